Background: an optimization exercise with open tools, aiming at small area. Do not read the settings as production practice.
In this exercise RTL edits were held to simulation tests only and were not proved equivalent to the original.
The runs stand in the order in which they began. Some may have run side by side, so a run need not build on the results above it, and the first need not be the original design.
The series may have gaps, and a smaller design here may also do less where the tests do not look.

**design.v**
```verilog
module control_core #(
  parameter int          NUM_REGS = 16,
  parameter logic [31:0] RESET_PC = 32'h0000_0000
) (
  input  logic        clock,
  input  logic        reset,
  output logic        fetch_req_valid,
  input  logic        fetch_req_ready,
  output logic [31:0] fetch_req_pc,
  output logic        fetch_req_epoch,
  input  logic        iss_valid,
  output logic        iss_ready,
  input  logic        iss_epoch,
  input  logic [4:0]  iss_rs1,
  input  logic [4:0]  iss_rs2,
  input  logic [4:0]  iss_rd,
  output logic [31:0] iss_rs1_data,
  output logic [31:0] iss_rs2_data,
  input  logic        wb_valid,
  input  logic [4:0]  wb_rd,
  input  logic [31:0] wb_data,
  input  logic        redir_valid,
  input  logic [31:0] redir_pc,
  output logic        err_reg,
  output logic        err_align
);
  localparam int AW = $clog2(NUM_REGS);
  logic [31:0]         pc_q, pc_d;
  logic                epoch_q, epoch_d;
  logic                err_reg_q, err_reg_d;
  logic                err_align_q, err_align_d;
  logic [NUM_REGS-1:0] busy_q, busy_d;
  logic [31:0]         regs_q [NUM_REGS];
  logic [31:0]         regs_d [NUM_REGS];
  logic [31:0] busy_ext;
  logic        rs1_ok, rs2_ok, rd_ok, wb_ok;
  logic        fwd1, fwd2, hazard, stale, accept_cur, handshake, redir_ok;
  logic [31:0] rs1_rf, rs2_rf;
  function automatic logic in_range(input logic [4:0] idx);
    in_range = ({27'd0, idx} < NUM_REGS);
  endfunction
  assign busy_ext = 32'(busy_q);
  assign rs1_ok = in_range(iss_rs1) && (iss_rs1 != 5'd0);
  assign rs2_ok = in_range(iss_rs2) && (iss_rs2 != 5'd0);
  assign rd_ok  = in_range(iss_rd)  && (iss_rd  != 5'd0);
  assign wb_ok  = wb_valid && in_range(wb_rd) && (wb_rd != 5'd0);
  always_comb begin
    rs1_rf = '0;
    rs2_rf = '0;
    if (rs1_ok) rs1_rf = regs_q[iss_rs1[AW-1:0]];
    if (rs2_ok) rs2_rf = regs_q[iss_rs2[AW-1:0]];
  end
  assign fwd1 = 1'b0;
  assign fwd2 = 1'b0;
  assign iss_rs1_data = fwd1 ? wb_data : rs1_rf;
  assign iss_rs2_data = fwd2 ? wb_data : rs2_rf;
  assign hazard     = (busy_ext[iss_rs1] & ~fwd1) | (busy_ext[iss_rs2] & ~fwd2) | busy_ext[iss_rd];
  assign stale      = (iss_epoch != epoch_q);
  assign iss_ready  = stale | ~hazard;
  assign accept_cur = iss_valid && !stale && !hazard;
  assign fetch_req_valid = reset;
  assign fetch_req_pc    = pc_q;
  assign fetch_req_epoch = epoch_q;
  assign err_reg         = err_reg_q;
  assign err_align       = err_align_q;
  assign handshake = fetch_req_valid && fetch_req_ready;
  assign redir_ok  = redir_valid && (redir_pc[1:0] == 2'b00);
  always_comb begin
    pc_d        = pc_q;
    epoch_d     = epoch_q;
    err_reg_d   = err_reg_q;
    err_align_d = err_align_q;
    busy_d      = busy_q;
    for (int i = 0; i < NUM_REGS; i++) regs_d[i] = regs_q[i];
    if (redir_ok) begin
      pc_d    = redir_pc;
      epoch_d = ~epoch_q;
    end else if (handshake) begin
      pc_d = pc_q + 32'd4;
    end
    if (redir_valid && !redir_ok) err_align_d = 1'b1;
    if (wb_valid && !in_range(wb_rd)) err_reg_d = 1'b1;
    if (accept_cur && !(in_range(iss_rs1) && in_range(iss_rs2) && in_range(iss_rd)))
      err_reg_d = 1'b1;
    if (wb_ok) begin
      regs_d[wb_rd[AW-1:0]] = wb_data;
      busy_d[wb_rd[AW-1:0]] = 1'b0;
    end
    if (accept_cur && rd_ok) busy_d[iss_rd[AW-1:0]] = 1'b1;
  end
  always_ff @(posedge clock) begin
    if (!reset) begin
      pc_q        <= RESET_PC;
      epoch_q     <= 1'b0;
      err_reg_q   <= 1'b0;
      err_align_q <= 1'b0;
      busy_q      <= '0;
      for (int i = 0; i < NUM_REGS; i++) regs_q[i] <= '0;
    end else begin
      pc_q        <= pc_d;
      epoch_q     <= epoch_d;
      err_reg_q   <= err_reg_d;
      err_align_q <= err_align_d;
      busy_q      <= busy_d;
      for (int i = 0; i < NUM_REGS; i++) regs_q[i] <= regs_d[i];
    end
  end
endmodule
```
**run.sh**
```bash
#!/bin/bash
# synth_recipe.tcl (not shown) runs the flow's synth.tcl, then flattens the netlist and writes it again
# the make line also repeats each setting of config.mk as NAME=value (left out here)
make -C /OpenROAD-flow-scripts/flow DESIGN_CONFIG=/design/flow/config.mk WORK_HOME=/design/flow/orfs CLKGATE_MAP_FILE= SYNTH_SCRIPT=/design/flow/synth_recipe.tcl finish
```
**config.mk**
```make
export PLATFORM = sky130hd
export DESIGN_NAME = control_core
export DESIGN_NICKNAME = control_core
export VERILOG_FILES = /design/flow/design.v
export SDC_FILE = /design/flow/constraint.sdc
export NUM_CORES = 4
export LEC_CHECK = 0
export CAP_MARGIN = 20
export CORE_MARGIN = 2
export CORE_UTILIZATION = 40
export SLEW_MARGIN = 20
```
**constraint.sdc**
```tcl
create_clock -name core_clock -period 6.5 [get_ports {clock}]
set_input_delay 1.3000 -clock core_clock [delete_from_list [all_inputs] [get_ports {clock}]]
set_output_delay 1.3000 -clock core_clock [all_outputs]
set_load 0.01 [all_outputs]
```
==> results of run 1 <==
per-layer routing:
layer | vias up | wire length (um) | GRT usage
met1 | 12700 | 42700 | 0.421
met5 | - | 0 | 0
met4 | 0 | 7610 | 0.201
met3 | 558 | 14400 | 0.0759
met2 | 2143 | 50500 | 0.513
li1 | 11500 | - | -
sequential cells by signal (all words and copies together), names as in the netlist:
| register | flops |
|---|---|
| err_align_q | 1 |
| busy_q | 16 |
| epoch_q | 1 |
| pc_q | 32 |
| regs_q | 480 |
| err_reg_q | 1 |
cell type report:
type	instances	area, sq um
inverters	21	86.3
well taps	855	1070
flip-flops and latches	531	10600
repair buffers	282	2930
clock buffers	90	1780
multi-input cells	2260	14200
clock inverters	22	295
diodes	4	10.0
fillers	6180	33500
layout by cell type, fill, tap and decap left out, drive strengths merged, types with 78 or more instances in the layout:
cell / instances
a221oi: 82
a21oi: 356
nand2: 665
buf: 91
a22oi: 227
nor2: 186
mux2i: 174
dfxtp: 531
clkdlybuf4s50: 191
clkbuf: 90
a22o: 78
metrics by stage:
step | std cells | util | hold slack [ns] | worst slack, ns | area, sq um
global route | 4064 | 0.481 | 0.478 | 0.459 | 31000
finish | 4065 | 0.481 | 0.451 | 0.485 | 31000
detailed placement | 3949 | 0.448 | 0.442 | 0.596 | 28900
CTS | 4061 | 0.480 | 0.451 | 0.585 | 31000
global placement | 3949 | 0.448 | 0.433 | 0.613 | 28900
floorplan | 3128 | - | 0.445 | 2.40 | 26100
worst max path at each step:
stage,from,end,slack (ns),cells after the start
floorplan,iss_rd[0],iss_ready,2.40,6
global placement,iss_rs1[0],iss_rs1_data[4],0.61,7
detailed placement,iss_rs1[0],iss_rs1_data[4],0.60,7
CTS,iss_rs1[0],iss_rs1_data[4],0.58,7
global route,iss_rs1[1],iss_rs1_data[2],0.46,8
finish,iss_rs1[1],iss_rs1_data[2],0.49,8
worst register-to-register path, delay by kind of cell (launching register included):
family                     cells  cell delay (ns)
adders and majority gates      1             0.21
and+or+nand+nor                3             1.17
xor gates and xnor gates       1             0.15
AOI/OAI and AO/OA              1             0.08
DFF                            1             0.37
cells by family (layout without fill, tap and decap cells):
kind of cell	after synthesis	in the layout	share of synthesized area
other	0	4	0
AOI/OAI and AO/OA	962	962	0.259
muxes	181	181	0.0724
and+or+nand+nor	1075	1075	0.186
xor gates and xnor gates	30	30	0.0101
buffers and inverters	337	415	0.0591
DFF	531	531	0.408
adders and majority gates	12	12	0.00576
==> results.txt, run 1 <==
- The core region is 0.0645 sq mm.
- After clock tree synthesis, the setup repair step added 0 buffers.
* Number of design rule violations left after detail routing: 0
- Async set-or-reset flop fraction in the synthesized netlist: 0
- Top fanout value on the critical path: 24
* Kind of cell adding the most delay to the critical path: buffers and inverters
* Max_cap viols: 0
* Crit path DAT: 4.71 ns
- At the end of the flow, the number of nets in the layout was 3258.
- The root buffer cell chosen for the clock tree is sky130_fd_sc_hd__clkbuf_16.
- Along the worst hold path, the cell count comes to 2.
* Worst Path Class, Setup: input pin to output port
* Leading post-synthesis cells by cell area: sky130_fd_sc_hd__dfxtp_1, sky130_fd_sc_hd__nand2_1, sky130_fd_sc_hd__a21oi_1
- The floorplan step defined a die boundary enclosing 0.0672 sq mm.
- The first routing iteration left 4562 violations.
* Initial antenna violation count: 3
* Clock insertion delay at the later pin of the skew report: 0.63 ns
- RSZ-0062 raised after global routing: no
* Number of clock sinks: 531
* Period minus WS final: 6.01 ns
- Vertical die dimension: 259 um
- The count of endpoints failing hold in the final timing report was 0.
- The largest individual stage delay along the critical path comes from the cell sky130_fd_sc_hd__clkdlybuf4s50_1.
- The number of buffers and inverters on the critical path is 3.
- Of the cells placed in the final design, the portion with a size suffix greater than 1 is 0.0880.
- Setup violations remaining at the end of the flow were counted as 0.
- CP Launch Type: input pin
* Clock Skew: 0.0104 ns
* Number of placed I/O pins: 192
* WHS Endpoint: err_align_q
- Hold repair after CTS inserted 0 buffers.
- The first global-routing pass estimated 168 mm of wire.
* Clock Path Buffers: 3
- Cells on worst reg2reg path: 6
- Clock transition at the registers of the reported paths: 0.06 ns
- In this run the remaining antenna-violating nets after routing total 0.
* Worst setup slack for register-to-register paths: 4.37 ns
- Syn-to-layout area delta: 18.9%
- Relative slew slack: 0.148
* Commonest cells in the netlist: sky130_fd_sc_hd__nand2_1, sky130_fd_sc_hd__dfxtp_1, sky130_fd_sc_hd__a21oi_1
* Capturing element type of the critical path: output port
- Of the post-synthesis cell area, the dominant cell type holds 0.408.
- The worst hold path begins at err_align_q.
- Dividing the synthesized area by the synthesized cell count gives 8.33 sq um.
* Vias in the first global route: 25700
- Cell variety after synth: 79
- Data required time of the worst path: 5.20 ns
- The detailed router placed 26900 vias in this run.
- The final layout contains routed wiring with a total length of 115 mm.
* Part of the Yosys area used for sequential elements: 0.408
- Final-report max-slew violation count: 0
* Number of standard-cell rows in the floorplan: 93
* Post-synth top flop: sky130_fd_sc_hd__dfxtp_1
- Post-route setup TNS: 0 ns
- Reg-to-Reg Start: pc_q[2]
- Starting utilization of the core area: 0.404
- Clock tree synthesis inserted a total of 59 buffers.
* Transition at the pin with the smallest max-transition slack: 1.28 ns
- Post-CTS repair changed the size of 0 cells.
- Clock H-tree levels: 2
* Overall routing resource usage: 0.332
* Cell area after synthesis: 0.0261 sq mm
- The die is 259 um wide.
- During synthesis, Yosys emitted a total of 3 warnings.
- Cell mode on critical path: sky130_fd_sc_hd__clkdlybuf4s50_1
- The run finished with no timing, DRC or antenna violations.
- CTS tree: done
* Pin count of the biggest net entering global routing: 224
- Counting flops with a built-in enable in the synthesized netlist gives 0.
* Number of iterations in the first detailed-routing pass: 12
- Routability-driven placement finished with a final weighted congestion of 0.917.
- In this run the tool buffered the top-level ports with 191 buffer cells.
* Count of state elements after synthesis: 531
* Final period util: 0.925
- Dividing the detail-routed via count by the number of cells gives 6.62.
- The worst register-to-register path ends at pc_q[28].
- Half-perimeter wire length after detailed placement: 64.6 mm
* Delay of the slowest cell on the worst path: 1.00 ns
* Routed WL per cell: 28.4 um
* Number of cells produced by synthesis: 3128
- Cell breakdown of the critical path: clkdlybuf4s50_1 -> nand2_1 -> nor3b_2 -> buf_12 -> a22oi_1 -> and3_1 -> a31oi_1 -> clkdlybuf4s50_1
- Summed over all layers, the global routing overflow is 0.
- In this run the worst hold path is classified as flip-flop to flip-flop.
* Area leader, netlist: sky130_fd_sc_hd__dfxtp_1
- sky130_fd_sc_hd__nand2_1 is the most common cell in the netlist.
* Maximum clock frequency: 166 MHz
Power of run 1 is not shown: the default activity estimate is doubtful for this run.
==> run 2: changes to the inputs <==
==> design.v (replaced) <==
module control_core #(
  parameter int          NUM_REGS = 16,
  parameter logic [31:0] RESET_PC = 32'h0000_0000
) (
  input  logic        clock,
  input  logic        reset,
  output logic        fetch_req_valid,
  input  logic        fetch_req_ready,
  output logic [31:0] fetch_req_pc,
  output logic        fetch_req_epoch,
  input  logic        iss_valid,
  output logic        iss_ready,
  input  logic        iss_epoch,
  input  logic [4:0]  iss_rs1,
  input  logic [4:0]  iss_rs2,
  input  logic [4:0]  iss_rd,
  output logic [31:0] iss_rs1_data,
  output logic [31:0] iss_rs2_data,
  input  logic        wb_valid,
  input  logic [4:0]  wb_rd,
  input  logic [31:0] wb_data,
  input  logic        redir_valid,
  input  logic [31:0] redir_pc,
  output logic        err_reg,
  output logic        err_align
);
  logic [31:2] pc_q;
  logic        epoch_q, err_reg_q, err_align_q;
  logic [15:1] busy_q;
  logic [31:0] regs_q [1:15];
  logic [15:1] sel1, sel2, selrd, selwb;
  always_comb begin
    for (int i = 1; i < 16; i++) begin
      sel1[i]  = (iss_rs1 == 5'(i));
      sel2[i]  = (iss_rs2 == 5'(i));
      selrd[i] = (iss_rd  == 5'(i));
      selwb[i] = (wb_rd   == 5'(i));
    end
  end
  always_comb begin
    iss_rs1_data = '0;
    iss_rs2_data = '0;
    for (int i = 1; i < 16; i++) begin
      iss_rs1_data = iss_rs1_data | (regs_q[i] & {32{sel1[i]}});
      iss_rs2_data = iss_rs2_data | (regs_q[i] & {32{sel2[i]}});
    end
  end
  logic hazard, stale, accept, oor_iss, redir_ok;
  assign hazard   = |((sel1 | sel2 | selrd) & busy_q);
  assign stale    = (iss_epoch != epoch_q);
  assign iss_ready = stale | ~hazard;
  assign accept   = iss_valid & ~stale & ~hazard;
  assign oor_iss  = iss_rs1[4] | iss_rs2[4] | iss_rd[4];
  assign redir_ok = redir_valid & (redir_pc[1:0] == 2'b00);
  assign fetch_req_valid = reset;
  assign fetch_req_pc    = {pc_q, 2'b00};
  assign fetch_req_epoch = epoch_q;
  assign err_reg         = err_reg_q;
  assign err_align       = err_align_q;
  logic [31:0] wdata;
  logic [15:1] wen;
  assign wdata = wb_data & {32{reset}};
  assign wen   = {15{~reset}} | (selwb & {15{wb_valid}});
  always_ff @(posedge clock) begin
    for (int i = 1; i < 16; i++)
      if (wen[i]) regs_q[i] <= wdata;
  end
  always_ff @(posedge clock) begin
    if (!reset) begin
      pc_q        <= '0;
      epoch_q     <= 1'b0;
      err_reg_q   <= 1'b0;
      err_align_q <= 1'b0;
      busy_q      <= '0;
    end else begin
      if (redir_ok) begin
        pc_q    <= redir_pc[31:2];
        epoch_q <= ~epoch_q;
      end else if (fetch_req_ready) begin
        pc_q <= pc_q + 30'd1;
      end
      if (redir_valid & ~redir_ok) err_align_q <= 1'b1;
      if ((wb_valid & wb_rd[4]) | (accept & oor_iss)) err_reg_q <= 1'b1;
      busy_q <= (busy_q & ~(selwb & {15{wb_valid}})) | (selrd & {15{accept}});
    end
  end
endmodule
==> run 2 against run 1 <==
Compared with the run above: cell area decreased by 10%; sequential share of layout area increased by 21 points; register-to-register slack got worse by 0.16 ns; hold slack improved by 0.012 ns; core utilization increased by 1.5 points; critical path depth unchanged; clock-buffer cell count decreased by 29; die area decreased by 13%; final cell count decreased by 34%; via count decreased by 33%; critical path type unchanged; critical endpoint is now iss_rs2_data[17].
==> results.txt, run 2 <==
* Status: timing/DRC/antenna clean
* Grt total ovfl: 0 (unchanged)
- The number of clock sinks seen by CTS was 528 (-0.56%).
- Ys Warns: 2 (-1)
* Relative slew slack: 0.196 (+0.0487)
- Root buf cell: sky130_fd_sc_hd__clkbuf_16
* Vias in the first global route: 17700 (-31%)
- Cell variety after synth: 57 (-28%)
- Commonest non-fill, non-tap cells in the layout: sky130_fd_sc_hd__edfxtp_1, sky130_fd_sc_hd__a22oi_1, sky130_fd_sc_hd__clkdlybuf4s50_1
* Hold Worst Slack: 0.464 ns (+0.0123 ns)
- The number of H-tree branching levels was 2 (unchanged).
- Top fanout value on the critical path: 13 (-46%)
* Cell mode on critical path: sky130_fd_sc_hd__clkdlybuf4s50_1
- Delay of the slowest cell on the worst path: 0.70 ns (-0.30 ns)
- Final core utilization: 0.496 (+0.0155)
* Vias after detailed routing: 18100 (-33%)
* Initial antenna violation count: 1 (-2)
* Final period util: 0.882 (-0.0435)
- Counting instances in the post-synthesis netlist gives the leading cell types as sky130_fd_sc_hd__edfxtp_1, sky130_fd_sc_hd__a22oi_1, sky130_fd_sc_hd__nand2_1.
- Die boundary width: 242 um (-6.7%)
- Setup repair after global routing left no endpoint under its margin.
- Pin count of the biggest net entering global routing: 60 (-73%)
- The vertical extent of the die is 242 um (-6.7%).
* Buffers inserted by post-CTS timing repair: 0 (unchanged)
- Final-report max-slew violation count: 0 (unchanged)
* Max reg flops: 480 (unchanged)
- Area fraction of the dominant cell type after synthesis: 0.637 (+0.229)
- Data required time of the worst path: 5.20 ns (about the same)
* Avg Inst Size Synth: 13.6 sq um (+63%)
- Number of setup violations in the final report: 0 (unchanged)
- The number of buffers created by CTS is 54 (-8.5%).
* Count of flip-flops with a built-in enable after synthesis: 480 (+480)
- Commonest non-fill, non-tap cell in the layout: sky130_fd_sc_hd__edfxtp_1
- Die outline area: 0.0585 sq mm (-13%)
- The total detailed-routing wirelength was 85.6 mm (-26%).
- The data arrival at the endpoint of the critical path is 4.43 ns (-0.28 ns).
* Period minus WS final: 5.73 ns (-0.282 ns)
* Clock Path Buffers: 3 (unchanged)
* Post-detailed-route count of antenna-violating nets: 0 (unchanged)
- The layout cell share with drive strength beyond 1 was 0.118 (+0.0298).
- Clock transition at the registers of the reported paths: 0.06 ns (about the same)
- The mapped cell area was 0.0226 sq mm (-13%).
- The worst setup path is of the input pin to output port kind.
- Total of cells resized after clock tree synthesis: 0 (unchanged)
* Worst reg2reg path endpoint: busy_q[9]
- The share of synthesized registers carrying an async set or reset was 0 (unchanged).
* Top reg by flops: regs_q
- The final-layout setup total negative slack is 0 ns (unchanged).
* # diodes: 0 (-4)
- WHS Endpoint: err_align_q
- Syn-to-layout area delta: 23.2%
- Hold-fix buffers at CTS: 0 (unchanged)
- Last weighted congestion value of the routability-driven placer: 0.913 (-0.43%)
* Number of placed I/O pins: 192 (unchanged)
- Worst setup slack for register-to-register paths: 4.21 ns (-0.16 ns)
- The worst hold path belongs to the class flip-flop to flip-flop.
- Buf+Inv Stages, Crit Path: 3 (unchanged)
- The most used flip-flop cell after synthesis is sky130_fd_sc_hd__edfxtp_1.
- Among all stages on the critical path, the largest delay is contributed by sky130_fd_sc_hd__nor2_4.
- The largest total area in the synthesized netlist belongs to sky130_fd_sc_hd__edfxtp_1.
- TritonCTS built the clock tree.
- The worst hold path begins at err_align_q.
- The latest clock arrival within the worst-skew pair was 0.61 ns (-0.02 ns).
- The overall fraction of global-route tracks in use is 0.282 (-0.0497).
* Registers with the most flip-flops: regs_q (480), pc_q (30), busy_q (15)
- Leading post-synthesis cells by cell area: sky130_fd_sc_hd__edfxtp_1, sky130_fd_sc_hd__a22oi_1, sky130_fd_sc_hd__dfxtp_1
- Capturing element type of the critical path: output port
- The detailed-route DRC error count came to 0 (unchanged).
* Transition at the pin with the smallest max-transition slack: 1.20 ns (-0.0776 ns)
- Number of design-rule violations left by the first detailed-router iteration: 3967 (-13%)
* Drt via density: 6.78 (+2.4%)
- Number of standard-cell rows in the floorplan: 87 (-6.5%)
- The max-cap check violation count came to 0 (unchanged).
- The first-pass GRT wire length was 121 mm (-28%).
- The setup clock skew after layout was 0.00653 ns (-0.00384 ns).
* Count of state elements after synthesis: 528 (-0.56%)
* Core region area: 0.0562 sq mm (-13%)
- The cell family contributing the most delay on the critical path is simple AND/OR/NAND/NOR gates.
- The achievable clock frequency is 174 MHz (+4.9%).
- The number of detailed-routing iterations run before antenna repair came to 10 (-2).
* Final nets: 1961 (-40%)
* Part of the Yosys area used for sequential elements: 0.680 (+0.272)
* Number of port buffers: 189 (-1.0%)
- The number of cell instances on the worst register-to-register path is 6 (unchanged).
- Cell breakdown of the critical path: clkdlybuf4s50_1 -> nand3b_1 -> nor2_4 -> buf_4 -> a22oi_1 -> and4_1 -> nand4_1 -> clkdlybuf4s50_1
- The routed length per placed instance came to 32.1 um (+13%).
- sky130_fd_sc_hd__edfxtp_1 is the most common cell in the netlist.
- Final Hold Fails: 0 (unchanged)
* Hold Path Cell Cnt: 2 (unchanged)
- The startpoint identified for the worst register-to-register timing path is busy_q[8].
- The estimated wirelength of the detail-placed design was 50.2 mm (-22%).
- The effective utilization at floorplan came to 0.403 (-0.00157).
- The number of instances in the synthesized netlist is 1664 (-47%).
* CP Launch Type: input pin
## run 2: cell types whose count changed after synthesis, sizes merged, moves of 88 or more
cell	previous run	this run
mux2i	174	5
nor2	186	98
clkbuf	202	99
edfxtp	0	480
a21oi	356	20
dfxtp	531	48
buf	114	19
nand2	665	101
a22oi	227	379
## run 2: worst max path at each step
stage          startpoint               end  cells after the start
4_1_cts        iss_rs2[3]  iss_rs2_data[30]                      8
6_report       iss_rs2[4]  iss_rs2_data[17]                      8
3_5_place_dp   iss_rs2[3]  iss_rs2_data[30]                      8
5_1_grt        iss_rs2[3]  iss_rs2_data[30]                      8
2_1_floorplan    wb_rd[4]         busy_q[4]                      4
3_3_place_gp   iss_rs2[3]  iss_rs2_data[30]                      8
## run 2: cell type report
cell class                      instances  area [sq um]
Clock buffer                           61          1400
Clock inverter                         37           383
Fill cell                            4861         28300
Inverter                               19          71.3
Multi-Input combinational cell       1000          7100
Sequential cell                       528         15400
Tap cell                              756           946
Timing Repair Buffer                  266          2590
## run 2: cell families (layout without fill, tap and decap cells)
| family | count (synthesis) | in the layout | share of synthesized area |
|---|---|---|---|
| XOR/XNOR | 29 | 29 | 0.0112 |
| flip-flops | 528 | 528 | 0.680 |
| multiplexers | 6 | 6 | 0.00321 |
| AO/OA/AOI/OAI | 557 | 557 | 0.186 |
| other | 1 | 2 | 0.000166 |
| buffers and inverters | 137 | 383 | 0.0242 |
| AND/OR/NAND/NOR | 405 | 405 | 0.0945 |
| adder cells (fa/ha/maj) | 1 | 1 | 0.000553 |
## run 2: routing by layer
metal  GRT usage  wire, um  vias up
li1            -         -     7318
met1       0.359     30700     8758
met2       0.451     39100     1599
met3      0.0572     10400      401
met4       0.159      5370        0
met5           0         0        -
## run 2: worst register-to-register path, delay by kind of cell (launching register included)
kind | cells | cell delay, ns
AO/OA/AOI/OAI | 2 | 0.76
multiplexers | 1 | 0.45
flip-flops | 1 | 0.35
AND/OR/NAND/NOR | 3 | 0.65
## run 2: through the flow
| stage | cell area (sq um) | setup WS [ns] | instances |
|---|---|---|---|
| 3_5_place_dp | 26100 | 0.857 | 2569 |
| 5_1_grt | 27900 | 0.776 | 2667 |
| 4_1_cts | 27900 | 0.856 | 2667 |
| 3_3_place_gp | 26100 | 0.889 | 2568 |
| 6_report | 27900 | 0.768 | 2667 |
| 2_1_floorplan | 22600 | 1.67 | 1665 |
Power of run 2 is not shown: the default activity estimate is doubtful for this run.
==> run 3: changes to the inputs <==
--- a/config.mk
+++ b/config.mk
@@ -8,4 +8,5 @@
 export CAP_MARGIN = 20
 export CORE_MARGIN = 2
-export CORE_UTILIZATION = 40
+export CORE_UTILIZATION = 60
+export CTS_BUF_LIST = sky130_fd_sc_hd__clkbuf_4
 export SLEW_MARGIN = 20
==> run 3 against run 2 <==
Compared with the run above: highest routed layer unchanged; synthesized cell count stayed put; largest cell class unchanged; fmax is 0.67% lower; critical path depth stayed put; still clean; die area is 33% lower; area after synthesis stayed put; sequential share of layout area is 0.53 points higher; clock skew is 0.0097 ns higher; final cell count is 4.1% lower; cell area is 0.96% lower; routed wire length is 4.5% lower; clock-buffer cell count is 130 higher; register-to-register slack hardly changed.
==> results.txt, run 3 <==
* Status: timing/DRC/antenna clean
- Top fanout value on the critical path: 13 (unchanged)
- The clock-pin transition on the worst setup and hold timing paths is 0.06 ns (about the same).
- The worst setup path is of the input pin to output port kind.
* Total of cells resized after clock tree synthesis: 0 (unchanged)
- The sequential cell area fraction in the yosys report is 0.680 (unchanged).
* CP Launch Type: input pin
- Routed WL per cell: 31.9 um (-0.47%)
- The first-iteration detailed-routing DRC count came to 3420 (-14%).
- The synthesized area divided by synthesized cell count is 13.6 sq um (unchanged).
- The post-cts hold buffer count was 0 (unchanged).
- Leaving out fill and tap cells, the most frequent cell in the layout is sky130_fd_sc_hd__edfxtp_1.
- Path type of the worst min-delay path: flip-flop to flip-flop
- Of all cell types, the one taking the most synthesized area is sky130_fd_sc_hd__edfxtp_1.
* Cell variety after synth: 57 (unchanged)
- Yosys instantiated no cell more often than sky130_fd_sc_hd__edfxtp_1.
- Initial antenna violation count: 2 (+1)
- Number of cells in the finished layout apart from fillers: 2558 (-4.1%)
- Top reg by flops: regs_q
- The total count of max-transition violations in the final report came to 0 (unchanged).
- The remaining antenna violation count was 0 (unchanged).
- Area share of fa/ha/maj cells after synthesis: 0.000553 (unchanged)
- The layout cell share with drive strength beyond 1 was 0.170 (+0.0519).
- The number of instances in the synthesized netlist came to 1664 (unchanged).
* Vertical die dimension: 198 um (-18%)
- The minimum clock period after layout came to 5.77 ns (+0.0389 ns).
- The final cycle utilization of the critical path was 0.888 (+0.00598).
* Half-perimeter wire length after detailed placement: 45.5 mm (-9.2%)
* Cell area after synthesis: 0.0226 sq mm (unchanged)
* Clock Path Buffers: 3 (unchanged)
* Data required time of the worst path: 5.20 ns (about the same)
- Root buf cell: sky130_fd_sc_hd__clkbuf_4
* Capturing element type of the critical path: output port
* Core region area: 0.0374 sq mm (-33%)
* Die boundary width: 198 um (-18%)
- The most used flip-flop cell after synthesis is sky130_fd_sc_hd__edfxtp_1.
- The count of flip-flops with a built-in enable after synthesis came to 480 (unchanged).
* Registers with the most flip-flops: regs_q (480), pc_q (30), busy_q (15)
- The post-synthesis compound-gate area fraction was 0.186 (unchanged).
* Clock buffers created by TritonCTS: 134 (+150%)
- The number of flip-flops under the largest register name was 480 (unchanged).
- The number of setup buffers added after CTS was 0 (unchanged).
- The total placed cells including tap cells is 2317 (-9.8%).
* Grt total ovfl: 0 (unchanged)
- The top cell type's share of synthesized area is 0.637 (unchanged).
- The overall fraction of global-route tracks in use is 0.419 (+0.137).
- The final-layout setup total negative slack came to 0 ns (unchanged).
- The number of detailed-routing iterations run before antenna repair was 10 (unchanged).
- Max_cap viols: 0 (unchanged)
* Drt via density: 7.34 (+8.3%)
- The first-pass GRT wire length came to 118 mm (-3.0%).
- The number of H-tree branching levels came to 4 (+2).
- Dominant combinational cell family by area after synthesis: compound AO/OA/AOI/OAI gates
- Transition at the pin with the smallest max-transition slack: 1.15 ns (-0.0532 ns)
- The pin count of the biggest net entering global routing is 60 (unchanged).
- Number of port buffers: 189 (unchanged)
- Vias in the first global route: 18400 (+4.0%)
- The effective utilization at floorplan was 0.605 (+0.202).
- The latest clock arrival within the worst-skew pair came to 0.83 ns (+0.22 ns).
- Async set-or-reset flop fraction in the synthesized netlist: 0 (unchanged)
- TritonCTS built the clock tree.
- Post-detailed-routing wire length: 81.7 mm (-4.5%)
* Clock Skew: 0.0162 ns (+0.00968 ns)
- The multiplexer share of the synthesized area came to 0.00321 (unchanged).
* Crit path DAT: 4.47 ns (+0.04 ns)
* Simple-gate share of the synthesized area: 0.0945 (unchanged)
- Xor/xnor cell area share of the yosys netlist: 0.0112 (unchanged)
* Vias after detailed routing: 18800 (+3.9%)
- The area growth from synthesis to layout is 22.0%.
* Number of standard-cell rows in the floorplan: 71 (-18%)
- The routability congestion estimate from global placement was 0.945 (+3.5%).
* Commonest cells in the netlist: sky130_fd_sc_hd__edfxtp_1, sky130_fd_sc_hd__a22oi_1, sky130_fd_sc_hd__nand2_1
- Number of placed I/O pins: 192 (unchanged)
* Number of setup violations in the final report: 0 (unchanged)
* Die outline area: 0.0393 sq mm (-33%)
* Final Hold Fails: 0 (unchanged)
* Ys Warns: 2 (unchanged)
- Relative slew slack: 0.232 (+0.0356)
* Final nets: 2036 (+3.8%)
- RSZ-0062 raised after global routing: no
- Fill cell instance count of the final layout: 2425 (-50%)
- The synthesized flop and latch total came to 528 (unchanged).
- Sorting the synthesized cells by area gives the leading types as sky130_fd_sc_hd__edfxtp_1, sky130_fd_sc_hd__a22oi_1, sky130_fd_sc_hd__dfxtp_1.
- Number of design rule violations left after detail routing: 0 (unchanged)
- Commonest non-fill, non-tap cells in the layout: sky130_fd_sc_hd__edfxtp_1, sky130_fd_sc_hd__a22oi_1, sky130_fd_sc_hd__clkbuf_4
* Number of clock sinks: 528 (unchanged)
* Maximum clock frequency: 173 MHz (-0.67%)
==> run 3: final cells by class <==
| class | count | area, sq um | area share |
|---|---|---|---|
| inverter | 19 | 71.3 | 0.00258 |
| clock buffer | 191 | 1430 | 0.0520 |
| clock inverter | 46 | 310 | 0.0112 |
| sequential | 528 | 15400 | 0.557 |
| tap | 511 | 639 | 0.0232 |
| antenna | 2 | 5.00 | 0.000181 |
| timing repair buffer | 261 | 2670 | 0.0966 |
| multi-input combinational | 1000 | 7100 | 0.257 |
==> run 3: kinds of logic (layout without fill, tap and decap cells) <==
| kind of cell | after synthesis | in the layout |
|---|---|---|
| AO/OA/AOI/OAI | 557 | 557 |
| XOR/XNOR | 29 | 29 |
| adder cells (fa/ha/maj) | 1 | 1 |
| buffers and inverters | 137 | 517 |
| flip-flops | 528 | 528 |
| multiplexers | 6 | 6 |
| other | 1 | 4 |
| AND/OR/NAND/NOR | 405 | 405 |
==> run 3: path summary, 6_finish.rpt <==
kind / from / to / slack [ns] / depth (start not counted)
worst min-delay path: err_align_q / err_align_q / 0.47 / 2
worst min register to register: err_align_q / err_align_q / 0.47 / 2
worst max register to register: busy_q[11] / busy_q[9] / 4.22 / 6
worst max-delay path: iss_rs2[3] / iss_rs2_data[14] / 0.73 / 8
==> run 3: layer usage <==
layer,GRT usage,vias up,wire length (um)
li1,-,7574,-
met1,0.536,8837,27100
met2,0.632,1952,36400
met3,0.143,414,13400
met4,0.227,0,4770
met5,0,-,0
==> run 3: critical path, cell delays in order <==
cell	delay, ns
sky130_fd_sc_hd__clkdlybuf4s50_1	0.59
sky130_fd_sc_hd__or3b_2	0.64
sky130_fd_sc_hd__nor2_4	0.53
sky130_fd_sc_hd__buf_4	0.34
sky130_fd_sc_hd__a22oi_1	0.09
sky130_fd_sc_hd__and4_1	0.18
sky130_fd_sc_hd__nand4_1	0.19
sky130_fd_sc_hd__clkdlybuf4s50_1	0.58
==> run 3: stage by stage <==
step	worst slack [ns]	utilization	hold slack [ns]	instance area, sq um
2_1_floorplan	1.67	-	0.443	22600
3_3_place_gp	0.803	0.689	0.434	25800
3_5_place_dp	0.841	0.690	0.472	25800
4_1_cts	0.832	0.737	0.480	27500
5_1_grt	0.719	0.738	0.488	27600
6_report	0.729	0.738	0.473	27600
Power of run 3 is not shown: the default activity estimate is doubtful for this run.
==> run 4: changes to the inputs <==
--- a/config.mk
+++ b/config.mk
@@ -6,7 +6,7 @@
 export NUM_CORES = 4
 export LEC_CHECK = 0
-export CAP_MARGIN = 20
+export CAP_MARGIN = 0
 export CORE_MARGIN = 2
 export CORE_UTILIZATION = 60
-export CTS_BUF_LIST = sky130_fd_sc_hd__clkbuf_4
-export SLEW_MARGIN = 20
+export CTS_BUF_LIST = sky130_fd_sc_hd__clkbuf_2
+export SLEW_MARGIN = 0
==> run 4 against run 3 <==
Compared with the run above: register-to-register slack better by 0.03 ns; synthesized cell count stayed put; clock skew increased by 0.036 ns; cell area down 1.7%; clock-buffer cell count down 13; via count is 1.3% lower; core utilization decreased by 1.3 points; sequential share of layout area is 0.99 points higher; hold slack improved by 0.0074 ns; fmax down 0.23%; routed wire length decreased by 0.52%.
==> results.txt, run 4 <==
* Cells on worst reg2reg path: 6 (unchanged)
* Worst Path Class, Setup: input pin to output port
- The final cell count without fillers is 2552 (-0.23%).
- The run finished with no timing, DRC or antenna violations.
* Data required time of the worst path: 5.20 ns (about the same)
- The vertical extent of the die is 198 um (unchanged).
* Async set-or-reset flop fraction in the synthesized netlist: 0 (unchanged)
- Half-perimeter wire length after detailed placement: 45.4 mm (-0.32%)
- Worst slack, placed: 0.794 ns (-0.0465 ns)
- Crit path DAT: 4.48 ns (about the same)
- The worst hold path terminates at err_align_q.
* Clock H-tree levels: 4 (unchanged)
* Initial antenna violation count: 3 (+1)
- The max-cap check violation count came to 0 (unchanged).
* Part of the Yosys area used for sequential elements: 0.680 (unchanged)
- Routed WL per cell: 31.8 um (-0.29%)
- The first-iteration detailed-routing DRC count came to 3533 (+3.3%).
- Drt via density: 7.27 (-1.0%)
- Starting utilization of the core area: 0.605 (unchanged)
- Clock insertion delay at the later pin of the skew report: 1.10 ns (+0.27 ns)
- The number of distinct standard cells referenced by the synthesized netlist came to 57 (unchanged).
* Count of flip-flops with a built-in enable after synthesis: 480 (unchanged)
- The library cell used most frequently in the layout, excluding fill and tap cells, is sky130_fd_sc_hd__edfxtp_1.
* Post-detailed-route count of antenna-violating nets: 0 (unchanged)
- Maximum clock frequency: 173 MHz (-0.23%)
* Die boundary width: 198 um (unchanged)
* Clock transition at the registers of the reported paths: 0.07 ns (about the same)
- Die outline area: 0.0393 sq mm (unchanged)
- The final-report setup violation count came to 0 (unchanged).
* Fin worst setup slack: 0.715 ns (-0.0134 ns)
* Vias in the first global route: 18300 (-0.56%)
- The post-cts hold buffer count came to 0 (unchanged).
- Commonest cells in the netlist: sky130_fd_sc_hd__edfxtp_1, sky130_fd_sc_hd__a22oi_1, sky130_fd_sc_hd__nand2_1
- The hold-critical path depth is 2 (unchanged).
- Among all cell types in the netlist, the one instantiated most often is sky130_fd_sc_hd__edfxtp_1.
- Final-report max-slew violation count: 0 (unchanged)
- By area the synthesized netlist is led by sky130_fd_sc_hd__edfxtp_1, sky130_fd_sc_hd__a22oi_1, sky130_fd_sc_hd__dfxtp_1.
- Fraction of final layout cells sized beyond drive strength 1: 0.164 (-0.00522)
* Clock Path Buffers: 3 (unchanged)
- Pin count of the biggest net entering global routing: 60 (unchanged)
* Reg-to-Reg Start: busy_q[11]
- The number of detailed-routing iterations run before antenna repair came to 12 (+2).
- Number of design rule violations left after detail routing: 0 (unchanged)
* Number of standard-cell rows in the floorplan: 71 (unchanged)
- CTS tree: done
* Path type of the worst min-delay path: flip-flop to flip-flop
- The top cell type's share of synthesized area came to 0.637 (unchanged).
- Period minus WS final: 5.78 ns (+0.0134 ns)
- For this run, the leading register cell type out of synthesis is sky130_fd_sc_hd__edfxtp_1.
* Number of placed I/O pins: 192 (unchanged)
- The cell sitting at the root of the clock tree is a sky130_fd_sc_hd__clkbuf_2.
- The tightest slew margin relative to the limit came to 0.139 (-0.0926).
- Clock buffers created by TritonCTS: 131 (-2.2%)
- The number of clock sinks seen by CTS came to 528 (unchanged).
- Setup repair after global routing left no endpoint under its margin.
- The number of flip-flops under the largest register name came to 480 (unchanged).
* Last weighted congestion value of the routability-driven placer: 0.945 (unchanged)
- The total placed cells including tap cells is 2316 (-0.043%).
- Core region area: 0.0374 sq mm (unchanged)
* Final Hold Fails: 0 (unchanged)
- Hold Worst Slack: 0.481 ns (+0.00737 ns)
* Vias after detailed routing: 18500 (-1.3%)
- First-pass GRT wire length: 117 mm (-0.80%)
* Top reg by flops: regs_q
- Buffers inserted by post-CTS timing repair: 0 (unchanged)
- The total detailed-routing wirelength is 81.2 mm (-0.52%).
* Avg Inst Size Synth: 13.6 sq um (unchanged)
* Grt total ovfl: 0 (unchanged)
- In this run the most critical hold path is launched from err_align_q.
- The synthesized flop and latch total came to 528 (unchanged).
* Number of port buffers: 189 (unchanged)
- Of all cell types, the one taking the most synthesized area is sky130_fd_sc_hd__edfxtp_1.
- Commonest non-fill, non-tap cells in the layout: sky130_fd_sc_hd__edfxtp_1, sky130_fd_sc_hd__a22oi_1, sky130_fd_sc_hd__clkdlybuf4s50_1
- The mapped cell area is 0.0226 sq mm (unchanged).
* Overall routing resource usage: 0.416 (-0.00282)
- Transition at the pin with the smallest max-transition slack: 1.29 ns (+0.138 ns)
* Ys Warns: 2 (unchanged)
- Registers with the most flip-flops: regs_q (480), pc_q (30), busy_q (15)
* Worst setup slack for register-to-register paths: 4.25 ns (+0.03 ns)
- Total of cells resized after clock tree synthesis: 0 (unchanged)
- In this run the critical register-to-register path is captured at busy_q[6].
* Final period util: 0.890 (+0.00206)
- The number of instances in the synthesized netlist was 1664 (unchanged).
- The total number of nets in the final design is 2030 (-0.29%).
- The worst setup path is launched from an input pin.
- The biggest fanout along the worst timing path was 13 (unchanged).
- Post-route setup TNS: 0 ns (unchanged)
* Clock Skew: 0.0523 ns (+0.0361 ns)
- The worst setup path is captured at an output port.
* Syn-to-layout area delta: 19.9%
[run 4: critical path, stage by stage]
cell and delay, ns:
sky130_fd_sc_hd__clkdlybuf4s50_1 0.60, sky130_fd_sc_hd__or3b_2 0.65, sky130_fd_sc_hd__nor2_4 0.53, sky130_fd_sc_hd__buf_4 0.33, sky130_fd_sc_hd__a22oi_1 0.10, sky130_fd_sc_hd__and4_1 0.18
sky130_fd_sc_hd__nand4_1 0.20, sky130_fd_sc_hd__clkdlybuf4s50_1 0.58
[run 4: stage by stage]
stage               instance area, sq um  utilization
detailed placement                 25800        0.689
finish                             27100        0.725
CTS                                27100        0.725
global route                       27100        0.725
global placement                   25800        0.689
floorplan                          22600            -
[run 4: cell type report]
| cell class | instances | area [sq um] |
|---|---|---|
| fill | 2518 | 10300 |
| antenna | 4 | 10.0 |
| tap | 511 | 639 |
| inverter | 19 | 71.3 |
| sequential | 528 | 15400 |
| clock buffer | 178 | 891 |
| clock inverter | 54 | 437 |
| timing repair buffer | 258 | 2590 |
| multi-input combinational | 1000 | 7100 |
[run 4: logic make-up (layout without fill, tap and decap cells)]
group                      after synthesis  count (layout)  share of synthesized area
other                                    1               6                   0.000166
and+or+nand+nor                        405             405                     0.0945
AOI/OAI and AO/OA                      557             557                      0.186
xor gates and xnor gates                29              29                     0.0112
DFF                                    528             528                      0.680
adders and majority gates                1               1                   0.000553
buffers and inverters                  137             509                     0.0242
muxes                                    6               6                    0.00321
[run 4: metal layers]
layer	track usage	up-vias	wire length, um
li1	-	7541	-
met5	0	-	0
met1	0.534	8605	27200
met2	0.631	1982	35900
met4	0.217	0	4550
met3	0.140	413	13600
[run 4: worst max-delay path by stage]
| stage | from | end | cells past startpoint |
|---|---|---|---|
| after floorplan | wb_rd[4] | busy_q[4] | 4 |
| after detailed placement | iss_rs2[3] | iss_rs2_data[17] | 8 |
| final | iss_rs2[3] | iss_rs2_data[14] | 8 |
| after global routing | iss_rs2[3] | iss_rs2_data[14] | 8 |
| after global placement | iss_rs2[3] | iss_rs2_data[17] | 8 |
| after CTS | iss_rs2[3] | iss_rs2_data[17] | 8 |
Power of run 4 is not shown: the default activity estimate is doubtful for this run.
==> run 5: changes to the inputs <==
--- a/design.v
+++ b/design.v
@@ -66,7 +66,20 @@
       if (wen[i]) regs_q[i] <= wdata;
   end
+  logic [31:2] pc_inc;
+  logic [32:2] pc_c;
+  logic        pc_sel_redir, pc_sel_step;
+  always_comb begin
+    pc_c[2] = fetch_req_ready;
+    for (int i = 2; i < 32; i++) begin
+      pc_inc[i]  = pc_q[i] ^ pc_c[i];
+      pc_c[i+1]  = pc_c[i] & pc_q[i];
+    end
+  end
+  assign pc_sel_redir = reset & redir_ok;
+  assign pc_sel_step  = reset & ~redir_ok;
+  always_ff @(posedge clock)
+    pc_q <= (redir_pc[31:2] & {30{pc_sel_redir}}) | (pc_inc & {30{pc_sel_step}});
   always_ff @(posedge clock) begin
     if (!reset) begin
-      pc_q        <= '0;
       epoch_q     <= 1'b0;
       err_reg_q   <= 1'b0;
@@ -74,10 +87,5 @@
       busy_q      <= '0;
     end else begin
-      if (redir_ok) begin
-        pc_q    <= redir_pc[31:2];
-        epoch_q <= ~epoch_q;
-      end else if (fetch_req_ready) begin
-        pc_q <= pc_q + 30'd1;
-      end
+      if (redir_ok) epoch_q <= ~epoch_q;
       if (redir_valid & ~redir_ok) err_align_q <= 1'b1;
       if ((wb_valid & wb_rd[4]) | (accept & oor_iss)) err_reg_q <= 1'b1;
==> flow/run.sh (new file) <==
#!/bin/bash
# Standard ORFS layout with two changes: ports are buffered with the smallest
# buffer, and clock tree synthesis does not insert dummy loads.
set -e
cp standard.sh standard_sh_copy.log
cat >> config.mk <<EOF
export BUFFER_PORTS_ARGS = -buffer_cell sky130_fd_sc_hd__buf_1
export CTS_ARGS = -sink_clustering_enable -repair_clock_nets -dont_use_dummy_load
EOF
bash standard.sh > standard.log 2>&1
==> standard.sh (new file) <==
#!/bin/bash
# synth_recipe.tcl (not shown) runs the flow's synth.tcl, then flattens the netlist and writes it again
# the make line also repeats each setting of config.mk as NAME=value (left out here)
make -C /OpenROAD-flow-scripts/flow DESIGN_CONFIG=/design/flow/config.mk WORK_HOME=/design/flow/orfs CLKGATE_MAP_FILE= SYNTH_SCRIPT=/design/flow/synth_recipe.tcl "${@:-finish}"
--- a/config.mk
+++ b/config.mk
@@ -6,7 +6,8 @@
 export NUM_CORES = 4
 export LEC_CHECK = 0
-export CAP_MARGIN = 0
+export CAP_MARGIN = 20
 export CORE_MARGIN = 2
-export CORE_UTILIZATION = 60
-export CTS_BUF_LIST = sky130_fd_sc_hd__clkbuf_2
-export SLEW_MARGIN = 0
+export CORE_UTILIZATION = 40
+export SLEW_MARGIN = 20
+export BUFFER_PORTS_ARGS = -buffer_cell sky130_fd_sc_hd__buf_1
+export CTS_ARGS = -sink_clustering_enable -repair_clock_nets -dont_use_dummy_load
removed: run.sh
==> run 5 against run 4 <==
Compared with the run above: cell area down 3.8%; die area rose by 49%; non-clock buffer count did not move; hold slack worse by 0.034 ns; synthesized cell count down 3.7%; critical path type is now input pin to flip-flop.
==> results.txt, run 5 <==
* Last weighted congestion value of the routability-driven placer: 0.887 (-6.1%)
- The biggest fanout along the worst timing path came to 1 (-12).
* Post-synth top flop: sky130_fd_sc_hd__edfxtp_1
- Commonest cells in the netlist: sky130_fd_sc_hd__edfxtp_1, sky130_fd_sc_hd__a22oi_1, sky130_fd_sc_hd__nand2_1
* Transition at the pin with the smallest max-transition slack: 1.04 ns (-0.250 ns)
- The final-layout setup total negative slack is 0 ns (unchanged).
* Vias after detailed routing: 17400 (-6.0%)
- Part of the Yosys area used for sequential elements: 0.681 (+0.00117)
- Vias in the first global route: 17100 (-6.5%)
- The number of clock sinks seen by CTS is 528 (unchanged).
- Number of design-rule violations left by the first detailed-router iteration: 3108 (-12%)
- The top cell types in the final layout, fill and taps aside, are sky130_fd_sc_hd__edfxtp_1, sky130_fd_sc_hd__a22oi_1, sky130_fd_sc_hd__buf_1.
* Vertical die dimension: 242 um (+22%)
- The worst setup path is of the input pin to flip-flop kind.
* Count of flip-flops with a built-in enable after synthesis: 480 (unchanged)
* Die boundary width: 242 um (+22%)
* Crit path DAT: 6.78 ns (+2.30 ns)
* Final nets: 1920 (-5.4%)
- The count of yosys warnings during synthesis was 2 (unchanged).
- First-pass GRT wire length: 119 mm (+2.0%)
- The post-cts hold buffer count came to 0 (unchanged).
- Core region area: 0.0561 sq mm (+50%)
- Clock transition at the registers of the reported paths: 0.05 ns (-0.02 ns)
- Half-perimeter wire length after detailed placement: 46.7 mm (+2.8%)
- The routed length per placed instance came to 32.8 um (+3.1%).
* Buffers inserted by post-CTS timing repair: 0 (unchanged)
- Cell mode on critical path: sky130_fd_sc_hd__ha_1
- STA classifies the critical path endpoint as a flip-flop.
* Final period util: 0.962 (+0.0725)
- Die outline area: 0.0584 sq mm (+49%)
- The slowest stage of the critical path belongs to the cell sky130_fd_sc_hd__ha_2.
- Max reg flops: 480 (unchanged)
- Multi-input logic area: 0.00701 sq mm (-1.3%)
- The number of buffers created by CTS was 53 (-60%).
* Number of standard-cell rows in the floorplan: 87 (+23%)
* Number of design rule violations left after detail routing: 0 (unchanged)
* Post-detailed-route count of antenna-violating nets: 0 (unchanged)
- The overall fraction of global-route tracks in use came to 0.278 (-0.138).
- Cell area after synthesis: 0.0226 sq mm (-0.17%)
- The layout cell share with drive strength beyond 1 was 0.110 (-0.0549).
- Leading post-synthesis cells by cell area: sky130_fd_sc_hd__edfxtp_1, sky130_fd_sc_hd__a22oi_1, sky130_fd_sc_hd__dfxtp_1
- The number of H-tree branching levels came to 2 (-2).
* Root buf cell: sky130_fd_sc_hd__clkbuf_16
- sky130_fd_sc_hd__edfxtp_1 is the most common cell in the netlist.
* Count of state elements after synthesis: 528 (unchanged)
- Status: timing/DRC/antenna clean
- The number of port buffers was 189 (unchanged).
- The synthesized area divided by synthesized cell count is 14.1 sq um (+3.6%).
- The minimum clock period after layout is 6.26 ns (+0.471 ns).
- Path type of the worst min-delay path: flip-flop to flip-flop
- The biggest area contributor in the post-synthesis netlist is sky130_fd_sc_hd__edfxtp_1.
- The remaining global-route overflow is 0 (unchanged).
- The number of detailed-routing iterations run before antenna repair was 9 (-3).
- The number of instances in the synthesized netlist was 1603 (-3.7%).
* Initial antenna violation count: 1 (-2)
- Delay of the slowest cell on the worst path: 0.31 ns (-0.34 ns)
* RSZ-0062 raised after global routing: no
* Max_cap viols: 0 (unchanged)
* Pin count of the biggest net entering global routing: 53 (-12%)
* Cell variety after synth: 57 (unchanged)
- Top reg by flops: regs_q
- Total of cells resized after clock tree synthesis: 0 (unchanged)
- The total detailed-routing wirelength was 83.8 mm (+3.2%).
- Final core utilization: 0.465 (-0.260)
- Commonest non-fill, non-tap cell in the layout: sky130_fd_sc_hd__edfxtp_1
- Final Hold Fails: 0 (unchanged)
- The final-report setup violation count is 0 (unchanged).
- Compared with the post-synthesis result, the final layout area differs by 15.5%.
* Fill cell instance count of the final layout: 4904 (+95%)
* Area fraction of the dominant cell type after synthesis: 0.638 (+0.00109)
- The total count of max-transition violations in the final report came to 0 (unchanged).
* Async set-or-reset flop fraction in the synthesized netlist: 0 (unchanged)
- Starting utilization of the core area: 0.403 (-0.202)
- The tightest slew margin relative to the limit came to 0.309 (+0.170).
- Data required time of the worst path: 7.02 ns (+1.82 ns)
- The latest clock arrival within the worst-skew pair is 0.61 ns (-0.49 ns).
- The setup clock skew after layout was 0.0641 ns (+0.0118 ns).
- The mean number of vias per cell is 6.82 (-6.2%).
- The worst setup path is launched from an input pin.
- Number of placed I/O pins: 192 (unchanged)
* CTS tree: done
- The flip-flop and latch area came to 0.0154 sq mm (unchanged).
- Registers with the most flip-flops: regs_q (480), pc_q (30), busy_q (15)
- Clock Path Buffers: 3 (unchanged)
- The achievable clock frequency was 160 MHz (-7.5%).
==> run 5: cell types whose count changed after synthesis, sizes merged, moves of 14 or more <==
cell    change
a22oi      -34
nand2      +14
o21ai      -17
a22o       +18
nor2       -45
buf        +55
ha         +28
and3       +14
clkbuf     -56
xnor2      -14
a221oi     +18
==> run 5: worst max-delay path: cells and delay by family <==
kind	cells	cell delay, ns
AOI/OAI and AO/OA	1	0.15
adders and majority gates	29	5.18
buffers and inverters	1	0.08
and+or+nand+nor	1	0.04
==> run 5: logic make-up after synthesis <==
kind of cell / count (synthesis) / synth area share
AOI/OAI and AO/OA: 541 / 0.184
xor gates and xnor gates: 3 / 0.00116
adders and majority gates: 29 / 0.0161
buffers and inverters: 133 / 0.0272
DFF: 528 / 0.681
muxes: 3 / 0.00133
other: 1 / 0.000166
and+or+nand+nor: 365 / 0.0889
==> run 5: final timing paths <==
path / from / to / slack, ns / cells after the start
hold reg to reg: err_align_q / err_align_q / 0.45 / 2
setup / recovery: fetch_req_ready / pc_q[30] / 0.24 / 32
setup reg to reg: pc_q[2] / pc_q[30] / 0.70 / 31
hold / removal: err_align_q / err_align_q / 0.45 / 2
==> run 5: metal layers <==
layer,vias to the layer above,track usage,share of wire
li1,7061,-,-
met1,8539,0.352,0.36
met2,1486,0.452,0.46
met3,334,0.0586,0.12
met4,0,0.145,0.054
met5,-,0,0
==> run 5: per-stage QoR <==
| stage | hold slack [ns] | cell area, sq um | std cells | setup slack, ns |
|---|---|---|---|---|
| floorplan | 0.442 | 22600 | 1604 | 0.00976 |
| global placement | 0.431 | 24700 | 2501 | -0.341 |
| detailed placement | 0.440 | 24700 | 2501 | -0.373 |
| CTS | 0.446 | 26100 | 2554 | 0.251 |
| global route | 0.509 | 26100 | 2554 | 0.0146 |
| finish | 0.447 | 26100 | 2555 | 0.244 |
==> run 5: cell type report <==
| type | instances | area share |
|---|---|---|
| Tap cell | 756 | 0.0363 |
| Clock buffer | 53 | 0.0509 |
| Multi-Input combinational cell | 943 | 0.269 |
| Antenna cell | 1 | 0.0000960 |
| Timing Repair Buffer | 258 | 0.0520 |
| Inverter | 16 | 0.00230 |
| Sequential cell | 528 | 0.590 |
Power of run 5 is not shown: the default activity estimate is doubtful for this run.
==> run 6: changes to the inputs <==
==> flow/run.sh (replaced) <==
#!/bin/bash
# The standard ORFS layout (standard.sh, unchanged synthesis), with two changes:
#  - ports are buffered with the smallest buffer (buf_1) instead of clkdlybuf4s50_1;
#  - clock tree synthesis uses clkbuf_8 leaf clusters of up to 15 sinks and no dummy loads.
set -euo pipefail
cat >> config.mk <<EOF
export BUFFER_PORTS_ARGS = -buffer_cell sky130_fd_sc_hd__buf_1
export CTS_ARGS = -sink_clustering_enable -repair_clock_nets -dont_use_dummy_load -buf_list sky130_fd_sc_hd__clkbuf_8 -sink_clustering_size 15 -sink_clustering_max_diameter 100
EOF
bash standard.sh > standard.log 2>&1
--- a/config.mk
+++ b/config.mk
@@ -8,6 +8,6 @@
 export CAP_MARGIN = 20
 export CORE_MARGIN = 2
-export CORE_UTILIZATION = 40
+export CORE_UTILIZATION = 70
 export SLEW_MARGIN = 20
 export BUFFER_PORTS_ARGS = -buffer_cell sky130_fd_sc_hd__buf_1
-export CTS_ARGS = -sink_clustering_enable -repair_clock_nets -dont_use_dummy_load
+export CTS_ARGS = -sink_clustering_enable -repair_clock_nets -dont_use_dummy_load -buf_list sky130_fd_sc_hd__clkbuf_8 -sink_clustering_size 15 -sink_clustering_max_diameter 100
==> run 6 against run 5 <==
Compared with the run above: sequential share of layout area is 3.0 points higher; largest cell class unchanged; via count is 2.6% higher; core utilization is 32 points higher; still clean; non-clock buffer count is 7 lower; die area is 42% lower.
==> results.txt, run 6 <==
- The run finished with no timing, DRC or antenna violations.
- Vertical die dimension: 184 um (-24%)
* Clock Path Buffers: 3 (unchanged)
- The number of distinct standard cells referenced by the synthesized netlist came to 57 (unchanged).
- The number of inserted diodes was 0 (-1).
* Post-synth top flop: sky130_fd_sc_hd__edfxtp_1
- The achievable clock frequency came to 160 MHz (about the same).
* Initial antenna violation count: 0 (-1)
- The final cycle utilization of the critical path was 0.962 (about the same).
- Clock buffers created by TritonCTS: 41 (-23%)
* Final Hold Fails: 0 (unchanged)
* Count of state elements after synthesis: 528 (unchanged)
- Final-report max-slew violation count: 0 (unchanged)
* Root buf cell: sky130_fd_sc_hd__clkbuf_8
- The total detailed-routing wirelength was 76.4 mm (-8.9%).
- Die outline area: 0.0337 sq mm (-42%)
- Last weighted congestion value of the routability-driven placer: 0.910 (+2.5%)
- Setup repair after global routing left no endpoint under its margin.
* Number of design rule violations left after detail routing: 0 (unchanged)
* Part of the Yosys area used for sequential elements: 0.681 (unchanged)
- Relative slew slack: 0.186 (-0.123)
- The estimated wirelength of the detail-placed design came to 42.8 mm (-8.2%).
* Top fanout value on the critical path: 1 (unchanged)
- Grt total ovfl: 0 (unchanged)
* Transition at the pin with the smallest max-transition slack: 1.22 ns (+0.182 ns)
- STA classifies the critical path startpoint as an input pin.
* Data required time of the worst path: 7.05 ns (+0.03 ns)
* Number of placed I/O pins: 192 (unchanged)
- The die width was 184 um (-24%).
- The first-pass GRT wire length was 109 mm (-8.0%).
- The area of the core was 0.0316 sq mm (-44%).
* Starting utilization of the core area: 0.714 (+0.311)
* Clock insertion delay at the later pin of the skew report: 0.63 ns (+0.02 ns)
* Number of standard-cell rows in the floorplan: 65 (-25%)
- The total number of nets in the final design is 1901 (-0.99%).
* Crit path DAT: 6.80 ns (+0.02 ns)
- Commonest non-fill, non-tap cell in the layout: sky130_fd_sc_hd__edfxtp_1
- The number of flip-flops under the largest register name is 480 (unchanged).
- Cell mode on critical path: sky130_fd_sc_hd__ha_1
- The max-cap check violation count came to 0 (unchanged).
- Drt via density: 8.19 (+20%)
- Capturing element type of the critical path: flip-flop
* Number of port buffers: 189 (unchanged)
* Cell with the largest stage delay on the worst path: sky130_fd_sc_hd__ha_2
- Routed WL per cell: 35.0 um (+6.7%)
* Avg Inst Size Synth: 14.1 sq um (unchanged)
- Count of flip-flops with a built-in enable after synthesis: 480 (unchanged)
- The via total after detailed routing is 17900 (+2.6%).
- Worst Path Class, Setup: input pin to flip-flop
- Buf+Inv Stages, Crit Path: 1 (unchanged)
* Async set-or-reset flop fraction in the synthesized netlist: 0 (unchanged)
- Period minus WS final: 6.25 ns (-0.00351 ns)
* Cell area after synthesis: 0.0226 sq mm (unchanged)
- Most repeated cell in the gate-level netlist after synthesis: sky130_fd_sc_hd__edfxtp_1
- Number of setup violations in the final report: 0 (unchanged)
- Vias in the first global route: 17200 (+0.13%)
- Number of clock sinks: 528 (unchanged)
* Overall routing resource usage: 0.452 (+0.174)
- Ranked by flip-flop count, first place goes to regs_q.
- The delay of the slowest critical-path stage came to 0.30 ns (about the same).
* Number of iterations in the first detailed-routing pass: 10 (+1)
- The clock-pin transition on the worst setup and hold timing paths was 0.09 ns (+0.04 ns).
* Kind of cell adding the most delay to the critical path: adder cells
- From synthesis to final layout, the design area changed by 9.91%.
- TritonCTS built the clock tree.
- Number of cells produced by synthesis: 1603 (unchanged)
- The final cell count without fillers is 2181 (-15%).
- Registers with the most flip-flops: regs_q (480), pc_q (30), busy_q (15)
- Cell count after placement: 2140 (-14%)
* Leading post-synthesis cells by cell area: sky130_fd_sc_hd__edfxtp_1, sky130_fd_sc_hd__a22oi_1, sky130_fd_sc_hd__dfxtp_1
* Fraction of final layout cells sized beyond drive strength 1: 0.103 (-0.00670)
- Area fraction of the dominant cell type after synthesis: 0.638 (unchanged)
* Area leader, netlist: sky130_fd_sc_hd__edfxtp_1
- Number of design-rule violations left by the first detailed-router iteration: 4442 (+43%)
- The remaining antenna violation count was 0 (unchanged).
* Commonest cells in the netlist: sky130_fd_sc_hd__edfxtp_1, sky130_fd_sc_hd__a22oi_1, sky130_fd_sc_hd__nand2_1
- Path type of the worst min-delay path: flip-flop to flip-flop
- Buffers inserted by post-CTS timing repair: 0 (unchanged)
* Pin count of the biggest net entering global routing: 36 (-32%)
- Commonest non-fill, non-tap cells in the layout: sky130_fd_sc_hd__edfxtp_1, sky130_fd_sc_hd__a22oi_1, sky130_fd_sc_hd__buf_1
- Clock Skew: 0.0558 ns (-0.00834 ns)
- Clock H-tree levels: 2 (unchanged)
* Ys Warns: 2 (unchanged)
run 6: cell counts after synthesis:
Identical to the previous run, type by type.
run 6: cell type report:
type | count | area, sq um
timing repair buffer | 251 | 1290
fill | 1863 | 6820
clock buffer | 41 | 564
multi-input combinational | 943 | 7030
inverter | 16 | 60.1
sequential | 528 | 15400
tap | 402 | 503
run 6: cell families after synthesis:
group / share of synthesized area
and+or+nand+nor: 0.0889
DFF: 0.681
adders and majority gates: 0.0161
buffers and inverters: 0.0272
AOI/OAI and AO/OA: 0.184
xor gates and xnor gates: 0.00116
muxes: 0.00133
other: 0.000166
run 6: path summary, 6_finish.rpt:
check                       start           to  slack [ns]  cells past startpoint
hold reg to reg       err_align_q  err_align_q        0.50                      2
setup / recovery  fetch_req_ready     pc_q[30]        0.25                     32
setup reg to reg          pc_q[2]     pc_q[30]        0.70                     31
hold / removal        err_align_q  err_align_q        0.50                      2
run 6: timing repair:
| action | CTS | global route |
|---|---|---|
| setup endpoints to repair | 0 | 2 |
| gates resized for setup | 0 | 5 |
| endpoints found under the hold margin | 0 | 0 |
| hold buffers | 0 | 0 |
run 6: worst min-delay path, delay by kind of cell, from the launching register on:
family	cells	cell delay, ns
DFF	1	0.33
AOI/OAI and AO/OA	1	0.07
buffers and inverters	1	0.05
run 6: metrics by stage:
| stage | setup TNS (ns) | setup WS [ns] | instance area [sq um] | hold WS, ns | utilization |
|---|---|---|---|---|---|
| 2_1_floorplan | 0 | 0.00976 | 22600 | 0.442 | - |
| 3_3_place_gp | -0.575 | -0.253 | 24200 | 0.433 | 0.766 |
| 3_5_place_dp | -1.21 | -0.438 | 24200 | 0.483 | 0.766 |
| 4_1_cts | 0 | 0.198 | 24800 | 0.499 | 0.784 |
| 5_1_grt | 0 | 0.0121 | 24800 | 0.514 | 0.785 |
| 6_report | 0 | 0.248 | 24800 | 0.496 | 0.785 |
run 6: per-layer routing:
layer	up-vias	part of all wire	track usage
met2	2099	0.44	0.685
met4	0	0.070	0.248
met1	8310	0.31	0.593
li1	7009	-	-
met5	-	0	0
met3	452	0.18	0.136
Power of run 6 is not shown: the default activity estimate is doubtful for this run.
==> run 7: changes to the inputs <==
--- a/design.v
+++ b/design.v
@@ -66,12 +66,18 @@
       if (wen[i]) regs_q[i] <= wdata;
   end
-  logic [31:2] pc_inc;
-  logic [32:2] pc_c;
-  logic        pc_sel_redir, pc_sel_step;
+  logic [31:2]  pc_inc;
+  logic [17:2]  pc_cl;
+  logic [32:17] pc_ch;
+  logic         pc_sel_redir, pc_sel_step;
   always_comb begin
-    pc_c[2] = fetch_req_ready;
-    for (int i = 2; i < 32; i++) begin
-      pc_inc[i]  = pc_q[i] ^ pc_c[i];
-      pc_c[i+1]  = pc_c[i] & pc_q[i];
+    pc_cl[2] = fetch_req_ready;
+    for (int i = 2; i < 17; i++) begin
+      pc_inc[i]  = pc_q[i] ^ pc_cl[i];
+      pc_cl[i+1] = pc_cl[i] & pc_q[i];
+    end
+    pc_ch[17] = 1'b1;
+    for (int i = 17; i < 32; i++) begin
+      pc_inc[i]  = pc_q[i] ^ (pc_ch[i] & pc_cl[17]);
+      pc_ch[i+1] = pc_ch[i] & pc_q[i];
     end
   end
==> run 7 against run 6 <==
Compared with the run above: critical path type is now input pin to output port; highest routed layer unchanged; clock skew down 0.0048 ns; critical path depth down 24; register-to-register slack better by 1.4 ns; non-clock buffer count down 3; die area up 0.35%; area after synthesis up 0.37%.
==> results.txt, run 7 <==
* Root buf cell: sky130_fd_sc_hd__clkbuf_8
- Post-route setup TNS: 0 ns (unchanged)
* CP Launch Type: input pin
- The count of flip-flops with a built-in enable after synthesis is 480 (unchanged).
- Data required time of the worst path: 5.20 ns (-1.85 ns)
- The buffers plus inverters on the worst setup path was 3 (+2).
- Count of state elements after synthesis: 528 (unchanged)
- The total number of nets in the final design was 1907 (+0.32%).
- Capturing element type of the critical path: output port
- Relative to the synthesized area, the layout overhead comes to 9.21%.
- The biggest fanout along the worst timing path came to 22 (+21).
- Status: timing/DRC/antenna clean
- Fin worst setup slack: 0.920 ns (+0.673 ns)
- Traced cell by cell, the critical path runs through buf_1 -> nand2b_1 -> nor2_4 -> buf_4 -> a222oi_1 -> and3_1 -> nand4_1 -> buf_1.
- RSZ-0062 raised after global routing: no
- Final period util: 0.858 (-0.103)
* Die boundary width: 184 um (+0.18%)
- Async set-or-reset flop fraction in the synthesized netlist: 0 (unchanged)
- By area the synthesized netlist is led by sky130_fd_sc_hd__edfxtp_1, sky130_fd_sc_hd__a22oi_1, sky130_fd_sc_hd__dfxtp_1.
- Transition at the pin with the smallest max-transition slack: 1.28 ns (+0.0608 ns)
- Area fraction of the dominant cell type after synthesis: 0.636 (-0.00233)
- The area enclosed by the die boundary is 0.0338 sq mm (+0.35%).
* Post-synth top flop: sky130_fd_sc_hd__edfxtp_1
* Vertical die dimension: 184 um (+0.18%)
* Number of clock sinks: 528 (unchanged)
* Final-report max-slew violation count: 0 (unchanged)
- The mapped cell area was 0.0227 sq mm (+0.37%).
* Area leader, netlist: sky130_fd_sc_hd__edfxtp_1
- The delay of the slowest critical-path stage came to 0.89 ns (+0.59 ns).
- The clock-pin transition on the worst setup and hold timing paths came to 0.09 ns (about the same).
- The number of inserted diodes was 0 (unchanged).
- Most repeated cell in the gate-level netlist after synthesis: sky130_fd_sc_hd__edfxtp_1
- Total of cells resized after clock tree synthesis: 0 (unchanged)
- Drt via density: 8.21 (+0.19%)
- The synthesized area divided by synthesized cell count was 13.9 sq um (-1.3%).
- The number of H-tree branching levels came to 2 (unchanged).
- Cell with the largest stage delay on the worst path: sky130_fd_sc_hd__nor2_4
* Number of design rule violations left after detail routing: 0 (unchanged)
- The max-cap check violation count is 0 (unchanged).
* Buffers inserted by post-CTS timing repair: 0 (unchanged)
* Overall routing resource usage: 0.450 (-0.00231)
- The post-cts hold buffer count came to 0 (unchanged).
- Relative slew slack: 0.145 (-0.0406)
- The most numerous cell type found on the critical path is sky130_fd_sc_hd__buf_1.
- Grt total ovfl: 0 (unchanged)
- Initial antenna violation count: 0 (unchanged)
- Final Hold Fails: 0 (unchanged)
- The pin count of the biggest net entering global routing was 51 (+42%).
- Starting utilization of the core area: 0.715 (+0.000773)
* Number of design-rule violations left by the first detailed-router iteration: 4046 (-8.9%)
* Number of port buffers: 189 (unchanged)
- Vias after detailed routing: 18100 (+1.1%)
- The final-report setup violation count came to 0 (unchanged).
- The number of ports placed on the die boundary came to 192 (unchanged).
- Fraction of final layout cells sized beyond drive strength 1: 0.0945 (-0.00832)
- Maximum clock frequency: 179 MHz (+12%)
* Core region area: 0.0317 sq mm (+0.26%)
- Half-perimeter wire length after detailed placement: 41.8 mm (-2.4%)
- CTS tree: done
- Last weighted congestion value of the routability-driven placer: 0.911 (+0.11%)
- The count of yosys warnings during synthesis was 2 (unchanged).
- Post-detailed-routing wire length: 76.5 mm (+0.19%)
- The remaining antenna violation count came to 0 (unchanged).
- Commonest cells in the netlist: sky130_fd_sc_hd__edfxtp_1, sky130_fd_sc_hd__a22oi_1, sky130_fd_sc_hd__nand2_1
- Leaving out fill and tap cells, the most frequent cell in the layout is sky130_fd_sc_hd__edfxtp_1.
- The latest clock arrival within the worst-skew pair was 0.59 ns (-0.04 ns).
- The via count of the first global-routing pass is 17500 (+1.7%).
* Cell variety after synth: 58 (+1.8%)
- Clock buffers created by TritonCTS: 41 (unchanged)
* Part of the Yosys area used for sequential elements: 0.678 (-0.00248)
- The min-delay analysis places its worst path in the category flip-flop to flip-flop.
* Number of iterations in the first detailed-routing pass: 10 (unchanged)
- Clock Path Buffers: 3 (unchanged)
* Top reg by flops: regs_q
* Crit path DAT: 4.28 ns (-2.52 ns)
- The count of standard-cell rows was 65 (unchanged).
* Registers with the most flip-flops: regs_q (480), pc_q (30), busy_q (15)
- The minimum clock period after layout was 5.58 ns (-0.673 ns).
- The routed length per placed instance came to 34.8 um (-0.68%).
- Number of cells produced by synthesis: 1630 (+1.7%)
- The critical path is of the input pin to output port type.
* Commonest non-fill, non-tap cells in the layout: sky130_fd_sc_hd__edfxtp_1, sky130_fd_sc_hd__a22oi_1, sky130_fd_sc_hd__buf_1
- Kind of cell adding the most delay to the critical path: simple AND/OR/NAND/NOR gates
- Worst setup slack for register-to-register paths: 2.14 ns (+1.44 ns)
* Worst slack, placed: 1.05 ns (+1.49 ns)
- The number of flip-flops under the largest register name came to 480 (unchanged).
- Clock Skew: 0.0510 ns (-0.00478 ns)
- First-pass GRT wire length: 109 mm (about the same)
==> run 7: cell count changes after synthesis, moves of 11 or more <==
| cell | before | now |
|---|---|---|
| sky130_fd_sc_hd__a22oi_1 | 345 | 333 |
| sky130_fd_sc_hd__and3_1 | 19 | 30 |
| sky130_fd_sc_hd__buf_2 | 56 | 29 |
| sky130_fd_sc_hd__clkbuf_1 | 43 | 76 |
| sky130_fd_sc_hd__ha_1 | 29 | 16 |
| sky130_fd_sc_hd__nand2_1 | 115 | 97 |
| sky130_fd_sc_hd__o211ai_1 | 2 | 13 |
| sky130_fd_sc_hd__o22ai_1 | 15 | 4 |
==> run 7: final timing paths <==
kind,from,endpoint,cells past startpoint
worst max-delay path,iss_rs2[1],iss_rs2_data[28],8
worst min-delay path,err_align_q,err_align_q,2
worst max register to register,pc_q[2],pc_q[31],21
worst min register to register,err_align_q,err_align_q,2
==> run 7: stage by stage <==
step / std cells / hold WS (ns) / utilization / cell area, sq um
2_1_floorplan: 1631 / 0.470 / - / 22700
3_3_place_gp: 2159 / 0.432 / 0.763 / 24200
3_5_place_dp: 2159 / 0.456 / 0.763 / 24200
4_1_cts: 2200 / 0.471 / 0.780 / 24800
5_1_grt: 2200 / 0.514 / 0.780 / 24800
6_report: 2200 / 0.472 / 0.780 / 24800
==> run 7: area by class of cell <==
cell class	count	area, sq um
sequential	528	15400
multi-input combinational	969	7100
inverter	12	45.0
fill	1890	6970
tap	402	503
timing repair buffer	248	1170
clock buffer	41	564
==> run 7: per-layer routing <==
layer | global-route usage | part of all wire
met5 | 0 | 0
met4 | 0.263 | 0.073
met3 | 0.132 | 0.18
met1 | 0.589 | 0.31
met2 | 0.678 | 0.44
==> run 7: worst reg2reg max path, stage by stage, from the launching register on <==
cell                      delay [ns]
sky130_fd_sc_hd__dfxtp_1        0.33
sky130_fd_sc_hd__ha_1           0.18
sky130_fd_sc_hd__ha_1           0.18
sky130_fd_sc_hd__ha_1           0.18
sky130_fd_sc_hd__ha_1           0.18
sky130_fd_sc_hd__ha_1           0.18
sky130_fd_sc_hd__ha_1           0.18
sky130_fd_sc_hd__ha_1           0.18
sky130_fd_sc_hd__ha_1           0.18
sky130_fd_sc_hd__ha_1           0.18
sky130_fd_sc_hd__ha_1           0.18
sky130_fd_sc_hd__ha_1           0.19
sky130_fd_sc_hd__ha_1           0.19
sky130_fd_sc_hd__ha_1           0.18
sky130_fd_sc_hd__ha_1           0.18
sky130_fd_sc_hd__ha_1           0.19
sky130_fd_sc_hd__and3_1         0.23
sky130_fd_sc_hd__and4_1         0.25
sky130_fd_sc_hd__and3_1         0.29
sky130_fd_sc_hd__nand4_1        0.17
sky130_fd_sc_hd__xor2_1         0.17
sky130_fd_sc_hd__a21oi_1        0.08
==> run 7: kinds of logic after synthesis <==
family	share of synthesized area
AO/OA/AOI/OAI	0.189
flip-flops	0.678
AND/OR/NAND/NOR	0.0884
buffers and inverters	0.0256
adder cells (fa/ha/maj)	0.00883
XOR/XNOR	0.00541
multiplexers	0.00425
other	0.000165
Power of run 7 is not shown: the default activity estimate is doubtful for this run.
==> run 8: changes to the inputs <==
==> flow/run.sh (replaced) <==
#!/bin/bash
# The standard ORFS layout (standard.sh, unchanged synthesis), with three changes:
#  - ports are buffered with the smallest buffer (buf_1) instead of clkdlybuf4s50_1;
#  - clock tree synthesis uses clkbuf_8 leaf clusters of up to 15 sinks and no dummy loads;
#  - global route's power recovery (RECOVER_POWER) downsizes gates off the critical paths.
# ORFS writes each step's full log under orfs/logs/; make's own output goes to standard.log.
set -euo pipefail
cat >> config.mk <<EOF
export BUFFER_PORTS_ARGS = -buffer_cell sky130_fd_sc_hd__buf_1
export CTS_ARGS = -sink_clustering_enable -repair_clock_nets -dont_use_dummy_load -buf_list sky130_fd_sc_hd__clkbuf_8 -sink_clustering_size 15 -sink_clustering_max_diameter 100
export RECOVER_POWER = 100
EOF
bash standard.sh > standard.log 2>&1
--- a/config.mk
+++ b/config.mk
@@ -12,2 +12,3 @@
 export BUFFER_PORTS_ARGS = -buffer_cell sky130_fd_sc_hd__buf_1
 export CTS_ARGS = -sink_clustering_enable -repair_clock_nets -dont_use_dummy_load -buf_list sky130_fd_sc_hd__clkbuf_8 -sink_clustering_size 15 -sink_clustering_max_diameter 100
+export RECOVER_POWER = 100
==> run 8 against run 7 <==
Compared with the run above: now fails the layout checks on capacitance limit, slew limit; via count shrank 0.43%; first-iteration DRC count shrank 2.9%; sequential cell count is the same; global-route usage is the same; clock skew grew 0.00083 ns; fmax shrank 8.7%; synthesized cell count is the same; die area is the same; critical path depth is the same.
==> results.txt, run 8 <==
- The tightest min-delay check is of the flip-flop to flip-flop type.
- Starting utilization of the core area: 0.715 (unchanged)
- Post-synth top flop: sky130_fd_sc_hd__edfxtp_1
- TritonCTS built the clock tree.
- Die outline area: 0.0338 sq mm (unchanged)
* Syn-to-layout area delta: 8.05%
* Max reg flops: 480 (unchanged)
- The routed length per placed instance was 34.8 um (about the same).
* Number of design-rule violations left by the first detailed-router iteration: 3928 (-2.9%)
- Grt total ovfl: 0 (unchanged)
- The count of yosys warnings during synthesis was 2 (unchanged).
- Hold-fix buffers at CTS: 0 (unchanged)
- Delay of the slowest cell on the worst path: 1.40 ns (+0.51 ns)
- The worst setup path is launched from an input pin.
- Period minus WS final: 6.11 ns (+0.532 ns)
- Clock insertion delay at the later pin of the skew report: 0.59 ns (about the same)
- Overall routing resource usage: 0.450 (unchanged)
- Drt via density: 8.17 (-0.43%)
- Cell variety after synth: 58 (unchanged)
- Counting flops per register, the top entry is regs_q.
- Root buf cell: sky130_fd_sc_hd__clkbuf_8
- Data required time of the worst path: 5.20 ns (about the same)
- The clock-pin transition on the worst setup and hold timing paths came to 0.09 ns (about the same).
* Fill cell instance count of the final layout: 1936 (+2.4%)
- First-pass GRT wire length: 109 mm (unchanged)
- Capturing element type of the critical path: output port
- The tightest slew margin relative to the limit came to -1.21 (-1.36).
- The data arrival at the endpoint of the critical path came to 4.81 ns (+0.53 ns).
- The number of instances in the synthesized netlist is 1630 (unchanged).
* Core region area: 0.0317 sq mm (unchanged)
- The biggest fanout along the worst timing path is 20 (-9.1%).
* Maximum clock frequency: 164 MHz (-8.7%)
* Registers with the most flip-flops: regs_q (480), pc_q (30), busy_q (15)
- Number of iterations in the first detailed-routing pass: 11 (+1)
- Post-detailed-routing wire length: 76.5 mm (about the same)
- Part of the Yosys area used for sequential elements: 0.678 (unchanged)
- Clock Skew: 0.0518 ns (+0.000828 ns)
* # diodes: 0 (unchanged)
* Status: failed layout checks
- Clock buffers created by TritonCTS: 41 (unchanged)
- The pin count of the biggest net entering global routing is 51 (unchanged).
- Post-route setup TNS: 0 ns (unchanged)
* Worst Path Class, Setup: input pin to output port
* Total of cells resized after clock tree synthesis: 0 (unchanged)
- Commonest non-fill, non-tap cell in the layout: sky130_fd_sc_hd__edfxtp_1
* Cell breakdown of the critical path: clkbuf_1 -> nand2b_1 -> nor2_2 -> buf_4 -> a22oi_1 -> and4_1 -> nand4_1 -> buf_1
- The count of flip-flops with a built-in enable after synthesis is 480 (unchanged).
* Cell area after synthesis: 0.0227 sq mm (unchanged)
- The via count of the first global-routing pass was 17500 (unchanged).
- Hold Worst Slack: 0.471 ns (-0.000532 ns)
- The share of synthesized registers carrying an async set or reset came to 0 (unchanged).
- The detailed-route DRC error count came to 0 (unchanged).
* Final Hold Fails: 0 (unchanged)
- The die width is 184 um (unchanged).
- The number of cell instances on the worst register-to-register path is 21 (unchanged).
- The layout cell share with drive strength beyond 1 is 0.0751 (-0.0195).
- The slew at the pin closest to its max-slew limit was 3.32 ns (+2.04 ns).
* Number of standard-cell rows in the floorplan: 65 (unchanged)
* Set of violated layout checks: capacitance limit, slew limit
- Final period util: 0.940 (+0.0818)
- The library cells used most frequently in the layout, excluding fill and tap cells, are sky130_fd_sc_hd__edfxtp_1, sky130_fd_sc_hd__a22oi_1, sky130_fd_sc_hd__buf_1.
- The number of H-tree branching levels is 2 (unchanged).
- The number of ports placed on the die boundary was 192 (unchanged).
- Hold Path Cell Cnt: 2 (unchanged)
* Half-perimeter wire length after detailed placement: 41.8 mm (unchanged)
* Clock Path Buffers: 3 (unchanged)
- By area the synthesized netlist is led by sky130_fd_sc_hd__edfxtp_1, sky130_fd_sc_hd__a22oi_1, sky130_fd_sc_hd__dfxtp_1.
- The most common cell in the synthesized netlist is sky130_fd_sc_hd__edfxtp_1.
- The total count of max-transition violations in the final report is 522 (+522).
- Count of state elements after synthesis: 528 (unchanged)
* Final nets: 1907 (unchanged)
* Commonest cells in the netlist: sky130_fd_sc_hd__edfxtp_1, sky130_fd_sc_hd__a22oi_1, sky130_fd_sc_hd__nand2_1
- Setup repair after global routing left no endpoint under its margin.
- The number of port buffers was 189 (unchanged).
- Area leader, netlist: sky130_fd_sc_hd__edfxtp_1
* Vias after detailed routing: 18000 (-0.43%)
- The routability congestion estimate from global placement is 0.911 (unchanged).
- The max-cap check violation count was 18 (+18).
- Initial antenna violation count: 0 (unchanged)
- Post-detailed-route count of antenna-violating nets: 0 (unchanged)
- The number of clock sinks seen by CTS was 528 (unchanged).
- Number of setup violations in the final report: 0 (unchanged)
- The synthesized area divided by synthesized cell count was 13.9 sq um (unchanged).
- Buffers inserted by post-CTS timing repair: 0 (unchanged)
- Area fraction of the dominant cell type after synthesis: 0.636 (unchanged)
* Vertical die dimension: 184 um (unchanged)
- Cell with the largest stage delay on the worst path: sky130_fd_sc_hd__nor2_2
[run 8: layout make-up]
class / instances / area [sq um] / area share
Sequential cell: 528 / 15400 / 0.628
Multi-Input combinational cell: 969 / 6900 / 0.282
Timing Repair Buffer: 248 / 1100 / 0.0451
Clock buffer: 41 / 564 / 0.0230
Tap cell: 402 / 503 / 0.0205
Inverter: 12 / 45.0 / 0.00184
[run 8: critical path: cells and delay by family]
| family | cells | cell delay [ns] |
|---|---|---|
| AO/OA/AOI/OAI | 1 | 0.09 |
| buffers and inverters | 3 | 1.11 |
| AND/OR/NAND/NOR | 4 | 2.27 |
[run 8: kinds of logic after synthesis]
kind of cell	after synthesis	synth area share
mux	8	0.00425
buf+inv	134	0.0256
xor+xnor	14	0.00541
simple gates	373	0.0884
fa+ha+maj	16	0.00883
other cells	1	0.000165
compound gates	556	0.189
flops	528	0.678
[run 8: per-stage QoR]
step / cells / utilization / worst slack [ns] / instance area, sq um
floorplan: 1631 / - / 1.34 / 22700
global placement: 2159 / 0.763 / 1.14 / 24200
detailed placement: 2159 / 0.763 / 1.05 / 24200
CTS: 2200 / 0.780 / 1.07 / 24800
global route: 2200 / 0.772 / 0.483 / 24500
finish: 2200 / 0.772 / 0.388 / 24500
[run 8: per-layer routing]
layer | track usage | up-vias | share of wire
met2 | 0.678 | 2049 | 0.44
li1 | - | 7096 | -
met3 | 0.132 | 493 | 0.18
met1 | 0.589 | 8344 | 0.32
met4 | 0.263 | 0 | 0.068
met5 | 0 | - | 0
[run 8: worst paths after layout]
| check | startpoint | to | slack [ns] |
|---|---|---|---|
| setup / recovery | iss_rs2[1] | iss_rs2_data[15] | 0.39 |
| hold / removal | err_align_q | err_align_q | 0.47 |
| setup reg to reg | pc_q[2] | pc_q[31] | 2.14 |
| hold reg to reg | err_align_q | err_align_q | 0.47 |
Power of run 8 is not shown: the default activity estimate is doubtful for this run.
==> run 9: changes to the inputs <==
--- a/design.v
+++ b/design.v
@@ -42,6 +42,6 @@
     iss_rs2_data = '0;
     for (int i = 1; i < 16; i++) begin
-      iss_rs1_data = iss_rs1_data | (regs_q[i] & {32{sel1[i]}});
-      iss_rs2_data = iss_rs2_data | (regs_q[i] & {32{sel2[i]}});
+      iss_rs1_data = iss_rs1_data | (regs_q[i] & {32{sel1[i] & valid_q[i]}});
+      iss_rs2_data = iss_rs2_data | (regs_q[i] & {32{sel2[i] & valid_q[i]}});
     end
   end
@@ -58,12 +58,11 @@
   assign err_reg         = err_reg_q;
   assign err_align       = err_align_q;
-  logic [31:0] wdata;
-  logic [15:1] wen;
-  assign wdata = wb_data & {32{reset}};
-  assign wen   = {15{~reset}} | (selwb & {15{wb_valid}});
+  logic [15:1] wen, valid_q;
+  assign wen = selwb & {15{wb_valid}};
   always_ff @(posedge clock) begin
     for (int i = 1; i < 16; i++)
-      if (wen[i]) regs_q[i] <= wdata;
+      if (wen[i]) regs_q[i] <= wb_data;
   end
+  always_ff @(posedge clock) valid_q <= {15{reset}} & (valid_q | wen);
   logic [31:2]  pc_inc;
   logic [17:2]  pc_cl;
==> flow/run.sh (replaced) <==
#!/bin/bash
# The standard ORFS layout (standard.sh, unchanged synthesis), with three changes:
#  - after floorplanning, flow/downsize.tcl swaps each combinational gate to the smallest
#    cell of its family, so placement's repair sizes the drivers it needs from the bottom up;
#  - ports are buffered with the smallest buffer (buf_1) instead of clkdlybuf4s50_1;
#  - clock tree synthesis uses clkbuf_8 leaf clusters of up to 15 sinks and no dummy loads.
# ORFS writes each step's full log under orfs/logs/; make's own output goes to standard.log.
set -euo pipefail
cat >> config.mk <<EOF
export POST_FLOORPLAN_TCL = $PWD/flow/downsize.tcl
export BUFFER_PORTS_ARGS = -buffer_cell sky130_fd_sc_hd__buf_1
export CTS_ARGS = -sink_clustering_enable -repair_clock_nets -dont_use_dummy_load -buf_list sky130_fd_sc_hd__clkbuf_8 -sink_clustering_size 15 -sink_clustering_max_diameter 100
EOF
bash standard.sh > standard.log 2>&1
==> flow/downsize.tcl (new file) <==
# Swap every combinational gate (not flip-flops, clock cells, tie cells or buffers) to the
# smallest-area cell of its family, so that later repair sizes drivers from the bottom up.
set lib_cells {}
foreach lc [get_lib_cells sky130_fd_sc_hd__*] { lappend lib_cells [get_name $lc] }
array set best {}
foreach n $lib_cells {
  if {![regexp {^(sky130_fd_sc_hd__[a-z0-9]+)_([0-9]+)$} $n -> base sz]} continue
  set m [[ord::get_db] findMaster $n]
  if {$m eq "NULL"} continue
  set a [expr {[$m getWidth] * [$m getHeight]}]
  if {![info exists best($base)] || $a < [lindex $best($base) 1]} { set best($base) [list $n $a] }
}
set swapped 0
foreach inst [[ord::get_db_block] getInsts] {
  set n [[$inst getMaster] getName]
  if {![regexp {^(sky130_fd_sc_hd__[a-z0-9]+)_([0-9]+)$} $n -> base sz]} continue
  if {[regexp {df|dl|edf|sdf|clk|conb|buf|tap|fill|decap|diode|inv} $base]} continue
  if {![info exists best($base)]} continue
  set b [lindex $best($base) 0]
  if {$b eq $n} continue
  if {[catch {replace_cell [$inst getName] $b} err]} { puts "skip [$inst getName]: $err"; continue }
  incr swapped
}
puts "downsize: swapped $swapped cells"
--- a/config.mk
+++ b/config.mk
@@ -10,5 +10,5 @@
 export CORE_UTILIZATION = 70
 export SLEW_MARGIN = 20
+export POST_FLOORPLAN_TCL = /design/flow/flow/downsize.tcl
 export BUFFER_PORTS_ARGS = -buffer_cell sky130_fd_sc_hd__buf_1
 export CTS_ARGS = -sink_clustering_enable -repair_clock_nets -dont_use_dummy_load -buf_list sky130_fd_sc_hd__clkbuf_8 -sink_clustering_size 15 -sink_clustering_max_diameter 100
-export RECOVER_POWER = 100
==> run 9 against run 8 <==
Compared with the run above: now clean on timing, DRC and antenna; worst setup slack gained 0.71 ns; synthesized cell count shrank 2.3%; register-to-register slack gained 0.47 ns; sequential share of layout area grew 0.71 points; fmax grew 13%; area after synthesis grew 1.7%; global-route usage shrank 1.5 points; sequential cell count grew 15; core utilization shrank 1.1 points; critical endpoint is now iss_rs2_data[5].
==> results.txt, run 9 <==
- The first-pass GRT wire length is 107 mm (-2.3%).
- Die outline area: 0.0344 sq mm (+1.6%)
* Part of the Yosys area used for sequential elements: 0.680 (+0.00183)
* Number of placed I/O pins: 192 (unchanged)
* Starting utilization of the core area: 0.710 (-0.00448)
- Path type of the worst min-delay path: flip-flop to flip-flop
* Last weighted congestion value of the routability-driven placer: 0.935 (+2.7%)
- Pin count of the biggest net entering global routing: 46 (-9.8%)
- The number of detailed-routing iterations run before antenna repair came to 11 (unchanged).
- Number of standard-cell rows in the floorplan: 66 (+1.5%)
* Clock Path Buffers: 3 (unchanged)
- The biggest area contributor in the post-synthesis netlist is sky130_fd_sc_hd__edfxtp_1.
- Maximum clock frequency: 185 MHz (+13%)
- The detailed-route DRC error count was 0 (unchanged).
* Clock buffers created by TritonCTS: 42 (+2.4%)
* Vias after detailed routing: 18000 (-0.044%)
* Final nets: 1838 (-3.6%)
- Vertical die dimension: 185 um (+0.82%)
- The number of flip-flops under the largest register name is 480 (unchanged).
- The slew at the pin closest to its max-slew limit was 1.28 ns (-2.04 ns).
- The global routing met3 resource utilization was 0.140 (+0.00826).
- Total of cells resized after clock tree synthesis: 0 (unchanged)
* Ys Warns: 2 (unchanged)
* Number of design-rule violations left by the first detailed-router iteration: 4127 (+5.1%)
* Capturing element type of the critical path: output port
* CTS tree: done
* Routed WL per cell: 34.4 um (-1.0%)
- The layout cell share with drive strength beyond 1 came to 0.0798 (+0.00473).
* CP Launch Type: input pin
- The final cell count without fillers was 2172 (-1.3%).
* Area fraction of the dominant cell type after synthesis: 0.625 (-0.0105)
- Count of flip-flops with a built-in enable after synthesis: 480 (unchanged)
- Buffers inserted by post-CTS timing repair: 0 (unchanged)
* Post-detailed-route count of antenna-violating nets: 0 (unchanged)
* Clock H-tree levels: 2 (unchanged)
- The mapped cell area came to 0.0230 sq mm (+1.7%).
* Async set-or-reset flop fraction in the synthesized netlist: 0 (unchanged)
- The overall fraction of global-route tracks in use was 0.434 (-0.0154).
- By instance count, the leading cell after synthesis is sky130_fd_sc_hd__edfxtp_1.
* Number of setup violations in the final report: 0 (unchanged)
- Busiest metal layer after global routing: met2
- Clock transition at the registers of the reported paths: 0.09 ns (about the same)
- Status: timing/DRC/antenna clean
* Count of state elements after synthesis: 543 (+2.8%)
- The number of antenna violations at the first check in global routing came to 2 (+2).
- The critical path in this run is classified as input pin to output port.
- The worst-case register-to-register setup slack came to 2.61 ns (+0.47 ns).
- RSZ-0062 raised after global routing: no
* Number of cells produced by synthesis: 1593 (-2.3%)
- The worst hold margin was 0.458 ns (-0.0132 ns).
- The most used flip-flop cell after synthesis is sky130_fd_sc_hd__edfxtp_1.
* Drt via density: 8.28 (+1.2%)
* Registers with the most flip-flops: regs_q (480), pc_q (30)
- Cell variety after synth: 58 (unchanged)
- The number of port buffers is 189 (unchanged).
- The remaining global-route overflow came to 0 (unchanged).
- Top fanout value on the critical path: 23 (+15%)
* Crit path DAT: 4.10 ns (-0.71 ns)
- The total count of max-transition violations in the final report was 0 (-100%).
- Period minus WS final: 5.40 ns (-0.707 ns)
* Final Hold Fails: 0 (unchanged)
- The max-cap check violation count came to 0 (-18).
- Hold-fix buffers at CTS: 0 (unchanged)
* Cell count after placement: 2129 (-1.4%)
- Post-route setup TNS: 0 ns (unchanged)
* Clock Skew: 0.0532 ns (+0.00139 ns)
- Commonest non-fill, non-tap cell in the layout: sky130_fd_sc_hd__edfxtp_1
- Commonest cells in the netlist: sky130_fd_sc_hd__edfxtp_1, sky130_fd_sc_hd__a22o_1, sky130_fd_sc_hd__a221oi_1
- The required time of the critical path is 5.20 ns (about the same).
- The latest clock arrival within the worst-skew pair was 0.59 ns (about the same).
- After synthesis, the cell types taking the most area are sky130_fd_sc_hd__edfxtp_1, sky130_fd_sc_hd__dfxtp_1, sky130_fd_sc_hd__a22o_1.
* Relative slew slack: 0.145 (+1.36)
- Root buf cell: sky130_fd_sc_hd__clkbuf_8
* Core region area: 0.0325 sq mm (+2.3%)
- The total detailed-routing wirelength came to 74.8 mm (-2.3%).
* Final period util: 0.831 (-0.109)
* Number of clock sinks: 543 (+2.8%)
* Half-perimeter wire length after detailed placement: 39.8 mm (-4.9%)
* Avg Inst Size Synth: 14.5 sq um (+4.0%)
* Top reg by flops: regs_q
- Compared with the post-synthesis result, the final layout area differs by 7.13%.
- The die width was 185 um (+0.82%).
- The met2 layer usage reported by global route came to 0.643 (-0.0349).
* Vias in the first global route: 17000 (-2.8%)
- The met1 track demand over resource in global routing is 0.575 (-0.0133).
- In the layout the commonest cells are sky130_fd_sc_hd__edfxtp_1, sky130_fd_sc_hd__buf_1, sky130_fd_sc_hd__a22o_1.
[run 9: changes by cell type in the layout (fill, tap and decap cells not counted), moves of 19 or more]
cell                       delta
sky130_fd_sc_hd__a21o_1      +30
sky130_fd_sc_hd__a221oi_1    +96
sky130_fd_sc_hd__a222oi_1    +35
sky130_fd_sc_hd__a22o_1      +99
sky130_fd_sc_hd__a22oi_1    -255
sky130_fd_sc_hd__and2_0      -27
sky130_fd_sc_hd__and3_2      +30
sky130_fd_sc_hd__clkbuf_1    -19
sky130_fd_sc_hd__nand2_1     -49
sky130_fd_sc_hd__nand3_1     +40
[run 9: critical path, stage by stage]
cell                       delay, ns
sky130_fd_sc_hd__buf_1          0.22
sky130_fd_sc_hd__nor3b_1        0.65
sky130_fd_sc_hd__and3_2         0.90
sky130_fd_sc_hd__buf_4          0.39
sky130_fd_sc_hd__a22o_1         0.19
sky130_fd_sc_hd__a221oi_1       0.06
sky130_fd_sc_hd__nand3_1        0.18
sky130_fd_sc_hd__buf_1          0.19
[run 9: final timing paths]
path | startpoint | endpoint | cells past startpoint
setup / recovery | iss_rs2[2] | iss_rs2_data[5] | 8
hold / removal | err_align_q | err_align_q | 2
setup reg to reg | pc_q[2] | pc_q[29] | 20
hold reg to reg | err_align_q | err_align_q | 2
[run 9: final cells by class]
type | count | area, sq um
Sequential cell | 543 | 15700
Fill cell | 2046 | 7770
Multi-Input combinational cell | 903 | 6790
Timing Repair Buffer | 239 | 1080
Clock buffer | 42 | 578
Tap cell | 442 | 553
Inverter | 2 | 7.51
Antenna cell | 1 | 2.50
[run 9: kinds of logic (layout without fill, tap and decap cells)]
logic type	count (synthesis)	after routing	synth area share
flops	543	543	0.680
simple gates	338	338	0.0798
mux	10	10	0.00478
buf+inv	148	283	0.0286
xor+xnor	17	17	0.00646
fa+ha+maj	16	16	0.00869
other cells	1	3	0.000163
compound gates	520	520	0.191
[run 9: metal layers]
metal,part of all wire,routed length [um]
met5,0.00016,12
met4,0.067,4990
met3,0.18,13600
met2,0.43,32100
met1,0.32,24100
[run 9: stage by stage]
step	cell area [sq um]	utilization	setup WS [ns]
floorplan	23000	-	1.90
global placement	24100	0.743	1.39
detailed placement	24100	0.743	1.31
CTS	24700	0.761	1.30
global route	24700	0.761	1.11
finish	24700	0.761	1.10
Power of run 9 is not shown: the default activity estimate is doubtful for this run.
==> run 10: changes to the inputs <==
--- a/design.v
+++ b/design.v
@@ -28,4 +28,5 @@
   logic        epoch_q, err_reg_q, err_align_q;
   logic [15:1] busy_q;
+  logic [15:1] wen, valid_q;
   logic [31:0] regs_q [1:15];
   logic [15:1] sel1, sel2, selrd, selwb;
@@ -38,11 +39,14 @@
     end
   end
-  always_comb begin
-    iss_rs1_data = '0;
-    iss_rs2_data = '0;
-    for (int i = 1; i < 16; i++) begin
-      iss_rs1_data = iss_rs1_data | (regs_q[i] & {32{sel1[i] & valid_q[i]}});
-      iss_rs2_data = iss_rs2_data | (regs_q[i] & {32{sel2[i] & valid_q[i]}});
+  logic [15:1] rsel1, rsel2;
+  assign rsel1 = sel1 & valid_q;
+  assign rsel2 = sel2 & valid_q;
+  for (genvar b = 0; b < 32; b++) begin : g_rd
+    logic [15:1] col;
+    for (genvar i = 1; i < 16; i++) begin : g_col
+      assign col[i] = regs_q[i][b];
     end
+    control_core_rdbit u_rd1 (.d(col), .s(rsel1), .y(iss_rs1_data[b]));
+    control_core_rdbit u_rd2 (.d(col), .s(rsel2), .y(iss_rs2_data[b]));
   end
   logic hazard, stale, accept, oor_iss, redir_ok;
@@ -58,5 +62,4 @@
   assign err_reg         = err_reg_q;
   assign err_align       = err_align_q;
-  logic [15:1] wen, valid_q;
   assign wen = selwb & {15{wb_valid}};
   always_ff @(posedge clock) begin
@@ -99,2 +102,20 @@
   end
 endmodule
+module control_core_rdbit (
+  input  logic [15:1] d,
+  input  logic [15:1] s,
+  output logic        y
+);
+  logic [4:0] g_n;
+  for (genvar k = 0; k < 5; k++) begin : g_grp
+    control_core_aoi3 u_aoi (.d(d[3*k+3:3*k+1]), .s(s[3*k+3:3*k+1]), .y_n(g_n[k]));
+  end
+  assign y = ~&g_n;
+endmodule
+module control_core_aoi3 (
+  input  logic [2:0] d,
+  input  logic [2:0] s,
+  output logic       y_n
+);
+  assign y_n = ~|(d & s);
+endmodule
--- a/config.mk
+++ b/config.mk
@@ -10,4 +10,5 @@
 export CORE_UTILIZATION = 70
 export SLEW_MARGIN = 20
+export SYNTH_HIERARCHICAL = 1
 export POST_FLOORPLAN_TCL = /design/flow/flow/downsize.tcl
 export BUFFER_PORTS_ARGS = -buffer_cell sky130_fd_sc_hd__buf_1
==> run 10 against run 9 <==
Compared with the run above: clock-buffer cell count is the same; critical path depth shrank 1; worst setup slack lost 0.0012 ns; core utilization grew 1.1 points; area after synthesis shrank 4.2%; global-route usage shrank 3.4 points; sequential cell count is the same; critical path type unchanged; highest routed layer is now met4.
==> results.txt, run 10 <==
* Status: timing/DRC/antenna clean
- Detailed-routed wire length on met2: 31.0 mm (-3.4%)
- Counting instances in the post-synthesis netlist gives the leading cell types as sky130_fd_sc_hd__edfxtp_1, sky130_fd_sc_hd__a222oi_1, sky130_fd_sc_hd__and3_1.
- The hold-critical path depth was 2 (unchanged).
* Hold Startpoint: err_align_q
- Reg-to-Reg Start: pc_q[2]
* Registers with the most flip-flops: regs_q (480), pc_q (30)
- First-pass GRT wire length: 97.9 mm (-8.4%)
- The estimated wirelength of the detail-placed design is 36.4 mm (-8.5%).
- After synthesis, the largest family of logic cells by area is compound AO/OA/AOI/OAI gates.
- Max_cap viols: 0 (unchanged)
- The maximum buffer depth of the clock tree was 3 (unchanged).
* Area share of fa/ha/maj cells after synthesis: 0.00907 (+0.000378)
- The remaining antenna violation count came to 0 (unchanged).
* Number of design rule violations left after detail routing: 0 (unchanged)
* Buffers inserted by post-CTS timing repair: 0 (unchanged)
- Grt total ovfl: 0 (unchanged)
* Die boundary width: 182 um (-2.1%)
- Area leader, netlist: sky130_fd_sc_hd__edfxtp_1
* Cell variety after synth: 66 (+14%)
- Clock buffers created by TritonCTS: 42 (unchanged)
- Final nets: 1762 (-4.1%)
- Clock transition at the registers of the reported paths: 0.10 ns (about the same)
- The synthesized flop and latch total was 543 (unchanged).
- Most repeated cell in the gate-level netlist after synthesis: sky130_fd_sc_hd__edfxtp_1
* Final Hold Fails: 0 (unchanged)
- The final-layout setup total negative slack was 0 ns (unchanged).
- The mapped cell area is 0.0221 sq mm (-4.2%).
* CTS tree: done
* Number of placed I/O pins: 192 (unchanged)
- Cells on worst reg2reg path: 20 (unchanged)
- Top routing layer in use: met4
* Die outline area: 0.0330 sq mm (-4.1%)
* Starting utilization of the core area: 0.705 (-0.00478)
- The total count of max-transition violations in the final report was 0 (unchanged).
* Hold-fix buffers at CTS: 0 (unchanged)
- Met1 WL: 22.4 mm (-7.0%)
* Number of setup violations in the final report: 0 (unchanged)
- The required time of the critical path is 5.20 ns (about the same).
- Capturing element of the worst setup path: iss_rs2_data[26]
- The share of synthesized registers carrying an async set or reset was 0 (unchanged).
- The multiplexer share of the synthesized area was 0.00640 (+0.00162).
* Path type of the worst min-delay path: flip-flop to flip-flop
- In this run the critical register-to-register path is captured at pc_q[28].
* Commonest non-fill, non-tap cells in the layout: sky130_fd_sc_hd__edfxtp_1, sky130_fd_sc_hd__a222oi_1, sky130_fd_sc_hd__buf_1
- Number of standard-cell rows in the floorplan: 65 (-1.5%)
- The biggest fanout along the worst timing path was 14 (-39%).
- The latest clock arrival within the worst-skew pair came to 0.58 ns (about the same).
- The number of H-tree branching levels came to 2 (unchanged).
- Cell breakdown of the critical path: buf_1 -> nor3b_1 -> and3_1 -> buf_4 -> a222oi_1 -> nand3_1 -> buf_1
* Total of cells resized after clock tree synthesis: 0 (unchanged)
- The minimum clock period after layout came to 5.41 ns (+0.00124 ns).
- For this run, the leading register cell type out of synthesis is sky130_fd_sc_hd__edfxtp_1.
* Cell with the largest stage delay on the worst path: sky130_fd_sc_hd__and3_1
* Post-detailed-routing wire length: 67.1 mm (-10%)
- Simple-gate share of the synthesized area: 0.0906 (+0.0108)
* Area fraction of the dominant cell type after synthesis: 0.653 (+0.0272)
- The number of port buffers came to 189 (unchanged).
- Count of flip-flops with a built-in enable after synthesis: 480 (unchanged)
- The area of the core was 0.0313 sq mm (-3.5%).
- The overall fraction of global-route tracks in use is 0.401 (-0.0338).
- Capturing element type of the critical path: output port
- Vias after detailed routing: 16800 (-6.7%)
* Number of cells produced by synthesis: 1393 (-13%)
- CP Launch Type: input pin
- Root buf cell: sky130_fd_sc_hd__clkbuf_8
- The cell that appears most often on the critical path is sky130_fd_sc_hd__buf_1.
* Area fraction in compound gates after synthesis: 0.169 (-0.0227)
* Transition at the pin with the smallest max-transition slack: 1.12 ns (-0.161 ns)
* Ys Warns: 8 (+6)
* Last weighted congestion value of the routability-driven placer: 0.896 (-4.2%)
- Delay of the slowest cell on the worst path: 0.99 ns (+0.09 ns)
* Max reg flops: 480 (unchanged)
- Clock Skew: 0.0482 ns (-0.00506 ns)
* Number of iterations in the first detailed-routing pass: 17 (+6)
- The mean number of vias per cell is 8.15 (-1.5%).
- Initial antenna violation count: 2 (unchanged)
- Routed WL per cell: 32.6 um (-5.3%)
- Vertical die dimension: 182 um (-2.1%)
- The critical path starts at iss_rs2[1].
- The layout cell share with drive strength beyond 1 was 0.0738 (-0.00601).
- Crit path DAT: 4.11 ns (about the same)
- RSZ-0062 raised after global routing: no
- The library cell used most frequently in the layout, excluding fill and tap cells, is sky130_fd_sc_hd__edfxtp_1.
* Pin count of the biggest net entering global routing: 46 (unchanged)
- The final cycle utilization of the critical path is 0.832 (about the same).
- Xor/xnor cell area share of the yosys netlist: 0.00674 (+0.000281)
- Vias in the first global route: 16500 (-3.1%)
- The length of routed met3 wiring was 11.0 mm (-19%).
- Leading post-synthesis cells by cell area: sky130_fd_sc_hd__edfxtp_1, sky130_fd_sc_hd__a222oi_1, sky130_fd_sc_hd__dfxtp_1
- The synthesized area divided by synthesized cell count is 15.9 sq um (+9.6%).
* Worst setup slack for register-to-register paths: 2.42 ns (-0.19 ns)
- Part of the Yosys area used for sequential elements: 0.710 (+0.0296)
- Syn-to-layout area delta: 9.47%
* Top reg by flops: regs_q
- Number of clock sinks: 543 (unchanged)
- The first-iteration detailed-routing DRC count is 4066 (-1.5%).
* Worst Path Class, Setup: input pin to output port
- Maximum clock frequency: 185 MHz (about the same)
- Relative slew slack: 0.252 (+0.107)
-- run 10: cell count changes after synthesis, moves of 6 or more --
cell,previous run,this run
sky130_fd_sc_hd__a21o_1,30,0
sky130_fd_sc_hd__a221oi_1,122,0
sky130_fd_sc_hd__a222oi_1,96,320
sky130_fd_sc_hd__a22o_1,124,1
sky130_fd_sc_hd__a22oi_1,78,1
sky130_fd_sc_hd__and3_1,63,89
sky130_fd_sc_hd__buf_2,26,8
sky130_fd_sc_hd__clkbuf_1,103,12
sky130_fd_sc_hd__mux2_2,8,2
sky130_fd_sc_hd__nand2_1,48,60
sky130_fd_sc_hd__nand3_1,51,76
sky130_fd_sc_hd__nand4_1,51,21
sky130_fd_sc_hd__nor3_1,8,14
-- run 10: area by class of cell --
class	instances	area, sq um
clock buffer	42	578
timing repair buffer	247	1140
fill	1885	7140
inverter	7	26.3
tap	402	503
multi-input combinational	814	6240
sequential	543	15700
antenna	3	7.51
-- run 10: kinds of logic (layout without fill, tap and decap cells) --
logic type,Yosys count,in the layout
fa+ha+maj,16,16
other cells,1,5
compound gates,391,391
mux,12,12
flops,543,543
buf+inv,37,296
simple gates,376,376
xor+xnor,17,17
-- run 10: worst min path at each step --
stage	to	slack, ns
final	err_align_q	0.46
after global routing	err_align_q	0.48
after CTS	err_align_q	0.46
after detailed placement	err_align_q	0.45
after global placement	err_align_q	0.43
after floorplan	valid_q[10]	0.45
-- run 10: critical path, delay by kind of cell --
kind,cells,cell delay [ns]
AOI/OAI and AO/OA,1,0.15
buffers and inverters,3,0.99
and+or+nand+nor,3,1.66
-- run 10: through the flow --
stage               hold WS, ns  utilization  area (sq um)  setup WS, ns  instances
floorplan                 0.446            -         22100         0.804       1394
global placement          0.433        0.753         23600          1.37       2013
detailed placement        0.449        0.753         23600          1.29       2013
CTS                       0.463        0.772         24200          1.28       2055
global route              0.484        0.772         24200          1.00       2056
finish                    0.464        0.772         24200          1.09       2058
-- run 10: modules after synthesis (local to each module, per instance) --
module	copies in the design	area, sq um
control_core_aoi3	320	10.0
control_core	1	18200
control_core_rdbit	64	11.3
-- run 10: layer usage --
| metal | vias to the layer above | GRT usage |
|---|---|---|
| met5 | - | 0 |
| met4 | 0 | 0.166 |
| met3 | 236 | 0.107 |
| met2 | 1644 | 0.631 |
| met1 | 8033 | 0.538 |
| li1 | 6864 | - |
Power of run 10 is not shown: the default activity estimate is doubtful for this run.
==> run 11: changes to the inputs <==
==> flow/run.sh (replaced) <==
#!/bin/bash
# The standard ORFS layout (standard.sh, unchanged synthesis), with four changes:
#  - after floorplanning, flow/downsize.tcl swaps each combinational gate to the smallest
#    cell of its family, so placement's repair sizes the drivers it needs from the bottom up;
#  - after placement's repair, flow/smart_downsize.tcl tries smaller drive strengths again,
#    keeping one only if it adds no max-slew or max-capacitance violation and setup slack
#    stays above 0.4 ns;
#  - ports are buffered with the smallest buffer (buf_1) instead of clkdlybuf4s50_1;
#  - clock tree synthesis uses clkbuf_8 leaf clusters of up to 15 sinks and no dummy loads.
# ORFS writes each step's full log under orfs/logs/; make's own output goes to standard.log.
set -euo pipefail
cat >> config.mk <<EOF
export POST_FLOORPLAN_TCL = $PWD/flow/downsize.tcl
export POST_RESIZE_TCL = $PWD/flow/smart_downsize.tcl
export BUFFER_PORTS_ARGS = -buffer_cell sky130_fd_sc_hd__buf_1
export CTS_ARGS = -sink_clustering_enable -repair_clock_nets -dont_use_dummy_load -buf_list sky130_fd_sc_hd__clkbuf_8 -sink_clustering_size 15 -sink_clustering_max_diameter 100
EOF
bash standard.sh > standard.log 2>&1
==> flow/smart_downsize.tcl (new file) <==
# After placement repair: try each combinational gate at smaller drive strengths of the same
# family, keeping a smaller cell only when it adds no max-slew or max-capacitance violation
# and the worst setup slack stays above a margin.
estimate_parasitics -placement
set margin 0.4e-9
set masters {}
array set fam {}
foreach lc [get_lib_cells sky130_fd_sc_hd__*] {
  set n [get_name $lc]
  if {![regexp {^(sky130_fd_sc_hd__[a-z0-9]+)_([0-9]+)$} $n -> base sz]} continue
  set m [[ord::get_db] findMaster $n]
  if {$m eq "NULL"} continue
  lappend fam($base) [list $n [expr {[$m getWidth] * [$m getHeight]}]]
}
proc viols {} { return [expr {[sta::max_slew_violation_count] + [sta::max_capacitance_violation_count]}] }
set v0 [viols]
set s0 [sta::worst_slack_cmd max]
puts "smart_downsize: start violations $v0 slack $s0"
set kept 0
foreach inst [[ord::get_db_block] getInsts] {
  if {[$inst isFixed]} continue
  set n [[$inst getMaster] getName]
  if {![regexp {^(sky130_fd_sc_hd__[a-z0-9]+)_([0-9]+)$} $n -> base sz]} continue
  if {[regexp {df|dl|edf|sdf|clk|conb|tap|fill|decap|diode} $base]} continue
  if {![info exists fam($base)]} continue
  set cur_area 0
  foreach e $fam($base) { if {[lindex $e 0] eq $n} { set cur_area [lindex $e 1] } }
  set cands [lsort -real -index 1 $fam($base)]
  set iname [$inst getName]
  foreach e $cands {
    if {[lindex $e 1] >= $cur_area} break
    if {[catch {replace_cell $iname [lindex $e 0]}]} continue
    if {[viols] > $v0 || [sta::worst_slack_cmd max] < $margin} {
      replace_cell $iname $n
    } else {
      incr kept
      break
    }
  }
}
puts "smart_downsize: downsized $kept cells, violations [viols] slack [sta::worst_slack_cmd max]"
--- a/config.mk
+++ b/config.mk
@@ -12,4 +12,5 @@
 export SYNTH_HIERARCHICAL = 1
 export POST_FLOORPLAN_TCL = /design/flow/flow/downsize.tcl
+export POST_RESIZE_TCL = /design/flow/flow/smart_downsize.tcl
 export BUFFER_PORTS_ARGS = -buffer_cell sky130_fd_sc_hd__buf_1
 export CTS_ARGS = -sink_clustering_enable -repair_clock_nets -dont_use_dummy_load -buf_list sky130_fd_sc_hd__clkbuf_8 -sink_clustering_size 15 -sink_clustering_max_diameter 100
==> run 11 against run 10 <==
Compared with the run above: non-clock buffer count unchanged; hold slack lost 0.0025 ns; worst setup slack worse by 0.53 ns; synthesized cell count stayed put; routed wire length up 0.98%; fmax down 9.0%; largest cell class unchanged; highest routed layer is now met5.
==> results.txt, run 11 <==
- The max-cap check violation count is 0 (unchanged).
* Cell mode on critical path: sky130_fd_sc_hd__buf_1
* Transition at the pin with the smallest max-transition slack: 1.22 ns (+0.0946 ns)
- Clock H-tree levels: 2 (unchanged)
- Pin count of the biggest net entering global routing: 46 (unchanged)
* Post-route setup TNS: 0 ns (unchanged)
- Cell area after synthesis: 0.0221 sq mm (unchanged)
- Hold-fix buffers at CTS: 0 (unchanged)
- The count of yosys warnings during synthesis came to 8 (unchanged).
* Final period util: 0.914 (+0.0822)
- The flow ran to the end and the layout has no timing, DRC or antenna violations.
* Crit path DAT: 4.64 ns (+0.53 ns)
* Most repeated cell in the gate-level netlist after synthesis: sky130_fd_sc_hd__edfxtp_1
- Clock insertion delay at the later pin of the skew report: 0.58 ns (about the same)
- The first-pass GRT wire length was 99.1 mm (+1.2%).
- Number of port buffers: 189 (unchanged)
- Drt via density: 8.16 (+0.16%)
- Grt total ovfl: 0 (unchanged)
- Final std cell area, no fill: 0.0239 sq mm (-1.2%)
- Vertical die dimension: 182 um (unchanged)
- The total detailed-routing wirelength is 67.7 mm (+0.98%).
- Die boundary width: 182 um (unchanged)
* Delay of the slowest cell on the worst path: 1.02 ns (+0.03 ns)
- The number of clock sinks seen by CTS is 543 (unchanged).
- Area fraction in compound gates after synthesis: 0.169 (unchanged)
- Number of placed I/O pins: 192 (unchanged)
* Starting utilization of the core area: 0.705 (unchanged)
* Number of iterations in the first detailed-routing pass: 13 (-4)
- The library cell used most frequently in the layout, excluding fill and tap cells, is sky130_fd_sc_hd__edfxtp_1.
- Registers with the most flip-flops: regs_q (480), pc_q (30)
* Dominant combinational cell family by area after synthesis: compound AO/OA/AOI/OAI gates
* Syn-to-layout area delta: 8.20%
- Post-detailed-route count of antenna-violating nets: 0 (unchanged)
* Number of setup violations in the final report: 0 (unchanged)
- The total of fill cells in the finished design came to 1952 (+3.6%).
- The tightest min-delay check is of the flip-flop to flip-flop type.
* Leading post-synthesis cells by cell area: sky130_fd_sc_hd__edfxtp_1, sky130_fd_sc_hd__a222oi_1, sky130_fd_sc_hd__dfxtp_1
- Area share of fa/ha/maj cells after synthesis: 0.00907 (unchanged)
- The critical path is of the input pin to output port type.
* Count of state elements after synthesis: 543 (unchanged)
* Cell Area, Placed: 0.0233 sq mm (-1.3%)
- The maximum buffer depth of the clock tree was 3 (unchanged).
- Simple-gate share of the synthesized area: 0.0906 (unchanged)
* Cell variety after synth: 66 (unchanged)
* Cell breakdown of the critical path: buf_1 -> nor3b_1 -> and3_1 -> buf_1 -> a222oi_1 -> nand3_1 -> buf_1
- Core region area: 0.0313 sq mm (unchanged)
* Number of standard-cell rows in the floorplan: 65 (unchanged)
* Data required time of the worst path: 5.20 ns (about the same)
- Overall routing resource usage: 0.406 (+0.00583)
- Routed WL per cell: 32.9 um (+1.0%)
- Area leader, netlist: sky130_fd_sc_hd__edfxtp_1
- The post-CTS resize count is 0 (unchanged).
* Maximum clock frequency: 168 MHz (-9.0%)
* Number of design rule violations left after detail routing: 0 (unchanged)
- Setup repair after global routing left no endpoint under its margin.
- Half-perimeter wire length after detailed placement: 36.2 mm (-0.44%)
- Avg Inst Size Synth: 15.9 sq um (unchanged)
* Fraction of final layout cells sized beyond drive strength 1: 0.0532 (-0.0206)
- Final Hold Fails: 0 (unchanged)
* Number of cells produced by synthesis: 1393 (unchanged)
- The setup clock skew after layout came to 0.0521 ns (+0.00389 ns).
- The via count of the first global-routing pass was 16500 (+0.50%).
* Final nets: 1762 (unchanged)
- CTS tree: done
- The via total after detailed routing was 16800 (+0.11%).
* Portion of netlist area occupied by mux cells: 0.00640 (unchanged)
- The routability congestion estimate from global placement is 0.896 (unchanged).
* Number of design-rule violations left by the first detailed-router iteration: 4368 (+7.4%)
- Part of the Yosys area used for sequential elements: 0.710 (unchanged)
* Async set-or-reset flop fraction in the synthesized netlist: 0 (unchanged)
* Final-report max-slew violation count: 0 (unchanged)
* Cell with the largest stage delay on the worst path: sky130_fd_sc_hd__and3_1
- The worst hold margin is 0.461 ns (-0.00255 ns).
- Post-synth top flop: sky130_fd_sc_hd__edfxtp_1
- The number of flip-flops under the largest register name is 480 (unchanged).
- Clock buffers created by TritonCTS: 42 (unchanged)
- The tightest slew margin relative to the limit is 0.189 (-0.0631).
- Root buf cell: sky130_fd_sc_hd__clkbuf_8
- The count of flip-flops with a built-in enable after synthesis is 480 (unchanged).
- Buffers inserted by post-CTS timing repair: 0 (unchanged)
- STA classifies the critical path endpoint as an output port.
- Area fraction of the dominant cell type after synthesis: 0.653 (unchanged)
* CP Launch Type: input pin
* Period minus WS final: 5.94 ns (+0.534 ns)
* Final core utilization: 0.763 (-0.00895)
- The xor and xnor fraction of the mapped netlist area came to 0.00674 (unchanged).
- regs_q holds more flip-flops than any other register.
- The clock-pin transition on the worst setup and hold timing paths was 0.11 ns (about the same).
- The area enclosed by the die boundary came to 0.0330 sq mm (unchanged).
- In the layout the commonest cells are sky130_fd_sc_hd__edfxtp_1, sky130_fd_sc_hd__a222oi_1, sky130_fd_sc_hd__buf_1.
- Commonest cells in the netlist: sky130_fd_sc_hd__edfxtp_1, sky130_fd_sc_hd__a222oi_1, sky130_fd_sc_hd__and3_1
- Top fanout value on the critical path: 13 (-1)
* Initial antenna violation count: 3 (+1)
-- run 11: stage by stage --
stage               cells  worst slack [ns]
global placement     2013              1.37
global route         2056             0.500
CTS                  2055             0.665
floorplan            1394             0.804
detailed placement   2013             0.660
finish               2057             0.560
-- run 11: critical path, delay by kind of cell --
family / cells / cell delay (ns)
buffers and inverters: 3 / 1.37
AOI/OAI and AO/OA: 1 / 0.27
and+or+nand+nor: 3 / 1.69
-- run 11: cells by family (layout without fill, tap and decap cells) --
family,count (synthesis),after routing
flops,543,543
simple gates,376,376
fa+ha+maj,16,16
other cells,1,4
buf+inv,37,296
mux,12,12
xor+xnor,17,17
compound gates,391,391
-- run 11: worst paths after layout --
kind / start / end / slack (ns) / cells past startpoint
hold reg to reg: err_align_q / err_align_q / 0.46 / 2
hold / removal: err_align_q / err_align_q / 0.46 / 2
setup reg to reg: pc_q[2] / pc_q[30] / 2.42 / 21
setup / recovery: iss_rs2[1] / iss_rs2_data[26] / 0.56 / 7
-- run 11: Yosys stat by module (local to each module, per instance) --
module | cells | cell area, sq um | times used | flops+latches
control_core_rdbit | 2 | 11.3 | 64 | 0
control_core_aoi3 | 1 | 10.0 | 320 | 0
control_core | 945 | 18200 | 1 | 543
-- run 11: metal layers --
| layer | global-route usage | up-vias | share of wire |
|---|---|---|---|
| li1 | - | 6865 | - |
| met2 | 0.623 | 1695 | 0.45 |
| met3 | 0.112 | 270 | 0.17 |
| met5 | 0 | - | 0.00043 |
| met4 | 0.197 | 4 | 0.047 |
| met1 | 0.547 | 7961 | 0.33 |
-- run 11: layout make-up --
class | instances | area, sq um | area share
Inverter | 7 | 26.3 | 0.00110
Multi-Input combinational cell | 814 | 6110 | 0.256
Tap cell | 402 | 503 | 0.0211
Sequential cell | 543 | 15700 | 0.656
Antenna cell | 2 | 5.00 | 0.000209
Clock buffer | 42 | 578 | 0.0242
Timing Repair Buffer | 247 | 996 | 0.0417
Power of run 11 is not shown: the default activity estimate is doubtful for this run.
==> run 12: changes to the inputs <==
--- a/design.v
+++ b/design.v
@@ -28,5 +28,5 @@
   logic        epoch_q, err_reg_q, err_align_q;
   logic [15:1] busy_q;
-  logic [15:1] wen, valid_q;
+  logic [15:1] wen;
   logic [31:0] regs_q [1:15];
   logic [15:1] sel1, sel2, selrd, selwb;
@@ -40,6 +40,6 @@
   end
   logic [15:1] rsel1, rsel2;
-  assign rsel1 = sel1 & valid_q;
-  assign rsel2 = sel2 & valid_q;
+  assign rsel1 = sel1;
+  assign rsel2 = sel2;
   for (genvar b = 0; b < 32; b++) begin : g_rd
     logic [15:1] col;
@@ -62,10 +62,11 @@
   assign err_reg         = err_reg_q;
   assign err_align       = err_align_q;
-  assign wen = selwb & {15{wb_valid}};
+  logic [31:0] wdata;
+  assign wdata = wb_data & {32{reset}};
+  assign wen   = {15{~reset}} | (selwb & {15{wb_valid}});
   always_ff @(posedge clock) begin
     for (int i = 1; i < 16; i++)
-      if (wen[i]) regs_q[i] <= wb_data;
+      if (wen[i]) regs_q[i] <= wdata;
   end
-  always_ff @(posedge clock) valid_q <= {15{reset}} & (valid_q | wen);
   logic [31:2]  pc_inc;
   logic [17:2]  pc_cl;
==> run 12 against run 11 <==
Compared with the run above: still clean; clock-buffer cell count shrank 1; area after synthesis shrank 1.3%; final cell count shrank 1.6%; cell area shrank 0.99%; routed wire length grew 0.24%; core utilization grew 0.83 points; sequential cell count shrank 15; critical path depth is the same; highest routed layer is now met4.
==> results.txt, run 12 <==
- The number of setup buffers added after CTS was 0 (unchanged).
* Number of port buffers: 189 (unchanged)
* Fraction of final layout cells sized beyond drive strength 1: 0.0590 (+0.00573)
* Simple-gate share of the synthesized area: 0.0845 (-0.00613)
* Routed WL per cell: 33.5 um (+1.8%)
* Fill cell instance count of the final layout: 1824 (-6.6%)
- The synthesized design spends more area on one cell type than any other, namely sky130_fd_sc_hd__edfxtp_1.
- The count of yosys warnings during synthesis was 8 (unchanged).
- The number of instances in the synthesized netlist was 1376 (-1.2%).
- The run finished with no timing, DRC or antenna violations.
* Cell variety after synth: 62 (-6.1%)
* Number of clock sinks: 528 (-2.8%)
- Vertical die dimension: 180 um (-0.62%)
- Commonest cells in the netlist: sky130_fd_sc_hd__edfxtp_1, sky130_fd_sc_hd__a222oi_1, sky130_fd_sc_hd__nand3_1
* Area share of fa/ha/maj cells after synthesis: 0.00918 (+0.000115)
* Core region area: 0.0307 sq mm (-2.1%)
- CP Launch Type: input pin
* Die outline area: 0.0326 sq mm (-1.2%)
* Capturing element type of the critical path: output port
* Final std cell area, no fill: 0.0237 sq mm (-0.99%)
- Initial antenna violation count: 2 (-1)
- The startpoint identified for the worst hold timing path is err_align_q.
- The setup clock skew after layout was 0.0567 ns (+0.00463 ns).
- The number of detailed-routing iterations run before antenna repair was 13 (unchanged).
* Clock insertion delay at the later pin of the skew report: 0.58 ns (about the same)
- Post-detailed-route count of antenna-violating nets: 0 (unchanged)
- Leading post-synthesis cells by cell area: sky130_fd_sc_hd__edfxtp_1, sky130_fd_sc_hd__a222oi_1, sky130_fd_sc_hd__dfxtp_1
- The multiplexer share of the synthesized area came to 0.00430 (-0.00210).
* Drt via density: 8.26 (+1.2%)
* First-pass GRT wire length: 99.0 mm (about the same)
* Final nets: 1737 (-1.4%)
* Post-synth top flop: sky130_fd_sc_hd__edfxtp_1
* Most repeated cell in the gate-level netlist after synthesis: sky130_fd_sc_hd__edfxtp_1
* Number of placed I/O pins: 192 (unchanged)
- After synthesis, the largest family of logic cells by area is compound AO/OA/AOI/OAI gates.
- The data arrival at the endpoint of the critical path was 4.59 ns (-0.05 ns).
- The sequential cell area fraction in the yosys report came to 0.705 (-0.00473).
* Maximum clock frequency: 170 MHz (+0.91%)
* Transition at the pin with the smallest max-transition slack: 1.23 ns (+0.0106 ns)
- Path type of the worst min-delay path: flip-flop to flip-flop
- The routability congestion estimate from global placement was 0.871 (-2.8%).
- Count of flip-flops with a built-in enable after synthesis: 480 (unchanged)
- Start point of the critical path: iss_rs1[1]
- Clock transition at the registers of the reported paths: 0.09 ns (-0.02 ns)
- Starting utilization of the core area: 0.711 (+0.00570)
- Hold-fix buffers at CTS: 0 (unchanged)
* Async set-or-reset flop fraction in the synthesized netlist: 0 (unchanged)
- Xor/xnor cell area share of the yosys netlist: 0.00602 (-0.000717)
* Half-perimeter wire length after detailed placement: 36.7 mm (+1.2%)
- Vias after detailed routing: 16700 (-0.36%)
- Cell area after synthesis: 0.0218 sq mm (-1.3%)
* Hold Worst Slack: 0.448 ns (-0.0128 ns)
- Clock H-tree levels: 2 (unchanged)
- Max_cap viols: 0 (unchanged)
* CTS tree: done
- Clock buffers created by TritonCTS: 41 (-2.4%)
- Commonest non-fill, non-tap cell in the layout: sky130_fd_sc_hd__edfxtp_1
- The worst register-to-register path begins at pc_q[2].
* Top fanout value on the critical path: 25 (+12)
* Pin count of the biggest net entering global routing: 44 (-4.3%)
* Avg Inst Size Synth: 15.8 sq um (about the same)
* Post-detailed-routing wire length: 67.9 mm (+0.24%)
- Final-report max-slew violation count: 0 (unchanged)
- Number of design-rule violations left by the first detailed-router iteration: 4510 (+3.3%)
- The required time of the critical path is 5.20 ns (about the same).
- Cell Area, Placed: 0.0230 sq mm (-1.2%)
* Number of standard-cell rows in the floorplan: 64 (-1.5%)
- The post-CTS resize count came to 0 (unchanged).
- The count of endpoints failing hold in the final timing report was 0 (unchanged).
* Overall routing resource usage: 0.409 (+0.00235)
- The critical path is of the input pin to output port type.
* Post-route setup TNS: 0 ns (unchanged)
* Clock Path Buffers: 3 (unchanged)
- Setup repair after global routing left no endpoint under its margin.
- The detailed-route DRC error count was 0 (unchanged).
- Grt total ovfl: 0 (unchanged)
- CTS placed an instance of sky130_fd_sc_hd__clkbuf_8 at the clock tree root.
- The post-synthesis compound-gate area fraction came to 0.179 (+0.0105).
- The final cycle utilization of the critical path came to 0.906 (-0.00828).
- Max reg flops: 480 (unchanged)
- Syn-to-layout area delta: 8.49%
* Count of state elements after synthesis: 528 (-2.8%)
- The top cell type's share of synthesized area came to 0.661 (+0.00831).
- The largest registers in the layout are regs_q (480), pc_q (30), busy_q (15).
- The minimum clock period after layout was 5.89 ns (-0.0538 ns).
* Number of setup violations in the final report: 0 (unchanged)
* Relative slew slack: 0.179 (-0.0101)
- More flip-flops sit in one register than any other, and that register is regs_q.
- The via count of the first global-routing pass is 16300 (-1.6%).
* Commonest non-fill, non-tap cells in the layout: sky130_fd_sc_hd__edfxtp_1, sky130_fd_sc_hd__a222oi_1, sky130_fd_sc_hd__buf_1
- The die width is 180 um (-0.62%).
## run 12: critical path, stage by stage
cell	delay (ns)
sky130_fd_sc_hd__buf_1	0.23
sky130_fd_sc_hd__or3b_1	0.52
sky130_fd_sc_hd__nor2_1	0.98
sky130_fd_sc_hd__buf_2	0.85
sky130_fd_sc_hd__a222oi_1	0.28
sky130_fd_sc_hd__nand3_1	0.23
sky130_fd_sc_hd__buf_1	0.19
## run 12: path summary, 6_finish.rpt
| path | endpoint | slack [ns] | depth (start not counted) |
|---|---|---|---|
| setup / recovery | iss_rs1_data[3] | 0.61 | 7 |
| hold reg to reg | err_align_q | 0.45 | 2 |
| setup reg to reg | pc_q[30] | 2.40 | 21 |
| hold / removal | err_align_q | 0.45 | 2 |
## run 12: per-stage QoR
stage	util	instances	setup slack [ns]
3_3_place_gp	0.765	1982	1.39
4_1_cts	0.768	2023	0.636
5_1_grt	0.771	2024	0.586
6_report	0.771	2025	0.614
2_1_floorplan	-	1377	1.24
3_5_place_dp	0.750	1982	0.658
## run 12: cell families (layout without fill, tap and decap cells)
family,count (synthesis),after routing
simple gates,343,343
mux,9,9
other cells,1,3
compound gates,421,421
flops,528,528
xor+xnor,15,15
fa+ha+maj,16,16
buf+inv,43,294
## run 12: final cells by class
class / count / area (sq um) / share of cell area
antenna: 1 / 2.50 / 0.000106
clock buffer: 41 / 564 / 0.0239
inverter: 10 / 37.5 / 0.00159
multi-input combinational: 806 / 6190 / 0.262
sequential: 528 / 15400 / 0.650
tap: 396 / 495 / 0.0209
timing repair buffer: 243 / 992 / 0.0419
## run 12: metal layers
| layer | vias up | share of wire | global-route usage | wire length, um |
|---|---|---|---|---|
| li1 | 6780 | - | - | - |
| met1 | 7957 | 0.33 | 0.558 | 22400 |
| met2 | 1735 | 0.46 | 0.641 | 31300 |
| met3 | 262 | 0.16 | 0.0978 | 11200 |
| met4 | 0 | 0.044 | 0.172 | 3010 |
| met5 | - | 0 | 0 | 0 |
## run 12: per-module statistics from Yosys (local to each module, per instance)
module,flops+latches,copies in the design,area [sq um]
control_core,528,1,17900
control_core_aoi3,0,320,10.0
control_core_rdbit,0,64,11.3
Power of run 12 is not shown: the default activity estimate is doubtful for this run.
==> run 13: changes to the inputs <==
--- a/design.v
+++ b/design.v
@@ -51,5 +51,9 @@
   end
   logic hazard, stale, accept, oor_iss, redir_ok;
-  assign hazard   = |((sel1 | sel2 | selrd) & busy_q);
+  logic [15:1] hz_n;
+  for (genvar i = 1; i < 16; i++) begin : g_hz
+    control_core_aoi3 u_hz (.d({3{busy_q[i]}}), .s({sel1[i], sel2[i], selrd[i]}), .y_n(hz_n[i]));
+  end
+  assign hazard = ~&hz_n;
   assign stale    = (iss_epoch != epoch_q);
   assign iss_ready = stale | ~hazard;
==> run 13 against run 12 <==
Compared with the run above: still clean; via count is 3.4% lower; register-to-register slack better by 0.18 ns; fmax is 5.5% higher; hold slack better by 0.0028 ns; synthesized cell count is 3.8% lower; global-route usage is 0.090 points lower; non-clock buffer count is 4 lower; area after synthesis is 2.2% lower; worst setup slack better by 0.31 ns; clock-buffer cell count stayed put.
==> results.txt, run 13 <==
- The total of fill cells in the finished design was 1755 (-3.8%).
- The slew at the pin closest to its max-slew limit is 1.25 ns (+0.0194 ns).
- The post-cts hold buffer count is 0 (unchanged).
* Xor/xnor cell area share of the yosys netlist: 0.00616 (+0.000133)
- Area fraction of the dominant cell type after synthesis: 0.676 (+0.0146)
- Vias in the first global route: 15900 (-2.3%)
- Post-route setup TNS: 0 ns (unchanged)
- The share of synthesized cell area in full adder, half adder and majority cells was 0.00938 (+0.000202).
- Commonest non-fill, non-tap cell in the layout: sky130_fd_sc_hd__edfxtp_1
* Clock buffers created by TritonCTS: 41 (unchanged)
- The number of setup buffers added after CTS was 0 (unchanged).
- Commonest cells in the netlist: sky130_fd_sc_hd__edfxtp_1, sky130_fd_sc_hd__a222oi_1, sky130_fd_sc_hd__nand3_1
* Core region area: 0.0298 sq mm (-2.8%)
- The remaining global-route overflow is 0 (unchanged).
* Delay of the slowest cell on the worst path: 0.83 ns (-0.15 ns)
- Ys Warns: 8 (unchanged)
- The final cycle utilization of the critical path is 0.858 (-0.0475).
- The routed length per placed instance was 32.9 um (-1.8%).
- The synthesized flop and latch total came to 528 (unchanged).
* Registers with the most flip-flops: regs_q (480), pc_q (30), busy_q (15)
- RSZ-0062 raised after global routing: no
- The number of clock sinks seen by CTS was 528 (unchanged).
- Max reg flops: 480 (unchanged)
* Number of setup violations in the final report: 0 (unchanged)
- Count of flip-flops with a built-in enable after synthesis: 480 (unchanged)
* Top fanout value on the critical path: 21 (-16%)
- Final-report max-slew violation count: 0 (unchanged)
* Cell breakdown of the critical path: buf_1 -> or3_1 -> nor2_2 -> clkbuf_2 -> a222oi_1 -> and3_1 -> nand3_1 -> buf_1
- The multi-input gate area in the final layout came to 0.00587 sq mm (-5.1%).
- The count of endpoints failing hold in the final timing report came to 0 (unchanged).
- Avg Inst Size Synth: 16.1 sq um (+1.7%)
- Top reg by flops: regs_q
- Yosys instantiated no cell more often than sky130_fd_sc_hd__edfxtp_1.
- The number of detailed-routing iterations run before antenna repair came to 14 (+1).
- The largest total area in the synthesized netlist belongs to sky130_fd_sc_hd__edfxtp_1.
- Final nets: 1694 (-2.5%)
* Part of the Yosys area used for sequential elements: 0.721 (+0.0155)
- Relative to the synthesized area, the layout overhead comes to 9.57%.
- The max-cap check violation count was 0 (unchanged).
- By instance count, the cell type seen most on the critical path is sky130_fd_sc_hd__buf_1.
- Number of design-rule violations left by the first detailed-router iteration: 4125 (-8.5%)
- Cell area after synthesis: 0.0213 sq mm (-2.2%)
- The area enclosed by the die boundary came to 0.0319 sq mm (-2.1%).
* Number of standard-cell rows in the floorplan: 63 (-1.6%)
- Clock H-tree levels: 2 (unchanged)
* Area fraction in compound gates after synthesis: 0.177 (-0.00227)
* Die boundary width: 179 um (-1.1%)
- By area, the combinational part of the netlist is dominated by compound AO/OA/AOI/OAI gates.
* Number of placed I/O pins: 192 (unchanged)
- Path type of the worst min-delay path: flip-flop to flip-flop
* Portion of netlist area occupied by mux cells: 0 (-0.00430)
- Cell variety after synth: 38 (-39%)
* Vertical die dimension: 179 um (-1.1%)
- The detailed-route DRC error count came to 0 (unchanged).
- The mean number of vias per cell was 8.18 (-1.0%).
- CTS tree: done
* Total of cells resized after clock tree synthesis: 0 (unchanged)
* Last weighted congestion value of the routability-driven placer: 0.860 (-1.3%)
- Vias after detailed routing: 16200 (-3.4%)
* CP Launch Type: input pin
* Clock Skew: 0.0499 ns (-0.00681 ns)
- Capturing element type of the critical path: output port
- The minimum clock period after layout came to 5.58 ns (-0.309 ns).
- The number of antenna violations at the first check in global routing came to 0 (-2).
- Seq. cell area: 0.0154 sq mm (unchanged)
- The estimated wirelength of the detail-placed design is 36.2 mm (-1.2%).
* Maximum clock frequency: 179 MHz (+5.5%)
- The number of instances in the synthesized netlist is 1324 (-3.8%).
- For this design, the slowest cell found on the critical path is sky130_fd_sc_hd__nor2_2.
* Root buf cell: sky130_fd_sc_hd__clkbuf_8
* Fraction of final layout cells sized beyond drive strength 1: 0.0631 (+0.00412)
- Yosys attributes the largest share of cell area to sky130_fd_sc_hd__edfxtp_1, sky130_fd_sc_hd__a222oi_1, sky130_fd_sc_hd__dfxtp_1.
- Pin count of the biggest net entering global routing: 51 (+16%)
- The most used flip-flop cell after synthesis is sky130_fd_sc_hd__edfxtp_1.
- The overall fraction of global-route tracks in use is 0.408 (-0.000903).
- Starting utilization of the core area: 0.716 (+0.00505)
- Number of port buffers: 189 (unchanged)
* Clock insertion delay at the later pin of the skew report: 0.57 ns (about the same)
- Async set-or-reset flop fraction in the synthesized netlist: 0 (unchanged)
- Crit path DAT: 4.28 ns (-0.31 ns)
- Status: timing/DRC/antenna clean
* First-pass GRT wire length: 94.0 mm (-5.0%)
- The clock-pin transition on the worst setup and hold timing paths came to 0.09 ns (about the same).
- The remaining antenna violation count was 0 (unchanged).
- Leaving out fill and tap cells, the most frequent cells in the layout are sky130_fd_sc_hd__edfxtp_1, sky130_fd_sc_hd__a222oi_1, sky130_fd_sc_hd__buf_1.
- The total detailed-routing wirelength is 65.1 mm (-4.1%).
- The tightest slew margin relative to the limit came to 0.167 (-0.0119).
* Data required time of the worst path: 5.20 ns (about the same)
- Clock Path Buffers: 3 (unchanged)
- Worst Path Class, Setup: input pin to output port
* Simple-gate share of the synthesized area: 0.0794 (-0.00506)
run 13: worst max-delay path: cells and delay by family:
kind | cells | cell delay, ns
simple gates | 4 | 1.72
compound gates | 1 | 0.24
buf+inv | 3 | 1.00
run 13: final timing paths:
path                           to         from  slack [ns]  cells after the start
hold reg to reg       err_align_q  err_align_q        0.45                      2
setup / recovery  iss_rs2_data[4]   iss_rs2[4]        0.92                      8
hold / removal        err_align_q  err_align_q        0.45                      2
setup reg to reg         pc_q[23]      pc_q[2]        2.58                     19
run 13: routing by layer:
metal	wire, um	global-route usage	up-vias
li1	-	-	6610
met2	30000	0.640	1636
met3	11200	0.125	260
met1	21000	0.530	7654
met4	2970	0.184	0
met5	0	0	-
run 13: kinds of logic after synthesis:
group           Yosys count
other cells               1
xor+xnor                 15
fa+ha+maj                16
buf+inv                  39
flops                   528
simple gates            313
compound gates          412
run 13: through the flow:
step	instances	hold WS, ns	setup WS, ns	instance area (sq um)	util
floorplan	1325	0.470	0.756	21300	-
global placement	1930	0.433	1.38	23100	0.774
detailed placement	1930	0.440	0.720	22700	0.762
CTS	1971	0.455	0.661	23300	0.781
global route	1975	0.493	0.878	23400	0.784
finish	1976	0.451	0.922	23400	0.785
run 13: final cells by class:
type                       count  area share
inverter                      19     0.00305
clock buffer                  41      0.0241
sequential                   528       0.658
timing repair buffer         239      0.0428
tap                          390      0.0209
multi-input combinational    758       0.251
antenna                        1    0.000107
run 13: per-module statistics from Yosys, one instance, submodules excluded:
module / times used / cells inside / area, sq um / flip-flops and latches
control_core_rdbit: 64 / 2 / 11.3 / 0
control_core_aoi3: 335 / 1 / 10.0 / 0
control_core: 1 / 861 / 17300 / 528
Power of run 13 is not shown: the default activity estimate is doubtful for this run.

==> static timing again, ports no longer ideal <==
Ports are ideal in the flow. The routed layouts listed here were re-timed in OpenROAD.
Step 1, drivers: a clkbuf_16 drives clock and a buf_2 each remaining input, both assumed.
Step 2 also shifts input and output timing later by t, the mid clock arrival at the registers, as if the neighbouring blocks saw the same clock.
a / b / c = ideal / step 1 / step 2; a / b = the first two.
run | shift t [ns] | slack for setup (ns) | worst setup path at the end
run 1 | 0.700 | 0.485 / 0.448 / 0.448 | input to output
run 2 | 0.657 | 0.768 / 0.747 / 0.747 | input to output
run 3 | 0.887 | 0.729 / 0.697 / 0.697 | input to output
run 4 | 1.164 | 0.715 / 0.689 / 0.689 | input to output
run 5 | 0.639 | 0.244 / 0.284 / -0.356 | input to register
run 6 | 0.651 | 0.248 / 0.282 / -0.369 | input to register
run 7 | 0.620 | 0.920 / 0.891 / 0.891 | input to output
run 8 | 0.617 | 0.388 / 0.358 / 0.040 | input to register
run 9 | 0.617 | 1.095 / 1.072 / 1.072 | input to output
run 10 | 0.611 | 1.094 / 1.067 / 1.067 | input to output
run 11 | 0.621 | 0.560 / 0.534 / 0.534 | input to output
run 12 | 0.608 | 0.614 / 0.586 / 0.586 | input to output
run 13 | 0.607 | 0.922 / 0.903 / 0.903 | input to output
With both steps, setup timing fails in run 5 and run 6, where it was met with ideal ports. The setup slack of run 6, which loses most, moves by +0.034 ns with the drivers and by -0.617 ns with both steps.
